From an optimization exercise on the open Yosys and OpenROAD flow, aimed at small area; shortcuts taken in it are not production practice.
RTL that was checked went through simulation tests only; none was proved equivalent to the original.
Runs are listed by start time; runs that overlapped did not see each other's results, and the first one shown may already differ from the original design.
The series may have gaps, and a smaller design here may also do less where the tests do not look.
For run 1, only the layout was checked, not whether the RTL still works.

==> design.v <==
package gs_div_pkg;
  localparam int W_OP   = 64;   
  localparam int W_F    = 33;   
  localparam int W_P    = 97;   
  localparam int W_FRAC = 32;   
  function automatic logic [7:0] recip_lut(input logic [7:0] m);
    logic [17:0] q;
    begin
      q = 18'd131072 / (18'd513 + {9'd0, m, 1'b0});
      recip_lut = q[7:0];
    end
  endfunction
endpackage
module first_guess
(
  input  logic [31:0] d_hi,
  output logic [31:0] seed
);
  logic [7:0] lut [0:255];
  for (genvar i = 0; i < 256; i++) begin : g_lut
    localparam logic [7:0] IDX = i;
    assign lut[i] = gs_div_pkg::recip_lut(IDX);
  end
  logic [4:0] k;   
  logic [7:0] m;   
  logic [7:0] r;   
  logic [31:0] dn;  
  always_comb begin
    k = 5'd0;
    for (int i = 0; i < 32; i++) begin
      if (d_hi[i]) k = i[4:0];
    end
    dn = d_hi << (5'd31 - k);
    m = dn[30:23];
    r = lut[m];
    if (d_hi == 32'd0) begin
      seed = 32'hFFFF_FFFF;
    end else if (k <= 5'd24) begin
      seed = {24'd0, r} << (5'd24 - k);
    end else begin
      seed = {24'd0, r} >> (k - 5'd24);
    end
  end
endmodule
module first_guess_mult
(
  input  logic              clk,
  input  logic              rst,
  input  logic              in_valid,
  input  logic              seed_sel,
  input  logic [31:0]       d_hi,
  input  logic [gs_div_pkg::W_OP-1:0]   a0,
  input  logic [gs_div_pkg::W_OP-1:0]   a1,
  input  logic [gs_div_pkg::W_F-1:0]    b,
  output logic [gs_div_pkg::W_F-1:0]    f_seed,
  output logic [gs_div_pkg::W_P-1:0]    c0,
  output logic [gs_div_pkg::W_P-1:0]    c1,
  output logic [gs_div_pkg::W_OP-1:0]   n_next,
  output logic [gs_div_pkg::W_OP-1:0]   d_next,
  output logic [gs_div_pkg::W_F-1:0]    f_next,
  output logic              out_valid
);
  logic [31:0]    seed;
  logic [gs_div_pkg::W_F-1:0] fsel;
  first_guess u_first_guess (
    .d_hi (d_hi),
    .seed (seed)
  );
  always_comb begin
    fsel = seed_sel ? {1'b0, seed} : b;
  end
  always_ff @(posedge clk or posedge rst) begin
    if (rst) begin
      out_valid <= 1'b0;
      c0        <= '0;
      c1        <= '0;
      f_seed    <= '0;
    end else begin
      out_valid <= in_valid;
      if (in_valid) begin
        c0     <= {{(gs_div_pkg::W_P-gs_div_pkg::W_OP){1'b0}}, a0} * {{(gs_div_pkg::W_P-gs_div_pkg::W_F){1'b0}}, fsel};
        c1     <= {{(gs_div_pkg::W_P-gs_div_pkg::W_OP){1'b0}}, a1} * {{(gs_div_pkg::W_P-gs_div_pkg::W_F){1'b0}}, fsel};
        f_seed <= {1'b0, seed};
      end
    end
  end
  always_comb begin
    n_next = c0[gs_div_pkg::W_FRAC+gs_div_pkg::W_OP-1:gs_div_pkg::W_FRAC];
    d_next = c1[gs_div_pkg::W_FRAC+gs_div_pkg::W_OP-1:gs_div_pkg::W_FRAC];
    f_next = ~c1[gs_div_pkg::W_FRAC+gs_div_pkg::W_F-1:gs_div_pkg::W_FRAC] + 33'd1;
  end
endmodule
==> run.sh <==
#!/bin/bash
# synth_recipe.tcl (not shown) runs the flow's synth.tcl, then flattens the netlist and writes it again
# the make line also repeats each setting of config.mk as NAME=value (left out here)
make -C /OpenROAD-flow-scripts/flow DESIGN_CONFIG=/design/flow/config.mk WORK_HOME=/design/flow/orfs CLKGATE_MAP_FILE= SYNTH_SCRIPT=/design/flow/synth_recipe.tcl finish
==> config.mk <==
export PLATFORM = sky130hd
export DESIGN_NAME = first_guess_mult
export DESIGN_NICKNAME = first_guess_mult
export VERILOG_FILES = /design/flow/design.v
export SDC_FILE = /design/flow/constraint.sdc
export NUM_CORES = 4
export LEC_CHECK = 0
export CAP_MARGIN = 20
export CORE_MARGIN = 2
export CORE_UTILIZATION = 40
export SLEW_MARGIN = 20
==> constraint.sdc <==
create_clock -name core_clock -period 20.0 [get_ports {clk}]
set_input_delay 4.0000 -clock core_clock [delete_from_list [all_inputs] [get_ports {clk}]]
set_output_delay 4.0000 -clock core_clock [all_outputs]
set_load 0.01 [all_outputs]
==> run_results.csv, run 1 <==
group,metric,value,unit
clocking,numCtsBuffers,37,
layout,num-nets-final,21547,
floorplanning,core_region_area,378000,um2
synth,synthDistinctLibCells,112,
job,drv_cap,0,
global_routing,grt_pass1_vias,133478,
sta,slew-limit-headroom,0.193,
sta,final_period_demand_of_the_worst_path,19440,ps
setup_path,critical-path-slowest-cell,"o31ai_1",
sta,clock_skew,0,ps
placed_design,hpwl_after_dpl,431,mm
floorplanning,floorplan.initialDensity,0.401,
synth,postSynth.asyncResetShare,1.00,
clocking,hold_buffers,0,
drt,detail-route-antenna-nets,0,
synth,syn-mean-instance-area,9.04,um2
setup_path,critical_path.max_fanout,29,
clocking,clk_path_buf_depth,3,
layout,layout.cells.most_common_list,"fa_1, inv_1, nand2_1, buf_4, and2_1",
sta,finalSetupViolations,0,
layout,areaGrowthSynthToFinish,10.6,%
drt,post_drt_via_cell_ratio,5.65,
setup_path,worst_ep_arrival_time,20010,ps
synth,yosysWarningCount,3,
clocking,clock-root-buffer,"clkbuf_16",
setup_path,timing_worst_setup_path_type,"in -> reg",
clocking,clock_latency,700,ps
synth,synth_area,152000,um2
sta,report.final.hold_viol_count,0,
drt,final_routed_wirelength,550,mm
placed_design,placement.io_buffers,584,
sta,grt_setup_unrepaired,"no",
sta,fmax,51.4,MHz
sta,postLayoutSetupSlackWorst,562,ps
drt,drt_iter0_markers,10617,
drt,via_count,124121,
hold_path,hold_path_class,"reg -> reg",
sta,finalMaxSlewViolations,0,
synth,synth.net_count,21423,
setup_path,start_kind,"primary input",
drt,drt_drc_violations_left,0,
setup_path,worst_stage_delay_on_the_critical_path,660,ps
sta,worstMarginPinSlew,1210,ps
placed_design,gpl.final_weighted_congestion,0.959,
synth,synthesis.instances,16792,
setup_path,worst_ep_required_time,20570,ps
floorplanning,rows,226,
synth,synth-seq-cells,227,
global_routing,initial_antenna_violation_count,26,
global_routing,grt_pass1_wl,848,mm
floorplanning,fp.dieW,620,um
floorplanning,io_pins,586,
floorplanning,floorplan_die_height,620,um
clocking,tritoncts,"done",
layout,most_frequent_standard_cell_in_the_layout_excluding_fill_and_tap_cells,"fa_1",
layout,share_of_final_layout_standard_cells_stronger_than_drive_strength_1,0.0854,
setup_path,timing.critical_path.mode_cell,"fa_1",
drt,drt-pass1-iter-count,8,
sta,hold_slack,480,ps
synth,synth-edff-count,0,
synth,synth.yosys.seq_area_share,0.0374,
sta,layout_worst_path_cycle_share,0.972,
global_routing,globalRouteTotalUtil,0.293,
drt,wire_per_inst,25.0,um
global_routing,maximum_number_of_pins_on_one_net_before_global_route_repair,97,
floorplanning,die-area,384000,um2
clocking,cts.htree.levels,2,
placed_design,preCtsSetupSlack,-460,ps
clocking,clkSinkCount,227,
global_routing,global_route.overflow_total,0,
run_status,status,"no timing/DRC/antenna violations",
setup_path,endpoint_kind,"flip-flop",
synth,dominant_synthesized_flop_cell,"dfrtp_1",
clocking,clkTransAtPathRegs,50,ps
-- final timing paths --
kind,start,endpoint,cells past startpoint,slack (ps)
worst max register to register,f_seed[30],f_seed[30],1,19020
max in group asynchronous,rst,c1[37],5,13860
min in group asynchronous,rst,c0[69],2,3750
worst max-delay path,d_hi[18],c1[93],54,560
worst min-delay path,c0[29],c0[29],1,480
worst min register to register,c0[29],c0[29],1,480
-- repair_timing --
| action | 4_1_cts | 5_1_grt |
|---|---|---|
| resized for setup | 0 | 23 |
| endpoints found under the setup margin | 0 | 18 |
| setup buffers | 0 | 9 |
-- flip-flops by register name, indices dropped and copies added (netlist names) --
register   cells
c0            97
c1            97
f_seed        32
out_valid      1
-- area by class of cell --
class                           instances  area (um2)
Tap cell                             5016        6280
Timing Repair Buffer                 1596       14700
Antenna cell                           10        25.0
Inverter                             3759       14100
Clock inverter                         18         186
Sequential cell                       227        5680
Fill cell                           37321      210000
Multi-Input combinational cell      11295      126000
Clock buffer                           45        1020
-- Yosys cell counts, drive strengths merged, types with 19 or more instances --
master | instances | share of area
o22ai | 21 | 0.00099
and2 | 814 | 0.034
or3 | 20 | 0.00082
nand2b | 30 | 0.0012
o21a | 90 | 0.0045
xor2 | 60 | 0.0035
mux2 | 169 | 0.013
a21o | 143 | 0.0071
a21oi | 471 | 0.016
nor2b | 28 | 0.0012
or2 | 19 | 0.00078
ha | 596 | 0.049
a32oi | 111 | 0.0064
dfrtp | 227 | 0.037
a31oi | 57 | 0.0024
mux2i | 33 | 0.0022
inv | 3759 | 0.093
a211oi | 137 | 0.0069
xnor2 | 155 | 0.0089
fa | 3838 | 0.51
a311o | 24 | 0.0016
and3 | 287 | 0.012
clkbuf | 942 | 0.023
nand2 | 1662 | 0.041
nor2 | 427 | 0.011
buf | 569 | 0.022
o31a | 30 | 0.0017
o311a | 82 | 0.0054
nor3 | 111 | 0.0038
o311ai | 37 | 0.0023
nand3 | 453 | 0.015
o211ai | 435 | 0.023
o21bai | 36 | 0.0018
nor4 | 42 | 0.0022
a221oi | 27 | 0.0016
a22oi | 31 | 0.0016
o31ai | 71 | 0.0038
a311oi | 49 | 0.0029
o21ai | 302 | 0.010
a21boi | 35 | 0.0017
nand4 | 157 | 0.0065
-- cells by family after synthesis --
| logic type | after synthesis | synth area share |
|---|---|---|
| other | 1 | 0.0000247 |
| buffers and inverters | 5270 | 0.138 |
| muxes | 202 | 0.0147 |
| adders and majority gates | 4434 | 0.555 |
| and+or+nand+nor | 4087 | 0.131 |
| DFF | 227 | 0.0374 |
| xor gates and xnor gates | 215 | 0.0124 |
| AOI/OAI and AO/OA | 2356 | 0.112 |
-- metal layers --
| metal | track usage | vias to the layer above | wire length, um |
|---|---|---|---|
| met5 | 0 | - | 82 |
| met4 | 0.160 | 12 | 35900 |
| met3 | 0.0462 | 1398 | 43500 |
| met2 | 0.482 | 6225 | 260000 |
| met1 | 0.369 | 64589 | 210000 |
| li1 | - | 51897 | - |
-- critical path: cells and delay by family --
kind | cells | cell delay [ps]
compound gates | 24 | 6610
fa+ha+maj | 9 | 4320
buf+inv | 11 | 2510
simple gates | 6 | 1480
mux | 4 | 1030
-- stage by stage --
step	instance area (um2)	util	setup TNS, ps	cells
after floorplan	152000	-	0	16792
after global routing	168000	0.444	0	21962
after global placement	167000	0.440	-5560	21884
after detailed placement	167000	0.440	-2470	21884
final	168000	0.444	0	21966
after CTS	168000	0.443	0	21947
Power of run 1 is left out: the tool's default activity adds up to more than one toggle a clock period on the data nets, which glitch-free logic cannot reach.
--- run 2: outline of the changes from run 1 ---
design.v: 92 -> 6317 lines; modules unchanged: 0
  first_guess: edited, 31 -> 42 lines
  gs_recip_lut: new, 269 lines
  first_guess_mult: edited, 48 -> 69 lines
  gs_fa: new, 4 lines
  gs_ha: new, 4 lines
  gs_aoi22: new, 3 lines
  gs_xnor2: new, 3 lines
  gs_bsel: new, 5 lines
  gs_bsel0: new, 5 lines
  gs_mul: new, 5900 lines, shown in part
==> module first_guess as of run 2 <==
module first_guess
(
  input  logic [31:0] d_hi,
  output logic [31:0] seed
);
  logic [31:0] x1;
  logic [31:8] x2;
  logic [31:16] x3;
  logic [31:20] x4;
  logic [31:22] x5;
  logic [4:0] z;    
  logic [7:0] m, r;
  always_comb begin
    z[4] = ~|d_hi[31:16];
    x1 = z[4] ? {d_hi[15:0], 16'd0} : d_hi;
    z[3] = ~|x1[31:24];
    x2 = z[3] ? x1[23:0] : x1[31:8];
    z[2] = ~|x2[31:28];
    x3 = z[2] ? x2[27:12] : x2[31:16];
    z[1] = ~|x3[31:30];
    x4 = z[1] ? x3[29:18] : x3[31:20];
    z[0] = ~x4[31];
    x5 = z[0] ? x4[30:21] : x4[31:22];
    m = x5[30:23];
  end
  gs_recip_lut u_lut (.m(m), .r(r));
  logic [7:0]  y0;
  logic [8:0]  y1;
  logic [10:0] y2;
  logic [14:0] y3;
  logic [22:0] y4;
  logic [31:0] y5;
  always_comb begin
    y0 = r;
    y1 = z[0] ? {y0, 1'b0} : {1'b0, y0};
    y2 = z[1] ? {y1, 2'b0} : {2'b0, y1};
    y3 = z[2] ? {y2, 4'b0} : {4'b0, y2};
    y4 = z[3] ? {y3, 8'b0} : {8'b0, y3};
    y5 = z[4] ? {y4, 9'b0} : {16'b0, y4[22:7]};
    seed = x5[31] ? y5 : 32'hFFFF_FFFF;
  end
endmodule
==> module gs_recip_lut as of run 2 <==
module gs_recip_lut
(
  input  logic [7:0] m,
  output logic [7:0] r
);
  logic [4:0] e;
  always_comb begin
    case (m)
      8'd0: e = 5'd0;
      8'd1: e = 5'd1;
      8'd2: e = 5'd1;
      8'd3: e = 5'd2;
      8'd4: e = 5'd2;
      8'd5: e = 5'd3;
      8'd6: e = 5'd3;
      8'd7: e = 5'd4;
      8'd8: e = 5'd4;
      8'd9: e = 5'd5;
      8'd10: e = 5'd5;
      8'd11: e = 5'd6;
      8'd12: e = 5'd5;
      8'd13: e = 5'd6;
      8'd14: e = 5'd6;
      8'd15: e = 5'd7;
      8'd16: e = 5'd7;
      8'd17: e = 5'd8;
      8'd18: e = 5'd8;
      8'd19: e = 5'd9;
      8'd20: e = 5'd8;
      8'd21: e = 5'd9;
      8'd22: e = 5'd9;
      8'd23: e = 5'd10;
      8'd24: e = 5'd10;
      8'd25: e = 5'd11;
      8'd26: e = 5'd11;
      8'd27: e = 5'd11;
      8'd28: e = 5'd11;
      8'd29: e = 5'd12;
      8'd30: e = 5'd12;
      8'd31: e = 5'd13;
      8'd32: e = 5'd12;
      8'd33: e = 5'd13;
      8'd34: e = 5'd13;
      8'd35: e = 5'd14;
      8'd36: e = 5'd13;
      8'd37: e = 5'd14;
      8'd38: e = 5'd14;
      8'd39: e = 5'd15;
      8'd40: e = 5'd14;
      8'd41: e = 5'd15;
      8'd42: e = 5'd15;
      8'd43: e = 5'd16;
      8'd44: e = 5'd15;
      8'd45: e = 5'd16;
      8'd46: e = 5'd16;
      8'd47: e = 5'd17;
      8'd48: e = 5'd16;
      8'd49: e = 5'd17;
      8'd50: e = 5'd17;
      8'd51: e = 5'd17;
      8'd52: e = 5'd17;
      8'd53: e = 5'd18;
      8'd54: e = 5'd17;
      8'd55: e = 5'd18;
      8'd56: e = 5'd18;
      8'd57: e = 5'd18;
      8'd58: e = 5'd18;
      8'd59: e = 5'd19;
      8'd60: e = 5'd18;
      8'd61: e = 5'd19;
      8'd62: e = 5'd19;
      8'd63: e = 5'd19;
      8'd64: e = 5'd19;
      8'd65: e = 5'd20;
      8'd66: e = 5'd19;
      8'd67: e = 5'd20;
      8'd68: e = 5'd20;
      8'd69: e = 5'd20;
      8'd70: e = 5'd20;
      8'd71: e = 5'd20;
      8'd72: e = 5'd20;
      8'd73: e = 5'd21;
      8'd74: e = 5'd20;
      8'd75: e = 5'd21;
      8'd76: e = 5'd20;
      8'd77: e = 5'd21;
      8'd78: e = 5'd21;
      8'd79: e = 5'd21;
      8'd80: e = 5'd21;
      8'd81: e = 5'd21;
      8'd82: e = 5'd21;
      8'd83: e = 5'd21;
      8'd84: e = 5'd21;
      8'd85: e = 5'd22;
      8'd86: e = 5'd21;
      8'd87: e = 5'd22;
      8'd88: e = 5'd21;
      8'd89: e = 5'd22;
      8'd90: e = 5'd21;
      8'd91: e = 5'd22;
      8'd92: e = 5'd21;
      8'd93: e = 5'd22;
      8'd94: e = 5'd22;
      8'd95: e = 5'd22;
      8'd96: e = 5'd22;
      8'd97: e = 5'd22;
      8'd98: e = 5'd22;
      8'd99: e = 5'd22;
      8'd100: e = 5'd22;
      8'd101: e = 5'd22;
      8'd102: e = 5'd22;
      8'd103: e = 5'd22;
      8'd104: e = 5'd22;
      8'd105: e = 5'd22;
      8'd106: e = 5'd22;
      8'd107: e = 5'd22;
      8'd108: e = 5'd22;
      8'd109: e = 5'd22;
      8'd110: e = 5'd22;
      8'd111: e = 5'd22;
      8'd112: e = 5'd22;
      8'd113: e = 5'd22;
      8'd114: e = 5'd22;
      8'd115: e = 5'd22;
      8'd116: e = 5'd22;
      8'd117: e = 5'd22;
      8'd118: e = 5'd22;
      8'd119: e = 5'd22;
      8'd120: e = 5'd21;
      8'd121: e = 5'd22;
      8'd122: e = 5'd21;
      8'd123: e = 5'd22;
      8'd124: e = 5'd21;
      8'd125: e = 5'd22;
      8'd126: e = 5'd21;
      8'd127: e = 5'd22;
      8'd128: e = 5'd21;
      8'd129: e = 5'd21;
      8'd130: e = 5'd21;
      8'd131: e = 5'd21;
      8'd132: e = 5'd21;
      8'd133: e = 5'd21;
      8'd134: e = 5'd21;
      8'd135: e = 5'd21;
      8'd136: e = 5'd21;
      8'd137: e = 5'd21;
      8'd138: e = 5'd20;
      8'd139: e = 5'd21;
      8'd140: e = 5'd20;
      8'd141: e = 5'd21;
      8'd142: e = 5'd20;
      8'd143: e = 5'd20;
      8'd144: e = 5'd20;
      8'd145: e = 5'd20;
      8'd146: e = 5'd20;
      8'd147: e = 5'd20;
      8'd148: e = 5'd19;
      8'd149: e = 5'd20;
      8'd150: e = 5'd19;
      8'd151: e = 5'd20;
      8'd152: e = 5'd19;
      8'd153: e = 5'd19;
      8'd154: e = 5'd19;
      8'd155: e = 5'd19;
      8'd156: e = 5'd19;
      8'd157: e = 5'd19;
      8'd158: e = 5'd18;
      8'd159: e = 5'd19;
      8'd160: e = 5'd18;
      8'd161: e = 5'd19;
      8'd162: e = 5'd18;
      8'd163: e = 5'd18;
      8'd164: e = 5'd18;
      8'd165: e = 5'd18;
      8'd166: e = 5'd17;
      8'd167: e = 5'd18;
      8'd168: e = 5'd17;
      8'd169: e = 5'd17;
      8'd170: e = 5'd17;
      8'd171: e = 5'd17;
      8'd172: e = 5'd17;
      8'd173: e = 5'd17;
      8'd174: e = 5'd16;
      8'd175: e = 5'd17;
      8'd176: e = 5'd16;
      8'd177: e = 5'd16;
      8'd178: e = 5'd16;
      8'd179: e = 5'd16;
      8'd180: e = 5'd15;
      8'd181: e = 5'd16;
      8'd182: e = 5'd15;
      8'd183: e = 5'd15;
      8'd184: e = 5'd15;
      8'd185: e = 5'd15;
      8'd186: e = 5'd14;
      8'd187: e = 5'd15;
      8'd188: e = 5'd14;
      8'd189: e = 5'd14;
      8'd190: e = 5'd14;
      8'd191: e = 5'd14;
      8'd192: e = 5'd13;
      8'd193: e = 5'd14;
      8'd194: e = 5'd13;
      8'd195: e = 5'd13;
      8'd196: e = 5'd13;
      8'd197: e = 5'd13;
      8'd198: e = 5'd12;
      8'd199: e = 5'd13;
      8'd200: e = 5'd12;
      8'd201: e = 5'd12;
      8'd202: e = 5'd12;
      8'd203: e = 5'd12;
      8'd204: e = 5'd11;
      8'd205: e = 5'd11;
      8'd206: e = 5'd11;
      8'd207: e = 5'd11;
      8'd208: e = 5'd10;
      8'd209: e = 5'd11;
      8'd210: e = 5'd10;
      8'd211: e = 5'd10;
      8'd212: e = 5'd10;
      8'd213: e = 5'd10;
      8'd214: e = 5'd9;
      8'd215: e = 5'd10;
      8'd216: e = 5'd9;
      8'd217: e = 5'd9;
      8'd218: e = 5'd8;
      8'd219: e = 5'd9;
      8'd220: e = 5'd8;
      8'd221: e = 5'd8;
      8'd222: e = 5'd8;
      8'd223: e = 5'd8;
      8'd224: e = 5'd7;
      8'd225: e = 5'd7;
      8'd226: e = 5'd7;
      8'd227: e = 5'd7;
      8'd228: e = 5'd6;
      8'd229: e = 5'd7;
      8'd230: e = 5'd6;
      8'd231: e = 5'd6;
      8'd232: e = 5'd5;
      8'd233: e = 5'd6;
      8'd234: e = 5'd5;
      8'd235: e = 5'd5;
      8'd236: e = 5'd4;
      8'd237: e = 5'd5;
      8'd238: e = 5'd4;
      8'd239: e = 5'd4;
      8'd240: e = 5'd4;
      8'd241: e = 5'd4;
      8'd242: e = 5'd3;
      8'd243: e = 5'd3;
      8'd244: e = 5'd3;
      8'd245: e = 5'd3;
      8'd246: e = 5'd2;
      8'd247: e = 5'd2;
      8'd248: e = 5'd2;
      8'd249: e = 5'd2;
      8'd250: e = 5'd1;
      8'd251: e = 5'd1;
      8'd252: e = 5'd1;
      8'd253: e = 5'd1;
      8'd254: e = 5'd0;
      8'd255: e = 5'd0;
      default: e = 5'd0;
    endcase
    r = 8'd255 - {1'b0, m[7:1]} - {3'b0, e};
  end
endmodule
==> module first_guess_mult as of run 2 <==
module first_guess_mult
(
  input  logic              clk,
  input  logic              rst,
  input  logic              in_valid,
  input  logic              seed_sel,
  input  logic [31:0]       d_hi,
  input  logic [gs_div_pkg::W_OP-1:0]   a0,
  input  logic [gs_div_pkg::W_OP-1:0]   a1,
  input  logic [gs_div_pkg::W_F-1:0]    b,
  output logic [gs_div_pkg::W_F-1:0]    f_seed,
  output logic [gs_div_pkg::W_P-1:0]    c0,
  output logic [gs_div_pkg::W_P-1:0]    c1,
  output logic [gs_div_pkg::W_OP-1:0]   n_next,
  output logic [gs_div_pkg::W_OP-1:0]   d_next,
  output logic [gs_div_pkg::W_F-1:0]    f_next,
  output logic              out_valid
);
  logic [31:0] seed;
  logic [63:0] a0_r, a1_r;
  logic [32:0] f_r;
  logic [31:0] f_seed_r;
  first_guess u_first_guess (
    .d_hi (d_hi),
    .seed (seed)
  );
  always_ff @(posedge clk) begin
    if (in_valid) begin
      a0_r <= a0;
      a1_r <= a1;
    end
  end
  always_ff @(posedge clk or posedge rst) begin
    if (rst) begin
      out_valid <= 1'b0;
      f_r       <= '0;
      f_seed_r  <= '0;
    end else begin
      out_valid <= in_valid;
      if (in_valid) begin
        f_r      <= seed_sel ? {1'b0, seed} : b;
        f_seed_r <= seed;
      end
    end
  end
  assign f_seed = {1'b0, f_seed_r};
  logic [16:0] one, two, neg;
  logic [34:0] fx;
  assign fx = {1'b0, f_r, 1'b0};
  always_comb begin
    for (int i = 0; i < 17; i++) begin
      one[i] = fx[2*i+1] ^ fx[2*i];
      two[i] = (fx[2*i+2] & ~fx[2*i+1] & ~fx[2*i]) | (~fx[2*i+2] & fx[2*i+1] & fx[2*i]);
      neg[i] = fx[2*i+2];
    end
  end
  gs_mul u_mul0 (.a(a0_r), .one(one), .two(two), .neg(neg), .p(c0));
  gs_mul u_mul1 (.a(a1_r), .one(one), .two(two), .neg(neg), .p(c1));
  assign n_next = c0[95:32];
  assign d_next = c1[95:32];
  always_comb begin
    logic any;
    any = 1'b0;
    for (int i = 0; i < 33; i++) begin
      f_next[i] = c1[32+i] ^ any;
      any = any | c1[32+i];
    end
  end
endmodule
==> module gs_fa as of run 2 <==
module gs_fa (input logic a, input logic b, input logic ci, output logic s, output logic co);
  assign s  = a ^ b ^ ci;
  assign co = (a & b) | (a & ci) | (b & ci);
endmodule
==> module gs_ha as of run 2 <==
module gs_ha (input logic a, input logic b, output logic s, output logic co);
  assign s  = a ^ b;
  assign co = a & b;
endmodule
==> module gs_aoi22 as of run 2 <==
module gs_aoi22 (input logic a1, input logic a2, input logic b1, input logic b2, output logic y);
  assign y = ~((a1 & a2) | (b1 & b2));
endmodule
==> module gs_xnor2 as of run 2 <==
module gs_xnor2 (input logic a, input logic b, output logic y);
  assign y = ~(a ^ b);
endmodule
==> module gs_bsel as of run 2 <==
module gs_bsel (input logic one, input logic two, input logic neg, input logic x1, input logic x2, output logic p);
  logic n;
  gs_aoi22 u_aoi (.a1(one), .a2(x1), .b1(two), .b2(x2), .y(n));
  gs_xnor2 u_xn (.a(n), .b(neg), .y(p));
endmodule
==> module gs_bsel0 as of run 2 <==
module gs_bsel0 (input logic one, input logic two, input logic x1, input logic x2, output logic p);
  logic n;
  gs_aoi22 u_aoi (.a1(one), .a2(x1), .b1(two), .b2(x2), .y(n));
  assign p = ~n;
endmodule
==> module gs_mul as of run 2, first 124 of 5900 lines <==
module gs_mul (
  input  logic [63:0] a,
  input  logic [16:0] one,
  input  logic [16:0] two,
  input  logic [16:0] neg,
  output logic [96:0] p
);
  logic pp1;
  logic pp2;
  logic pp3;
  logic pp4;
  logic pp5;
  logic pp6;
  logic pp7;
  logic pp8;
  logic pp9;
  logic pp10;
  logic pp11;
  logic pp12;
  logic pp13;
  logic pp14;
  logic pp15;
  logic pp16;
  logic pp17;
  logic pp18;
  logic pp19;
  logic pp20;
  logic pp21;
  logic pp22;
  logic pp23;
  logic pp24;
  logic pp25;
  logic pp26;
  logic pp27;
  logic pp28;
  logic pp29;
  logic pp30;
  logic pp31;
  logic pp32;
  logic pp33;
  logic pp34;
  logic pp35;
  logic pp36;
  logic pp37;
  logic pp38;
  logic pp39;
  logic pp40;
  logic pp41;
  logic pp42;
  logic pp43;
  logic pp44;
  logic pp45;
  logic pp46;
  logic pp47;
  logic pp48;
  logic pp49;
  logic pp50;
  logic pp51;
  logic pp52;
  logic pp53;
  logic pp54;
  logic pp55;
  logic pp56;
  logic pp57;
  logic pp58;
  logic pp59;
  logic pp60;
  logic pp61;
  logic pp62;
  logic pp63;
  logic pp64;
  logic pp65;
  logic pp66;
  logic pp67;
  logic pp68;
  logic pp69;
  logic pp70;
  logic pp71;
  logic pp72;
  logic pp73;
  logic pp74;
  logic pp75;
  logic pp76;
  logic pp77;
  logic pp78;
  logic pp79;
  logic pp80;
  logic pp81;
  logic pp82;
  logic pp83;
  logic pp84;
  logic pp85;
  logic pp86;
  logic pp87;
  logic pp88;
  logic pp89;
  logic pp90;
  logic pp91;
  logic pp92;
  logic pp93;
  logic pp94;
  logic pp95;
  logic pp96;
  logic pp97;
  logic pp98;
  logic pp99;
  logic pp100;
  logic pp101;
  logic pp102;
  logic pp103;
  logic pp104;
  logic pp105;
  logic pp106;
  logic pp107;
  logic pp108;
  logic pp109;
  logic pp110;
  logic pp111;
  logic pp112;
  logic pp113;
  logic pp114;
  logic pp115;
  logic pp116;
  logic pp117;
--- a/config.mk
+++ b/config.mk
@@ -9,3 +9,4 @@
 export CORE_MARGIN = 2
 export CORE_UTILIZATION = 40
 export SLEW_MARGIN = 20
+export SYNTH_HIERARCHICAL = 1
==> run_results.csv, run 2 <==
group,metric,value,unit
run_status,status,"no timing/DRC/antenna violations",
layout,share_of_final_layout_standard_cells_stronger_than_drive_strength_1,0.334,
drt,drt_drc_violations_left,0,
clocking,clkSinkCount,194,
global_routing,grt_pass1_wl,660,mm
setup_path,critical_path.max_fanout,35,
layout,largestRegisters,"a0_r (64), a1_r (64), f_r (33)",
layout,fill_cells,23921,
placed_design,gpl.final_weighted_congestion,0.994,
floorplanning,floorplan_die_height,517,um
global_routing,globalRouteTotalUtil,0.341,
sta,grt_setup_unrepaired,"no",
clocking,clock-root-buffer,"clkbuf_16",
layout,layout.cells.most_common_list,"xnor2_1, a22oi_2, fa_1, clkdlybuf4s50_1, buf_4",
sta,clock_skew,0,ps
sta,finalMaxSlewViolations,0,
drt,final_routed_wirelength,462,mm
clocking,clock_latency,630,ps
setup_path,worst_ep_required_time,16000,ps
drt,via_count,82720,
floorplanning,floorplan.initialDensity,0.402,
floorplanning,die-area,267000,um2
setup_path,start_kind,"flip-flop",
sta,fmax,51.0,MHz
layout,areaGrowthSynthToFinish,12.8,%
sta,final.setup.tns,0,ps
global_routing,grt_pass1_vias,90094,
synth,synthDistinctLibCells,100,
layout,most_frequent_standard_cell_in_the_layout_excluding_fill_and_tap_cells,"xnor2_1",
synth,syn-mean-instance-area,12.6,um2
placed_design,hpwl_after_dpl,311,mm
synth,synth.yosys.seq_area_share,0.0522,
setup_path,worst_ep_arrival_time,15590,ps
synth,synth_area_leaders,"fa_1, a22oi_2, xnor2_1",
global_routing,initial_antenna_violation_count,19,
synth,yosysWarningCount,9,
sta,worstMarginPinSlew,1350,ps
sta,hold_slack,522,ps
layout,num-nets-final,11428,
sta,finalSetupViolations,0,
sta,final_period_demand_of_the_worst_path,19590,ps
floorplanning,rows,188,
job,drv_cap,0,
floorplanning,core_region_area,262000,um2
floorplanning,io_pins,586,
global_routing,maximum_number_of_pins_on_one_net_before_global_route_repair,87,
synth,synthesis.instances,8357,
synth,yosysMostFrequentCell,"xnor2_1",
setup_path,timing_worst_setup_path_type,"reg -> out",
setup_path,timing.critical_path.mode_cell,"ha_4",
synth,yosys-top-cells-count,"xnor2_1, a22oi_2, fa_1",
clocking,cts.htree.levels,4,
synth,synth_area,105000,um2
synth,synth-seq-cells,194,
global_routing,global_route.overflow_total,0,
drt,detail-route-antenna-nets,0,
synth,synth_largest_type_area_fraction,0.398,
clocking,hold_buffers,0,
synth,synth.net_count,10792,
drt,drt-pass1-iter-count,6,
setup_path,worst_stage_delay_on_the_critical_path,920,ps
drt,post_drt_via_cell_ratio,6.61,
sta,slew-limit-headroom,0.0964,
clocking,numCtsBuffers,25,
synth,synth_largest_area_cell,"fa_1",
clocking,tritoncts,"done",
placed_design,placed_cells_incl_taps,12469,
setup_path,endpoint_kind,"output pin",
synth,dominant_synthesized_flop_cell,"edfxtp_1",
layout,stdcell_count,12517,
synth,synth-edff-count,128,
clocking,clk_path_buf_depth,3,
sta,layout_worst_path_cycle_share,0.980,
floorplanning,fp.dieW,517,um
drt,drt_iter0_markers,9670,
setup_path,critical-path-slowest-cell,"dfrtp_4",
hold_path,hold_path_class,"reg -> reg",
sta,report.final.hold_viol_count,0,
synth,postSynth.asyncResetShare,0.340,
placed_design,placement.io_buffers,584,
drt,wire_per_inst,36.9,um
clocking,clkTransAtPathRegs,100,ps
==> run 2: stage by stage <==
| step | cell area (um2) | utilization | setup WS [ps] |
|---|---|---|---|
| global route | 119000 | 0.453 | 57.4 |
| CTS | 119000 | 0.452 | 20.4 |
| finish | 119000 | 0.453 | 406 |
| floorplan | 107000 | - | -6800 |
| detailed placement | 118000 | 0.450 | 747 |
| global placement | 118000 | 0.450 | 885 |
==> run 2: modules after synthesis, one instance, submodules excluded, a selection <==
module | cell area (um2) | times used
first_guess | 1830 | 1
gs_fa | 20.0 | 2092
gs_recip_lut | 1140 | 1
first_guess_mult | 8640 | 1
gs_mul | 2890 | 2
gs_ha | 12.5 | 82
gs_xnor2 | 8.76 | 2016
gs_aoi22 | 12.5 | 2142
==> run 2: path summary, 6_finish.rpt <==
path / to / start / cells past startpoint / slack (ps)
max: f_next[32] / f_r[17] / 54 / 410
min: f_seed_r[24] / f_seed_r[24] / 1 / 520
max reg2reg: f_r[7] / f_r[7] / 5 / 16150
min reg2reg: f_seed_r[24] / f_seed_r[24] / 1 / 520
max in group asynchronous: f_r[25] / rst / 3 / 14750
min in group asynchronous: f_seed_r[11] / rst / 2 / 3850
==> run 2: repair_timing <==
action | 4_1_cts | 5_1_grt
setup buffers | 0 | 7
gates resized for setup | 0 | 1
endpoints found under the setup margin | 0 | 4
==> run 2: cell families (layout without fill, tap and decap cells) <==
| family | after synthesis | after routing | share of synthesized area |
|---|---|---|---|
| DFF | 194 | 194 | 0.0522 |
| buffers and inverters | 644 | 1286 | 0.0362 |
| AOI/OAI and AO/OA | 2411 | 2411 | 0.273 |
| muxes | 100 | 100 | 0.0114 |
| other | 1 | 4 | 0.0000356 |
| adders and majority gates | 2238 | 2238 | 0.415 |
| and+or+nand+nor | 525 | 525 | 0.0250 |
| xor gates and xnor gates | 2244 | 2244 | 0.187 |
==> run 2: final cells by class <==
class / instances / area, um2 / area share
repair buffers: 995 / 9330 / 0.0786
clock inverters: 6 / 60.1 / 0.000506
diodes: 3 / 7.51 / 0.0000632
clock buffers: 27 / 654 / 0.00551
multi-input cells: 7519 / 97700 / 0.823
flip-flops and latches: 194 / 5560 / 0.0468
inverters: 258 / 968 / 0.00816
well taps: 3515 / 4400 / 0.0370
==> run 2: critical path, delay by kind of cell (launching register included) <==
| family | cells | cell delay, ps |
|---|---|---|
| buf+inv | 4 | 1560 |
| xor+xnor | 3 | 800 |
| simple gates | 3 | 380 |
| flops | 1 | 920 |
| compound gates | 3 | 1050 |
| fa+ha+maj | 41 | 10250 |
==> run 2: metal layers <==
metal / track usage / up-vias / share of wire
met5: 0 / - / 0.00036
met4: 0.183 / 24 / 0.061
met3: 0.101 / 1255 / 0.12
met2: 0.512 / 6138 / 0.44
met1: 0.440 / 44167 / 0.38
li1: - / 31136 / -
Power of run 2 is left out for the same reason.
==> inputs of run 3 (changes only) <==
==> flow/run.sh (new file) <==
#!/bin/bash
# The standard layout (standard.sh: ORFS synthesis to final layout; the
# synthesis itself is unchanged), with three layout changes:
#  - before floorplanning, combinational cells that synthesis mapped above drive
#    strength 1 are set to drive strength 1 (flow/downsize.tcl); the flow's own
#    timing and slew repair upsizes again where needed;
#  - the buffers ORFS puts on every input and output port are the smallest buffer
#    cell instead of the resizer's default choice;
#  - after global routing's timing repair, gates on paths with positive slack are
#    downsized (ORFS's power-recovery pass).
# make's output goes to standard.log; each ORFS step keeps its own log under orfs/logs.
set -euo pipefail
export PRE_FLOORPLAN_TCL="$PWD/flow/downsize.tcl"
export BUFFER_PORTS_ARGS="-buffer_cell sky130_fd_sc_hd__buf_1"
export RECOVER_POWER=100
bash standard.sh > standard.log 2>&1
==> flow/downsize.tcl (new file) <==
# Gate sizing before floorplan: every combinational cell that synthesis mapped to
# a drive strength above 1 is set to its drive-1 variant (same function); the
# flow's timing and electrical repair resizes again wherever that is needed.
set n 0
foreach inst [get_cells *] {
  set m [get_property $inst ref_name]
  if {[regexp {^(sky130_fd_sc_hd__(a|o|n|x|mux|inv|and|or|buf|clkbuf|maj|ha|fa)\w*)_([2-9]|1[0-9])$} $m -> base]} {
    set lc [get_lib_cells ${base}_1]
    if {[llength $lc] == 1} {
      replace_cell $inst $lc
      incr n
    }
  }
}
puts "downsize: $n cells set to drive strength 1"
==> standard.sh (new file) <==
#!/bin/bash
# synth_recipe.tcl (not shown) runs the flow's synth.tcl, then flattens the netlist and writes it again
# the make line also repeats each setting of config.mk as NAME=value (left out here)
make -C /OpenROAD-flow-scripts/flow DESIGN_CONFIG=/design/flow/config.mk WORK_HOME=/design/flow/orfs CLKGATE_MAP_FILE= SYNTH_SCRIPT=/design/flow/synth_recipe.tcl "${@:-finish}"
removed: run.sh
==> run_results.csv, run 3 <==
group,metric,value,unit
placed_design,placement.io_buffers,584,
setup_path,timing.critical_path.mode_cell,"fa_1",
drt,drt-pass1-iter-count,12,
setup_path,critical-path-slowest-cell,"a211oi_1",
layout,num-nets-final,11368,
clocking,post_cts_buffers,0,
clocking,cts.htree.levels,4,
clocking,post_cts_resize_count,0,
drt,wire_per_inst,36.4,um
run_status,layout.failed_checks,"max-capacitance violations, max-slew violations",
floorplanning,die-area,236000,um2
job,drv_cap,7,
setup_path,worst_ep_required_time,16000,ps
synth,yosysWarningCount,9,
drt,drt_iter0_markers,13413,
drt,via_count,83018,
sta,clock_skew,0,ps
global_routing,maximum_number_of_pins_on_one_net_before_global_route_repair,103,
clocking,clock_latency,580,ps
setup_path,start_kind,"flip-flop",
floorplanning,rows,176,
floorplanning,floorplan.initialDensity,0.403,
sta,hold_slack,492,ps
placed_design,gpl.final_weighted_congestion,0.968,
layout,most_frequent_standard_cell_in_the_layout_excluding_fill_and_tap_cells,"xnor2_1",
clocking,clock-root-buffer,"clkbuf_16",
clocking,clk_path_buf_depth,2,
sta,final_period_demand_of_the_worst_path,19640,ps
layout,layout.cells.most_common_list,"xnor2_1, a22oi_1, fa_1, buf_1, buf_4",
global_routing,grt_pass1_vias,88229,
setup_path,depth_of_the_worst_register_to_register_path,4,
setup_path,worst_ep_arrival_time,15640,ps
clocking,clkTransAtPathRegs,90,ps
floorplanning,fp.dieW,486,um
drt,post_drt_via_cell_ratio,6.93,
sta,report.final.hold_viol_count,0,
drt,detail-route-antenna-nets,0,
layout,largestRegisters,"a0_r (64), a1_r (64), f_r (33)",
clocking,clkSinkCount,194,
sta,fmax,50.9,MHz
floorplanning,floorplan_die_height,486,um
synth,synth.net_count,10792,
placed_design,hpwl_after_dpl,294,mm
clocking,tritoncts,"done",
drt,final_routed_wirelength,436,mm
setup_path,timing_worst_setup_path_type,"reg -> out",
layout,share_of_final_layout_standard_cells_stronger_than_drive_strength_1,0.0586,
setup_path,endpoint_kind,"output pin",
drt,drt_drc_violations_left,0,
global_routing,globalRouteTotalUtil,0.362,
sta,slew-limit-headroom,-1.68,
sta,finalSetupViolations,0,
sta,grt_setup_unrepaired,"no",
run_status,status,"failed layout checks",
sta,finalMaxSlewViolations,294,
global_routing,initial_antenna_violation_count,28,
floorplanning,io_pins,586,
layout,fill_cells,21740,
sta,worstMarginPinSlew,4020,ps
sta,final.setup.tns,0,ps
sta,layout_worst_path_cycle_share,0.982,
clocking,numCtsBuffers,17,
clocking,hold_buffers,0,
setup_path,critical_path.max_fanout,34,
floorplanning,core_region_area,230000,um2
hold_path,hold_path_class,"reg -> reg",
global_routing,global_route.overflow_total,0,
setup_path,worst_stage_delay_on_the_critical_path,1110,ps
synth,synthesis.instances,8357,
hold_path,hold_path_depth,1,
layout,final_core_utilization,0.442,
global_routing,grt_pass1_wl,625,mm
==> run 3: worst paths after layout <==
| path | from | to | slack (ps) |
|---|---|---|---|
| worst max-delay path | f_r[11] | n_next[56] | 360 |
| worst min-delay path | f_seed_r[17] | f_seed_r[17] | 490 |
| worst max register to register | f_r[11] | f_r[11] | 16580 |
| worst min register to register | f_seed_r[17] | f_seed_r[17] | 490 |
| max in group asynchronous | rst | f_r[11] | 12130 |
| min in group asynchronous | rst | f_r[27] | 3750 |
==> run 3: layout make-up <==
class / count / area, um2 / area share
clock inverter: 15 / 199 / 0.00195
clock buffer: 17 / 425 / 0.00417
antenna: 11 / 27.5 / 0.000270
tap: 3026 / 3790 / 0.0372
timing repair buffer: 943 / 4980 / 0.0489
inverter: 258 / 968 / 0.00950
sequential: 194 / 5560 / 0.0546
multi-input combinational: 7519 / 86000 / 0.844
==> run 3: per-layer routing <==
layer | up-vias | global-route usage | share of wire
met1 | 42562 | 0.458 | 0.36
li1 | 31051 | - | -
met2 | 7652 | 0.530 | 0.42
met3 | 1723 | 0.131 | 0.14
met5 | - | 0.00122 | 0.00037
met4 | 30 | 0.216 | 0.073
==> run 3: worst max-delay path, delay by kind of cell (launching register included) <==
family | cells | cell delay [ps]
XOR/XNOR | 3 | 1090
flip-flops | 1 | 920
adder cells (fa/ha/maj) | 16 | 7060
AO/OA/AOI/OAI | 3 | 1590
AND/OR/NAND/NOR | 3 | 1850
buffers and inverters | 5 | 2480
==> run 3: stage by stage <==
step | instance area, um2 | cells | setup slack [ps]
4_1_cts | 102000 | 11972 | 699
3_3_place_gp | 101000 | 11940 | 1560
5_1_grt | 102000 | 11977 | 111
3_5_place_dp | 101000 | 11940 | 1370
2_1_floorplan | 93500 | 8357 | -3360
6_report | 102000 | 11983 | 357
Power of run 3 is left out for the same reason.
## Run 4: large edit since run 3, in outline
design.v: 6317 -> 6630 lines; modules unchanged: 6
  first_guess_mult: edited, 69 -> 80 lines
  gs_hac: new, 4 lines
  gs_or2: new, 3 lines
  gs_aoi222: new, 4 lines
  gs_nand2: new, 3 lines
  gs_nor2: new, 3 lines
  gs_and2: new, 3 lines
  gs_ppo: new, 4 lines
  gs_o21ai: new, 3 lines
  gs_times3: new, 253 lines
  gs_mul4: new, 5932 lines, shown in part
  removed: gs_bsel, gs_bsel0, gs_mul
==> module first_guess_mult as of run 4 <==
module first_guess_mult
(
  input  logic              clk,
  input  logic              rst,
  input  logic              in_valid,
  input  logic              seed_sel,
  input  logic [31:0]       d_hi,
  input  logic [gs_div_pkg::W_OP-1:0]   a0,
  input  logic [gs_div_pkg::W_OP-1:0]   a1,
  input  logic [gs_div_pkg::W_F-1:0]    b,
  output logic [gs_div_pkg::W_F-1:0]    f_seed,
  output logic [gs_div_pkg::W_P-1:0]    c0,
  output logic [gs_div_pkg::W_P-1:0]    c1,
  output logic [gs_div_pkg::W_OP-1:0]   n_next,
  output logic [gs_div_pkg::W_OP-1:0]   d_next,
  output logic [gs_div_pkg::W_F-1:0]    f_next,
  output logic              out_valid
);
  logic [31:0] seed;
  logic [63:0] a0_r, a1_r;
  logic [32:0] f_r, fsel;
  logic [34:0] t_r, t_in;
  logic [31:0] f_seed_r;
  first_guess u_first_guess (
    .d_hi (d_hi),
    .seed (seed)
  );
  always_ff @(posedge clk) begin
    if (in_valid) begin
      a0_r <= a0;
      a1_r <= a1;
    end
  end
  always_ff @(posedge clk or posedge rst) begin
    if (rst) begin
      out_valid <= 1'b0;
      f_r       <= '0;
      t_r       <= '0;
      f_seed_r  <= '0;
    end else begin
      out_valid <= in_valid;
      if (in_valid) begin
        f_r      <= fsel;
        t_r      <= t_in;
        f_seed_r <= seed;
      end
    end
  end
  assign f_seed = {1'b0, f_seed_r};
  assign fsel = seed_sel ? {1'b0, seed} : b;
  gs_times3 u_times3 (.f(fsel), .t(t_in));
  logic [31:0] x1_0, x2_0, x3_0, x1_1, x2_1, x3_1;
  always_comb begin
    for (int i = 0; i < 32; i++) begin
      x1_0[i] = a0_r[2*i] & ~a0_r[2*i+1];
      x2_0[i] = ~a0_r[2*i] & a0_r[2*i+1];
      x3_0[i] = a0_r[2*i] & a0_r[2*i+1];
      x1_1[i] = a1_r[2*i] & ~a1_r[2*i+1];
      x2_1[i] = ~a1_r[2*i] & a1_r[2*i+1];
      x3_1[i] = a1_r[2*i] & a1_r[2*i+1];
    end
  end
  logic [34:0] nt;
  assign nt = ~t_r;
  gs_mul4 u_mul0 (.a(a0_r), .f(f_r), .t(t_r), .x1(x1_0), .x2(x2_0), .x3(x3_0), .nx3(~x3_0), .nt(nt), .p(c0));
  gs_mul4 u_mul1 (.a(a1_r), .f(f_r), .t(t_r), .x1(x1_1), .x2(x2_1), .x3(x3_1), .nx3(~x3_1), .nt(nt), .p(c1));
  assign n_next = c0[95:32];
  assign d_next = c1[95:32];
  always_comb begin
    logic [32:0] po;
    po = c1[64:32];
    for (int l = 0; l < 6; l++) begin
      for (int i = 0; i < 33; i++) begin
        if (((i >> l) & 1) == 1) po[i] = po[i] | po[((i >> l) << l) - 1];
      end
    end
    f_next[0] = c1[32];
    for (int i = 1; i < 33; i++) f_next[i] = c1[32+i] ^ po[i-1];
  end
endmodule
==> module gs_hac as of run 4 <==
module gs_hac (input logic a, input logic b, output logic s, output logic co);
  gs_xnor2 u_s (.a(a), .b(b), .y(s));
  gs_or2 u_c (.a(a), .b(b), .y(co));
endmodule
==> module gs_or2 as of run 4 <==
module gs_or2 (input logic a, input logic b, output logic y);
  assign y = a | b;
endmodule
==> module gs_aoi222 as of run 4 <==
module gs_aoi222 (input logic a1, input logic a2, input logic b1, input logic b2,
                  input logic c1, input logic c2, output logic y);
  assign y = ~((a1 & a2) | (b1 & b2) | (c1 & c2));
endmodule
==> module gs_nand2 as of run 4 <==
module gs_nand2 (input logic a, input logic b, output logic y);
  assign y = ~(a & b);
endmodule
==> module gs_nor2 as of run 4 <==
module gs_nor2 (input logic a, input logic b, output logic y);
  assign y = ~(a | b);
endmodule
==> module gs_and2 as of run 4 <==
module gs_and2 (input logic a, input logic b, output logic y);
  assign y = a & b;
endmodule
==> module gs_ppo as of run 4 <==
module gs_ppo (input logic x1, input logic f1, input logic x2, input logic f2,
               input logic nx3, input logic nt, output logic m);
  assign m = ~(~((x1 & f1) | (x2 & f2)) & (nx3 | nt));
endmodule
==> module gs_o21ai as of run 4 <==
module gs_o21ai (input logic a1, input logic a2, input logic b1, output logic y);
  assign y = ~((a1 | a2) & b1);
endmodule
==> module gs_times3 as of run 4 <==
module gs_times3 (
  input  logic [32:0] f,
  output logic [34:0] t
);
  logic s1;
  logic c2;
  logic s3;
  logic c4;
  logic s5;
  logic c6;
  logic s7;
  logic c8;
  logic s9;
  logic c10;
  logic s11;
  logic c12;
  logic s13;
  logic c14;
  logic s15;
  logic c16;
  logic s17;
  logic c18;
  logic s19;
  logic c20;
  logic s21;
  logic c22;
  logic s23;
  logic c24;
  logic s25;
  logic c26;
  logic pa27;
  logic pa28;
  logic pa29;
  logic pa30;
  logic pa31;
  logic pa32;
  logic pa33;
  logic o34;
  logic o35;
  logic o36;
  logic o37;
  logic o38;
  logic o39;
  logic o40;
  logic o41;
  logic bc42;
  logic s43;
  logic c44;
  logic s45;
  logic c46;
  logic s47;
  logic c48;
  logic s49;
  logic c50;
  logic s51;
  logic c52;
  logic s53;
  logic c54;
  logic s55;
  logic c56;
  logic s57;
  logic c58;
  logic pa59;
  logic pa60;
  logic pa61;
  logic pa62;
  logic pa63;
  logic pa64;
  logic pa65;
  logic o66;
  logic o67;
  logic o68;
  logic o69;
  logic o70;
  logic o71;
  logic o72;
  logic o73;
  logic bc74;
  logic s75;
  logic c76;
  logic s77;
  logic c78;
  logic s79;
  logic c80;
  logic s81;
  logic c82;
  logic s83;
  logic c84;
  logic s85;
  logic c86;
  logic s87;
  logic c88;
  logic s89;
  logic c90;
  logic pa91;
  logic pa92;
  logic pa93;
  logic pa94;
  logic pa95;
  logic pa96;
  logic pa97;
  logic o98;
  logic o99;
  logic o100;
  logic o101;
  logic o102;
  logic o103;
  logic o104;
  logic o105;
  logic bc106;
  logic s107;
  logic c108;
  logic s109;
  logic c110;
  logic s111;
  logic c112;
  logic s113;
  logic c114;
  logic pa115;
  logic pa116;
  logic pa117;
  logic pa118;
  logic o119;
  logic o120;
  logic o121;
  logic o122;
  logic o123;
  gs_ha u_s1 (.a(f[0]), .b(f[1]), .s(s1), .co(c2));
  gs_fa u_s3 (.a(f[1]), .b(f[2]), .ci(c2), .s(s3), .co(c4));
  gs_fa u_s5 (.a(f[2]), .b(f[3]), .ci(c4), .s(s5), .co(c6));
  gs_fa u_s7 (.a(f[3]), .b(f[4]), .ci(c6), .s(s7), .co(c8));
  gs_fa u_s9 (.a(f[4]), .b(f[5]), .ci(c8), .s(s9), .co(c10));
  gs_ha u_s11 (.a(f[5]), .b(f[6]), .s(s11), .co(c12));
  gs_fa u_s13 (.a(f[6]), .b(f[7]), .ci(c12), .s(s13), .co(c14));
  gs_fa u_s15 (.a(f[7]), .b(f[8]), .ci(c14), .s(s15), .co(c16));
  gs_fa u_s17 (.a(f[8]), .b(f[9]), .ci(c16), .s(s17), .co(c18));
  gs_fa u_s19 (.a(f[9]), .b(f[10]), .ci(c18), .s(s19), .co(c20));
  gs_fa u_s21 (.a(f[10]), .b(f[11]), .ci(c20), .s(s21), .co(c22));
  gs_fa u_s23 (.a(f[11]), .b(f[12]), .ci(c22), .s(s23), .co(c24));
  gs_fa u_s25 (.a(f[12]), .b(f[13]), .ci(c24), .s(s25), .co(c26));
  assign pa27 = s11 & s13;
  assign pa28 = pa27 & s15;
  assign pa29 = pa28 & s17;
  assign pa30 = pa29 & s19;
  assign pa31 = pa30 & s21;
  assign pa32 = pa31 & s23;
  assign pa33 = pa32 & s25;
  assign o34 = s11 ^ c10;
  assign o35 = s13 ^ (c10 & s11);
  assign o36 = s15 ^ (c10 & pa27);
  assign o37 = s17 ^ (c10 & pa28);
  assign o38 = s19 ^ (c10 & pa29);
  assign o39 = s21 ^ (c10 & pa30);
  assign o40 = s23 ^ (c10 & pa31);
  assign o41 = s25 ^ (c10 & pa32);
  assign bc42 = c26 | (c10 & pa33);
  gs_ha u_s43 (.a(f[13]), .b(f[14]), .s(s43), .co(c44));
  gs_fa u_s45 (.a(f[14]), .b(f[15]), .ci(c44), .s(s45), .co(c46));
  gs_fa u_s47 (.a(f[15]), .b(f[16]), .ci(c46), .s(s47), .co(c48));
  gs_fa u_s49 (.a(f[16]), .b(f[17]), .ci(c48), .s(s49), .co(c50));
  gs_fa u_s51 (.a(f[17]), .b(f[18]), .ci(c50), .s(s51), .co(c52));
  gs_fa u_s53 (.a(f[18]), .b(f[19]), .ci(c52), .s(s53), .co(c54));
  gs_fa u_s55 (.a(f[19]), .b(f[20]), .ci(c54), .s(s55), .co(c56));
  gs_fa u_s57 (.a(f[20]), .b(f[21]), .ci(c56), .s(s57), .co(c58));
  assign pa59 = s43 & s45;
  assign pa60 = pa59 & s47;
  assign pa61 = pa60 & s49;
  assign pa62 = pa61 & s51;
  assign pa63 = pa62 & s53;
  assign pa64 = pa63 & s55;
  assign pa65 = pa64 & s57;
  assign o66 = s43 ^ bc42;
  assign o67 = s45 ^ (bc42 & s43);
  assign o68 = s47 ^ (bc42 & pa59);
  assign o69 = s49 ^ (bc42 & pa60);
  assign o70 = s51 ^ (bc42 & pa61);
  assign o71 = s53 ^ (bc42 & pa62);
  assign o72 = s55 ^ (bc42 & pa63);
  assign o73 = s57 ^ (bc42 & pa64);
  assign bc74 = c58 | (bc42 & pa65);
  gs_ha u_s75 (.a(f[21]), .b(f[22]), .s(s75), .co(c76));
  gs_fa u_s77 (.a(f[22]), .b(f[23]), .ci(c76), .s(s77), .co(c78));
  gs_fa u_s79 (.a(f[23]), .b(f[24]), .ci(c78), .s(s79), .co(c80));
  gs_fa u_s81 (.a(f[24]), .b(f[25]), .ci(c80), .s(s81), .co(c82));
  gs_fa u_s83 (.a(f[25]), .b(f[26]), .ci(c82), .s(s83), .co(c84));
  gs_fa u_s85 (.a(f[26]), .b(f[27]), .ci(c84), .s(s85), .co(c86));
  gs_fa u_s87 (.a(f[27]), .b(f[28]), .ci(c86), .s(s87), .co(c88));
  gs_fa u_s89 (.a(f[28]), .b(f[29]), .ci(c88), .s(s89), .co(c90));
  assign pa91 = s75 & s77;
  assign pa92 = pa91 & s79;
  assign pa93 = pa92 & s81;
  assign pa94 = pa93 & s83;
  assign pa95 = pa94 & s85;
  assign pa96 = pa95 & s87;
  assign pa97 = pa96 & s89;
  assign o98 = s75 ^ bc74;
  assign o99 = s77 ^ (bc74 & s75);
  assign o100 = s79 ^ (bc74 & pa91);
  assign o101 = s81 ^ (bc74 & pa92);
  assign o102 = s83 ^ (bc74 & pa93);
  assign o103 = s85 ^ (bc74 & pa94);
  assign o104 = s87 ^ (bc74 & pa95);
  assign o105 = s89 ^ (bc74 & pa96);
  assign bc106 = c90 | (bc74 & pa97);
  gs_ha u_s107 (.a(f[29]), .b(f[30]), .s(s107), .co(c108));
  gs_fa u_s109 (.a(f[30]), .b(f[31]), .ci(c108), .s(s109), .co(c110));
  gs_fa u_s111 (.a(f[31]), .b(f[32]), .ci(c110), .s(s111), .co(c112));
  gs_ha u_s113 (.a(f[32]), .b(c112), .s(s113), .co(c114));
  assign pa115 = s107 & s109;
  assign pa116 = pa115 & s111;
  assign pa117 = pa116 & s113;
  assign pa118 = pa117 & c114;
  assign o119 = s107 ^ bc106;
  assign o120 = s109 ^ (bc106 & s107);
  assign o121 = s111 ^ (bc106 & pa115);
  assign o122 = s113 ^ (bc106 & pa116);
  assign o123 = c114 ^ (bc106 & pa117);
  assign t[0] = f[0];
  assign t[1] = s1;
  assign t[2] = s3;
  assign t[3] = s5;
  assign t[4] = s7;
  assign t[5] = s9;
  assign t[6] = o34;
  assign t[7] = o35;
  assign t[8] = o36;
  assign t[9] = o37;
  assign t[10] = o38;
  assign t[11] = o39;
  assign t[12] = o40;
  assign t[13] = o41;
  assign t[14] = o66;
  assign t[15] = o67;
  assign t[16] = o68;
  assign t[17] = o69;
  assign t[18] = o70;
  assign t[19] = o71;
  assign t[20] = o72;
  assign t[21] = o73;
  assign t[22] = o98;
  assign t[23] = o99;
  assign t[24] = o100;
  assign t[25] = o101;
  assign t[26] = o102;
  assign t[27] = o103;
  assign t[28] = o104;
  assign t[29] = o105;
  assign t[30] = o119;
  assign t[31] = o120;
  assign t[32] = o121;
  assign t[33] = o122;
  assign t[34] = o123;
endmodule
==> module gs_mul4 as of run 4, first 129 of 5932 lines <==
module gs_mul4 (
  input  logic [63:0] a,
  input  logic [32:0] f,
  input  logic [34:0] t,
  input  logic [31:0] x1,
  input  logic [31:0] x2,
  input  logic [31:0] x3,
  input  logic [31:0] nx3,
  input  logic [34:0] nt,
  output logic [96:0] p
);
  logic q1;
  logic q2;
  logic q3;
  logic q4;
  logic q5;
  logic q6;
  logic q7;
  logic q8;
  logic q9;
  logic q10;
  logic q11;
  logic q12;
  logic q13;
  logic q14;
  logic q15;
  logic q16;
  logic q17;
  logic q18;
  logic q19;
  logic q20;
  logic q21;
  logic q22;
  logic q23;
  logic q24;
  logic q25;
  logic q26;
  logic q27;
  logic q28;
  logic q29;
  logic q30;
  logic q31;
  logic q32;
  logic q33;
  logic q34;
  logic qn35;
  logic q36;
  logic q37;
  logic q38;
  logic q39;
  logic q40;
  logic q41;
  logic q42;
  logic q43;
  logic q44;
  logic q45;
  logic q46;
  logic q47;
  logic q48;
  logic q49;
  logic q50;
  logic q51;
  logic q52;
  logic q53;
  logic q54;
  logic q55;
  logic q56;
  logic q57;
  logic q58;
  logic q59;
  logic q60;
  logic q61;
  logic q62;
  logic q63;
  logic q64;
  logic q65;
  logic q66;
  logic q67;
  logic q68;
  logic q69;
  logic q70;
  logic qn71;
  logic q72;
  logic q73;
  logic q74;
  logic q75;
  logic q76;
  logic q77;
  logic q78;
  logic q79;
  logic q80;
  logic q81;
  logic q82;
  logic q83;
  logic q84;
  logic q85;
  logic q86;
  logic q87;
  logic q88;
  logic q89;
  logic q90;
  logic q91;
  logic q92;
  logic q93;
  logic q94;
  logic q95;
  logic q96;
  logic q97;
  logic q98;
  logic q99;
  logic q100;
  logic q101;
  logic q102;
  logic q103;
  logic q104;
  logic q105;
  logic q106;
  logic qn107;
  logic q108;
  logic q109;
  logic q110;
  logic q111;
  logic q112;
  logic q113;
  logic q114;
  logic q115;
  logic q116;
  logic q117;
  logic q118;
--- a/config.mk
+++ b/config.mk
@@ -6,7 +6,9 @@
 export NUM_CORES = 4
 export LEC_CHECK = 0
 export CAP_MARGIN = 20
+export CELL_PAD_IN_SITES_DETAIL_PLACEMENT = 1
 export CORE_MARGIN = 2
 export CORE_UTILIZATION = 40
+export PLACE_DENSITY = 0.42
 export SLEW_MARGIN = 20
 export SYNTH_HIERARCHICAL = 1
==> run_results.csv, run 4 <==
group,metric,value,unit
floorplanning,floorplan_die_height,476,um
floorplanning,io_pins,586,
drt,drt_drc_violations_left,0,
clocking,clock_latency,700,ps
setup_path,worst_stage_delay_on_the_critical_path,1070,ps
global_routing,global_route.usage.met3,0.158,
clocking,clk_path_buf_depth,3,
clocking,cts.htree.levels,2,
drt,post_drt_via_cell_ratio,7.66,
clocking,clkTransAtPathRegs,60,ps
floorplanning,rows,173,
run_status,layout.failed_checks,"max-capacitance violations, max-slew violations",
layout,share_of_final_layout_standard_cells_stronger_than_drive_strength_1,0.0701,
sta,grt_setup_unrepaired,"no",
setup_path,worst_ep_required_time,16000,ps
synth,yosysWarningCount,9,
setup_path,critical_path.max_fanout,27,
drt,final_routed_wirelength,537,mm
clocking,tritoncts,"done",
setup_path,depth_of_the_worst_register_to_register_path,4,
global_routing,grt_pass1_vias,99038,
synth,synth.net_count,10962,
placed_design,placement.io_buffers,584,
hold_path,hold_path_class,"reg -> reg",
layout,seqCellArea,6470,um2
hold_path,timing.hold.worst_endpoint,"f_seed_r[26]",
sta,worstMarginPinSlew,3630,ps
layout,most_frequent_standard_cell_in_the_layout_excluding_fill_and_tap_cells,"nor2_1",
setup_path,timing.critical_path.mode_cell,"fa_1",
floorplanning,floorplan.initialDensity,0.401,
drt,via_count,93306,
global_routing,gr-usage-met1,0.576,
sta,clock_skew,0,ps
global_routing,maximum_number_of_pins_on_one_net_before_global_route_repair,108,
synth,syn-mean-instance-area,10.4,um2
global_routing,global_route.peak_usage_layer,"met2",
placed_design,gpl.final_weighted_congestion,0.963,
clocking,hold_buffers,0,
drt,detail-route-antenna-nets,0,
global_routing,initial_antenna_violation_count,22,
run_status,status,"failed layout checks",
clocking,post_cts_buffers,0,
sta,finalMaxSlewViolations,347,
drt,drt-pass1-iter-count,7,
setup_path,worst_ep_arrival_time,14620,ps
layout,num-nets-final,11558,
synth,synthesis.instances,8549,
setup_path,timing_worst_setup_path_type,"reg -> out",
sta,final.setup.tns,0,ps
clocking,clkSinkCount,228,
drt,drt_iter0_markers,12988,
setup_path,start_kind,"flip-flop",
global_routing,gr-usage-met2,0.686,
sta,slew-limit-headroom,-1.42,
clocking,numCtsBuffers,36,
global_routing,globalRouteTotalUtil,0.466,
job,drv_cap,9,
floorplanning,fp.dieW,476,um
layout,fill_cells,24652,
layout,multi_input_gate_area,81100,um2
sta,finalSetupViolations,0,
clocking,post_cts_resize_count,0,
drt,wire_per_inst,44.1,um
setup_path,rr_startpoint,"t_r[34]",
setup_path,endpoint_kind,"output pin",
layout,areaGrowthSynthToFinish,10.5,%
layout,largestRegisters,"a0_r (64), a1_r (64), t_r (34)",
setup_path,r2r_setup_slack,17200,ps
setup_path,r2r-end,"t_r[34]",
global_routing,grt_pass1_wl,757,mm
sta,final_period_demand_of_the_worst_path,18620,ps
hold_path,holdCritStartpoint,"f_seed_r[26]",
layout,layout.cells.most_common_list,"nor2_1, fa_1, a221o_1, buf_1, buf_4",
sta,layout_worst_path_cycle_share,0.931,
setup_path,critical-path-slowest-cell,"nor4_1",
sta,report.final.hold_viol_count,0,
synth,synth_area,89000,um2
floorplanning,core_region_area,222000,um2
sta,fmax,53.7,MHz
hold_path,hold_path_depth,1,
global_routing,global_route.overflow_total,0,
placed_design,hpwl_after_dpl,342,mm
floorplanning,die-area,226000,um2
clocking,clock-root-buffer,"clkbuf_16",
run 4: worst max-delay path: cells and delay by family, from the launching register on:
family	cells	cell delay, ps
adders and majority gates	16	7030
xor gates and xnor gates	1	260
buffers and inverters	4	1820
and+or+nand+nor	4	1710
DFF	1	370
AOI/OAI and AO/OA	5	2720
run 4: cell type report:
cell class / instances / share of cell area
Timing Repair Buffer: 976 / 0.0551
Tap cell: 2975 / 0.0379
Sequential cell: 228 / 0.0658
Clock buffer: 43 / 0.00964
Inverter: 80 / 0.00317
Clock inverter: 23 / 0.00296
Multi-Input combinational cell: 7823 / 0.825
Antenna cell: 33 / 0.000840
run 4: per-layer routing:
metal,vias to the layer above,part of all wire
met3,2434,0.13
met4,24,0.083
met5,-,0.00031
met2,8195,0.43
li1,33805,-
met1,48848,0.36
run 4: stage by stage:
step	hold WS [ps]	setup WS (ps)	area [um2]	util	cells
global route	504	1010	98300	0.444	12174
floorplan	529	3720	89000	-	8549
CTS	491	1960	98300	0.444	12148
detailed placement	478	2770	97100	0.438	12082
global placement	471	1880	97000	0.438	12081
finish	484	1380	98300	0.444	12181
run 4: worst max path at each step:
stage,start,endpoint,cells after the start
2_1_floorplan,f_r[27],f_next[28],32
3_3_place_gp,a0_r[36],n_next[61],30
3_5_place_dp,t_r[14],c0[93],30
4_1_cts,t_r[14],c0[93],30
5_1_grt,t_r[14],c0[93],30
6_report,t_r[14],c0[93],30
Power of run 4 is left out for the same reason.
--- run 5: outline of the changes from run 4 ---
design.v: 6630 -> 8678 lines; modules unchanged: 16
  gs_mul4: edited, 5932 -> 7980 lines, shown in part
==> module gs_mul4, changes in run 5, first 126 of 11083 lines <==
@@ -11,2180 +11,2180 @@
 );
   logic q1;
   logic q2;
-  logic q3;
+  logic qn3;
   logic q4;
-  logic q5;
+  logic qn5;
   logic q6;
-  logic q7;
+  logic qn7;
   logic q8;
-  logic q9;
+  logic qn9;
   logic q10;
-  logic q11;
+  logic qn11;
   logic q12;
-  logic q13;
+  logic qn13;
   logic q14;
-  logic q15;
+  logic qn15;
   logic q16;
-  logic q17;
+  logic qn17;
   logic q18;
-  logic q19;
+  logic qn19;
   logic q20;
-  logic q21;
+  logic qn21;
   logic q22;
-  logic q23;
+  logic qn23;
   logic q24;
-  logic q25;
+  logic qn25;
   logic q26;
-  logic q27;
+  logic qn27;
   logic q28;
-  logic q29;
+  logic qn29;
   logic q30;
-  logic q31;
+  logic qn31;
   logic q32;
-  logic q33;
+  logic qn33;
   logic q34;
   logic qn35;
   logic q36;
-  logic q37;
+  logic qn37;
   logic q38;
-  logic q39;
+  logic qn39;
   logic q40;
-  logic q41;
+  logic qn41;
   logic q42;
-  logic q43;
+  logic qn43;
   logic q44;
-  logic q45;
+  logic qn45;
   logic q46;
-  logic q47;
+  logic qn47;
   logic q48;
-  logic q49;
+  logic qn49;
   logic q50;
-  logic q51;
+  logic qn51;
   logic q52;
-  logic q53;
+  logic qn53;
   logic q54;
-  logic q55;
+  logic qn55;
   logic q56;
-  logic q57;
+  logic qn57;
   logic q58;
-  logic q59;
+  logic qn59;
   logic q60;
-  logic q61;
+  logic qn61;
   logic q62;
-  logic q63;
+  logic qn63;
   logic q64;
-  logic q65;
+  logic qn65;
   logic q66;
-  logic q67;
+  logic qn67;
   logic q68;
   logic q69;
   logic q70;
   logic qn71;
   logic q72;
-  logic q73;
+  logic qn73;
   logic q74;
-  logic q75;
+  logic qn75;
   logic q76;
-  logic q77;
+  logic qn77;
   logic q78;
-  logic q79;
+  logic qn79;
   logic q80;
-  logic q81;
+  logic qn81;
   logic q82;
-  logic q83;
+  logic qn83;
   logic q84;
-  logic q85;
+  logic qn85;
==> flow/run.sh (replaced) <==
#!/bin/bash
# The standard layout (standard.sh: ORFS synthesis to final layout; the
# synthesis itself is unchanged), with two layout changes:
#  - before floorplanning, combinational cells that synthesis mapped above drive
#    strength 1 are set to drive strength 1 (flow/downsize.tcl); the flow's own
#    timing, slew and capacitance repair upsizes or buffers again where needed;
#  - the buffers ORFS puts on every input and output port are the smallest buffer
#    cell instead of the resizer's default choice.
# make's output goes to standard.log; each ORFS step keeps its own log under orfs/logs.
set -euo pipefail
export PRE_FLOORPLAN_TCL="$PWD/flow/downsize.tcl"
export BUFFER_PORTS_ARGS="-buffer_cell sky130_fd_sc_hd__buf_1"
bash standard.sh > standard.log 2>&1
==> run_results.csv, run 5 <==
group,metric,value,unit
placed_design,gpl.final_weighted_congestion,0.974,
drt,final_routed_wirelength,519,mm
sta,final_period_demand_of_the_worst_path,18420,ps
setup_path,critical-path-slowest-cell,"nor4_1",
setup_path,timing.critical_path.mode_cell,"fa_1",
synth,synth.net_count,10962,
clocking,hold_buffers,0,
drt,wire_per_inst,43.2,um
layout,num-nets-final,11553,
placed_design,hpwl_after_dpl,327,mm
sta,slew-limit-headroom,0.204,
floorplanning,core_region_area,215000,um2
sta,report.final.hold_viol_count,0,
global_routing,initial_antenna_violation_count,18,
layout,layout.cells.most_common_list,"o21ai_1, fa_1, a22oi_1, buf_1, buf_4",
floorplanning,io_pins,586,
synth,synthesis.instances,8549,
drt,drt_drc_violations_left,0,
drt,drt_iter0_markers,14360,
floorplanning,fp.dieW,469,um
setup_path,worst_ep_required_time,16000,ps
clocking,clk_path_buf_depth,3,
sta,finalMaxSlewViolations,0,
clocking,clock_latency,700,ps
clocking,post_cts_buffers,0,
layout,largestRegisters,"a0_r (64), a1_r (64), t_r (34)",
setup_path,critical_path.n_buffers_inverters,6,
synth,synth_area,86400,um2
clocking,clkTransAtPathRegs,80,ps
global_routing,global_route.overflow_total,0,
drt,via_count,92780,
sta,clock_skew,0,ps
sta,worstMarginPinSlew,1190,ps
drt,drt-pass1-iter-count,10,
run_status,status,"no timing/DRC/antenna violations",
clocking,numCtsBuffers,38,
global_routing,grt_pass1_vias,99460,
hold_path,hold_path_class,"reg -> reg",
clocking,clkSinkCount,228,
clocking,clock-root-buffer,"clkbuf_16",
drt,post_drt_via_cell_ratio,7.72,
setup_path,path_delay_family,"adder cells",
floorplanning,rows,170,
sta,grt_setup_unrepaired,"no",
setup_path,r2r_setup_slack,16800,ps
layout,share_of_final_layout_standard_cells_stronger_than_drive_strength_1,0.0708,
sta,finalSetupViolations,0,
setup_path,worst_stage_delay_on_the_critical_path,960,ps
clocking,post_cts_resize_count,0,
floorplanning,floorplan_die_height,469,um
job,drv_cap,0,
sta,final.setup.tns,0,ps
setup_path,critical_path.max_fanout,32,
global_routing,globalRouteTotalUtil,0.463,
floorplanning,floorplan.initialDensity,0.403,
setup_path,start_kind,"flip-flop",
layout,areaGrowthSynthToFinish,10.5,%
sta,fmax,54.3,MHz
global_routing,grt_pass1_wl,736,mm
drt,detail-route-antenna-nets,0,
sta,layout_worst_path_cycle_share,0.921,
setup_path,endpoint_kind,"output pin",
setup_path,worst_ep_arrival_time,14420,ps
clocking,tritoncts,"done",
synth,yosysWarningCount,9,
layout,fill_cells,23825,
synth,syn-mean-instance-area,10.1,um2
placed_design,placement.io_buffers,584,
layout,most_frequent_standard_cell_in_the_layout_excluding_fill_and_tap_cells,"o21ai_1",
global_routing,maximum_number_of_pins_on_one_net_before_global_route_repair,99,
clocking,cts.htree.levels,2,
setup_path,timing_worst_setup_path_type,"reg -> out",
floorplanning,die-area,220000,um2
==> run 5: worst paths after layout <==
| check | depth (start not counted) | from | endpoint |
|---|---|---|---|
| max in group asynchronous | 3 | rst | f_r[21] |
| max | 31 | t_r[20] | c0[93] |
| min | 1 | f_seed_r[19] | f_seed_r[19] |
| min in group asynchronous | 2 | rst | f_seed_r[1] |
| min reg2reg | 1 | f_seed_r[19] | f_seed_r[19] |
| max reg2reg | 4 | f_r[29] | f_r[29] |
==> run 5: layout make-up <==
type	instances	area [um2]	share of cell area
sequential	228	6470	0.0677
clock inverter	23	231	0.00242
tap	2838	3550	0.0372
multi-input combinational	7823	78500	0.822
clock buffer	45	1020	0.0107
antenna	13	32.5	0.000341
timing repair buffer	969	5380	0.0563
inverter	80	309	0.00324
==> run 5: routing by layer <==
layer  vias up  GRT usage  routed length, um
met5         -    0.00108                121
met4        16      0.326              43600
met3      2444      0.151              66600
met2      8452      0.672             220000
met1     47955      0.580             189000
li1      33913          -                  -
==> run 5: metrics by stage <==
step           cells  utilization  instance area, um2  hold WS [ps]  setup slack [ps]
3_5_place_dp   11938        0.439               94200           481              2590
3_3_place_gp   11938        0.439               94200           469              2200
4_1_cts        12006        0.445               95500           496              1830
6_report       12019        0.445               95500           491              1580
5_1_grt        12008        0.445               95500           503              1280
2_1_floorplan   8549            -               86400           529              3670
Power of run 5 is left out for the same reason.
==> inputs of run 6 (changes only) <==
==> design.v: back to that of run 4 <==
==> run_results.csv, run 6 <==
group,metric,value,unit
layout,largestRegisters,"a0_r (64), a1_r (64), t_r (34)",
setup_path,path_delay_family,"adder cells",
clocking,clk_path_buf_depth,3,
setup_path,r2r-end,"t_r[34]",
layout,seqCellArea,6470,um2
placed_design,hpwl_after_dpl,342,mm
setup_path,critical_path.n_buffers_inverters,3,
floorplanning,floorplan.initialDensity,0.401,
hold_path,timing.hold.worst_endpoint,"f_seed_r[26]",
layout,final_design_area_no_fill,98400,um2
drt,detail-route-antenna-nets,0,
sta,worstMarginPinSlew,1200,ps
hold_path,hold_path_class,"reg -> reg",
clocking,numCtsBuffers,36,
floorplanning,rows,173,
hold_path,hold_path_depth,1,
synth,synthesis.instances,8549,
clocking,clock_latency,700,ps
sta,finalSetupViolations,0,
clocking,cts.htree.levels,2,
layout,layout.cells.most_common_list,"nor2_1, fa_1, a221o_1, buf_1, buf_4",
placed_design,gpl.final_weighted_congestion,0.963,
global_routing,maximum_number_of_pins_on_one_net_before_global_route_repair,108,
sta,final_period_demand_of_the_worst_path,18210,ps
setup_path,timing.critical_path.mode_cell,"fa_1",
setup_path,critical_path.max_fanout,50,
global_routing,grt_pass1_wl,757,mm
setup_path,r2r_setup_slack,17310,ps
layout,multi_input_gate_area,81100,um2
layout,fill_cells,24636,
setup_path,worst_ep_required_time,16000,ps
setup_path,critical-path-slowest-cell,"o21ai_1",
setup_path,endpoint_kind,"output pin",
floorplanning,floorplan_die_height,476,um
setup_path,worst_ep_arrival_time,14210,ps
clocking,clkSinkCount,228,
sta,final.setup.tns,0,ps
floorplanning,io_pins,586,
sta,report.final.hold_viol_count,0,
clocking,post_cts_buffers,0,
setup_path,start_kind,"flip-flop",
sta,grt_setup_unrepaired,"no",
layout,share_of_final_layout_standard_cells_stronger_than_drive_strength_1,0.0716,
layout,areaGrowthSynthToFinish,10.6,%
setup_path,rr_startpoint,"t_r[34]",
global_routing,globalRouteTotalUtil,0.466,
job,drv_cap,0,
drt,via_count,93845,
synth,synth_area,89000,um2
run_status,status,"no timing/DRC/antenna violations",
drt,post_drt_via_cell_ratio,7.70,
floorplanning,fp.dieW,476,um
floorplanning,core_region_area,222000,um2
setup_path,worst_stage_delay_on_the_critical_path,750,ps
placed_design,placement.io_buffers,584,
synth,yosysWarningCount,9,
clocking,clock-root-buffer,"clkbuf_16",
sta,finalMaxSlewViolations,0,
drt,final_routed_wirelength,538,mm
clocking,clkTransAtPathRegs,60,ps
synth,synth.net_count,10962,
placed_design,postPlaceCellArea,97100,um2
clocking,hold_buffers,0,
layout,most_frequent_standard_cell_in_the_layout_excluding_fill_and_tap_cells,"nor2_1",
hold_path,holdCritStartpoint,"f_seed_r[26]",
layout,num-nets-final,11558,
drt,wire_per_inst,44.1,um
global_routing,grt_pass1_vias,99038,
global_routing,global_route.overflow_total,0,
setup_path,depth_of_the_worst_register_to_register_path,4,
clocking,tritoncts,"done",
setup_path,start_point_of_the_critical_path,"t_r[2]",
sta,slew-limit-headroom,0.189,
sta,clock_skew,0,ps
clocking,post_cts_resize_count,0,
drt,drt-pass1-iter-count,9,
synth,syn-mean-instance-area,10.4,um2
setup_path,timing_worst_setup_path_type,"reg -> out",
drt,drt_drc_violations_left,0,
drt,drt_iter0_markers,12953,
sta,fmax,54.9,MHz
floorplanning,die-area,226000,um2
global_routing,initial_antenna_violation_count,21,
sta,layout_worst_path_cycle_share,0.911,
run 6: cell count changes in the layout (fill, tap and decap cells not counted), sizes merged:
cell / delta
inv: -7
a221o: +2048
clkinvlp: -2
nor2: +2048
clkinv: +7
a22oi: -2048
bufinv: +2
o21ai: -2048
buf: +7
clkbuf: -2
diode: +31
run 6: per-layer routing:
layer,wire length (um),share of wire,up-vias,global-route usage
met4,44300,0.082,18,0.321
met3,68100,0.13,2369,0.158
met5,125,0.00023,-,0
met1,195000,0.36,49215,0.576
li1,-,-,33823,-
met2,230000,0.43,8420,0.686
run 6: area by class of cell:
class | count | share of cell area
Clock inverter | 23 | 0.00296
Tap cell | 2975 | 0.0378
Clock buffer | 43 | 0.00964
Antenna cell | 44 | 0.00112
Sequential cell | 228 | 0.0657
Timing Repair Buffer | 976 | 0.0554
Multi-Input combinational cell | 7823 | 0.824
Inverter | 80 | 0.00318
run 6: metrics by stage:
stage | std cells | hold slack (ps) | utilization | setup slack, ps
after CTS | 12148 | 491 | 0.444 | 1960
after floorplan | 8549 | 529 | - | 3720
after detailed placement | 12082 | 478 | 0.438 | 2770
after global placement | 12081 | 471 | 0.438 | 1880
final | 12192 | 484 | 0.444 | 1790
after global routing | 12175 | 504 | 0.444 | 1510
run 6: worst max-delay path by stage:
stage          slack, ps         end  cells past startpoint
3_3_place_gp        1880  n_next[61]                     30
4_1_cts             1960      c0[93]                     30
2_1_floorplan       3720  f_next[28]                     32
5_1_grt             1510  f_next[32]                     33
6_report            1790  f_next[32]                     36
3_5_place_dp        2770      c0[93]                     30
Power of run 6 is left out for the same reason.
==> inputs of run 7 (changes only) <==
==> design.v: back to that of run 5 <==
--- a/config.mk
+++ b/config.mk
@@ -5,10 +5,11 @@
 export SDC_FILE = /design/flow/constraint.sdc
 export NUM_CORES = 4
 export LEC_CHECK = 0
-export CAP_MARGIN = 20
+export CAP_MARGIN = 10
 export CELL_PAD_IN_SITES_DETAIL_PLACEMENT = 1
 export CORE_MARGIN = 2
 export CORE_UTILIZATION = 40
+export CTS_BUF_LIST = sky130_fd_sc_hd__clkbuf_8
 export PLACE_DENSITY = 0.42
-export SLEW_MARGIN = 20
+export SLEW_MARGIN = 10
 export SYNTH_HIERARCHICAL = 1
==> run_results.csv, run 7 <==
group,metric,value,unit
run_status,status,"no timing/DRC/antenna violations",
sta,final_period_demand_of_the_worst_path,18550,ps
global_routing,global_route.overflow_total,0,
floorplanning,core_region_area,215000,um2
clocking,numCtsBuffers,52,
layout,areaGrowthSynthToFinish,10.3,%
global_routing,initial_antenna_violation_count,24,
clocking,tritoncts,"done",
drt,final_routed_wirelength,518,mm
sta,clock_skew,0,ps
clocking,clock-root-buffer,"clkbuf_8",
floorplanning,floorplan.initialDensity,0.403,
sta,report.final.hold_viol_count,0,
drt,wire_per_inst,43.0,um
placed_design,postPlaceCellArea,94200,um2
setup_path,critical_path.max_fanout,32,
job,drv_cap,0,
layout,share_of_final_layout_standard_cells_stronger_than_drive_strength_1,0.0717,
synth,synthesis.instances,8549,
setup_path,worst_ep_required_time,16000,ps
synth,synth.net_count,10962,
global_routing,grt_pass1_vias,98943,
clocking,clk_path_buf_depth,3,
layout,final_design_area_no_fill,95300,um2
floorplanning,die-area,220000,um2
floorplanning,rows,170,
sta,grt_setup_unrepaired,"no",
setup_path,worst_ep_arrival_time,14550,ps
clocking,clock_latency,840,ps
clocking,hold_buffers,0,
drt,drt-pass1-iter-count,9,
clocking,cts.htree.levels,2,
setup_path,timing_worst_setup_path_type,"reg -> out",
synth,yosysWarningCount,9,
drt,drt_iter0_markers,13901,
clocking,post_cts_resize_count,0,
setup_path,worst_stage_delay_on_the_critical_path,920,ps
sta,final.setup.tns,0,ps
drt,post_drt_via_cell_ratio,7.68,
setup_path,endpoint_kind,"output pin",
setup_path,start_kind,"flip-flop",
drt,drt_drc_violations_left,0,
clocking,clkSinkCount,228,
layout,largestRegisters,"a0_r (64), a1_r (64), t_r (34)",
hold_path,hold_path_class,"reg -> reg",
drt,via_count,92515,
drt,detail-route-antenna-nets,0,
placed_design,placement.io_buffers,584,
clocking,post_cts_buffers,0,
sta,finalMaxSlewViolations,0,
synth,syn-mean-instance-area,10.1,um2
global_routing,grt_pass1_wl,734,mm
global_routing,globalRouteTotalUtil,0.462,
sta,fmax,53.9,MHz
clocking,clkTransAtPathRegs,70,ps
layout,most_frequent_standard_cell_in_the_layout_excluding_fill_and_tap_cells,"o21ai_1",
floorplanning,io_pins,586,
placed_design,hpwl_after_dpl,327,mm
sta,worstMarginPinSlew,1250,ps
global_routing,maximum_number_of_pins_on_one_net_before_global_route_repair,99,
layout,num-nets-final,11568,
layout,fill_cells,23796,
setup_path,timing.critical_path.mode_cell,"fa_1",
synth,synth_area,86400,um2
floorplanning,fp.dieW,469,um
layout,layout.cells.most_common_list,"o21ai_1, fa_1, a22oi_1, buf_1, buf_4",
sta,slew-limit-headroom,0.164,
sta,layout_worst_path_cycle_share,0.927,
sta,finalSetupViolations,0,
placed_design,gpl.final_weighted_congestion,0.974,
setup_path,critical-path-slowest-cell,"nor4_1",
floorplanning,floorplan_die_height,469,um
[run 7: changes by cell type in the layout (fill, tap and decap cells not counted), sizes merged, moves of 6 or more]
| cell | delta |
|---|---|
| o21ai | +2048 |
| clkbuf | +12 |
| diode | -32 |
| a221o | -2048 |
| buf | -6 |
| a22oi | +2048 |
| inv | +21 |
| nor2 | -2048 |
[run 7: area by class of cell]
type / count / area (um2) / area share
Antenna cell: 12 / 30.0 / 0.000315
Clock buffer: 55 / 757 / 0.00794
Clock inverter: 41 / 310 / 0.00325
Inverter: 80 / 309 / 0.00324
Multi-Input combinational cell: 7823 / 78500 / 0.824
Sequential cell: 228 / 6470 / 0.0679
Tap cell: 2838 / 3550 / 0.0372
Timing Repair Buffer: 970 / 5380 / 0.0564
[run 7: worst paths after layout]
path | from | slack, ps | depth (start not counted) | endpoint
max | t_r[20] | 1450 | 31 | n_next[61]
min | f_seed_r[30] | 490 | 1 | f_seed_r[30]
max reg2reg | f_r[29] | 16800 | 4 | f_r[29]
min reg2reg | f_seed_r[30] | 490 | 1 | f_seed_r[30]
max in group asynchronous | rst | 15350 | 3 | f_r[25]
min in group asynchronous | rst | 3240 | 2 | t_r[18]
[run 7: worst max-delay path: cells and delay by family (launching register included)]
kind / cells / cell delay, ps
adders and majority gates: 16 / 6960
buffers and inverters: 6 / 2270
xor gates and xnor gates: 1 / 260
and+or+nand+nor: 3 / 1550
DFF: 1 / 530
AOI/OAI and AO/OA: 5 / 1980
[run 7: per-layer routing]
layer	GRT usage	vias to the layer above	share of wire	routed length, um
met2	0.672	8408	0.42	218000
met4	0.329	28	0.086	44700
met3	0.157	2393	0.13	66500
met5	0.00130	-	0.00044	230
li1	-	33931	-	-
met1	0.573	47755	0.36	188000
[run 7: through the flow]
step | worst slack, ps | cells | utilization | hold slack (ps)
detailed placement | 2170 | 11939 | 0.439 | 481
global route | 1060 | 12036 | 0.444 | 508
floorplan | 3670 | 8549 | - | 529
finish | 1450 | 12047 | 0.444 | 490
global placement | 2200 | 11938 | 0.439 | 469
CTS | 1130 | 12035 | 0.444 | 494
Power of run 7 is left out for the same reason.

## re-timing with driven ports
The flow's constraints put no driver on any port. The routed layouts listed below were extracted and timed again, unchanged, in two steps. Step 1 (the two cells are an assumption about what drives the block):
set clk [get_ports {clk}]
set_driving_cell -lib_cell sky130_fd_sc_hd__clkbuf_16 $clk
set_driving_cell -lib_cell sky130_fd_sc_hd__buf_2 [delete_from_list [all_inputs] $clk]
Step 2 adds t to the input delays and takes it off the output delays; t is the mean of the earliest and latest rising clock arrival at the registers after step 1. Input paths then give back, and output paths get back, about the clock's delay inside the block. Three values: ideal, step 1, step 2; two values: the first two.
run | shift t [ns] | setup WS [ns] | clock arrival spread, ns | worst data-port slew with drivers (ns) | pins driven straight from the clock port
run 1 | 0.796 | 0.562 / 0.653 / -0.143 | 0.032 / 0.033 | 0.16 | 1
run 2 | 0.708 | 0.406 / 0.324 / 1.032 | 0.060 / 0.060 | 0.12 | 1
run 3 | 0.676 | 0.357 / 0.278 / 0.955 | 0.055 / 0.055 | 0.15 | 1
run 4 | 0.800 | 1.378 / 1.279 / 1.699 | 0.099 / 0.099 | 0.13 | 1
run 5 | 0.796 | 1.578 / 1.480 / 2.276 | 0.070 / 0.070 | 0.12 | 1
run 6 | 0.801 | 1.788 / 1.689 / 2.490 | 0.099 / 0.098 | 0.13 | 1
run 7 | 0.981 | 1.451 / 1.356 / 2.337 | 0.117 / 0.116 | 0.11 | 1
Met with ideal ports but missed after step 2: setup timing in run 1. For run 1, which loses most, drivers alone change the setup slack by +0.091 ns; drivers and shift together by -0.705 ns.
